Background: an optimization exercise with open tools, aiming at small area. Do not read the settings as production practice. Function was checked by simulation only, so behaviour that the tests miss may differ from the original. The runs stand in the order in which they began. Some may have run side by side, so a run need not build on the results above it, and the first need not be the original design. Some runs may be left out. An edit can pass the tests and still lose a function that they never use. No activity file was given, so power comes from the tool's default toggle rates.

===== flow/config.mk =====
export PLATFORM = sky130hd
export DESIGN_NAME = alu_issue
export DESIGN_NICKNAME = alu_issue
export VERILOG_FILES = /design/flow/design.v
export SDC_FILE = /design/flow/constraint.sdc
export NUM_CORES = 4
export LEC_CHECK = 0
export CAP_MARGIN = 20
export CORE_MARGIN = 2
export CORE_UTILIZATION = 45
export SETUP_SLACK_MARGIN = 0.3
export SLEW_MARGIN = 20

===== flow/constraint.sdc =====
create_clock -name core_clock -period 6.0 [get_ports {clk}]
set_input_delay 1.2000 -clock core_clock [delete_from_list [all_inputs] [get_ports {clk}]]
set_output_delay 1.2000 -clock core_clock [all_outputs]
set_load 0.01 [all_outputs]

===== flow/design.v =====
package riscv_types;
    localparam int XLEN = 32;
    typedef logic [4:0] rs_addr_t;
    typedef enum logic [1:0] {
        SRC1_RS1  = 2'd0,
        SRC1_PC   = 2'd1,
        SRC1_ZERO = 2'd2
    } src1_sel_t;
    typedef enum logic {
        SRC2_RS2 = 1'b0,
        SRC2_IMM = 1'b1
    } src2_sel_t;
    typedef enum logic [1:0] {
        LOGIC_XOR  = 2'd0,
        LOGIC_OR   = 2'd1,
        LOGIC_AND  = 2'd2,
        LOGIC_NONE = 2'd3
    } alu_logic_op_t;
    typedef struct packed {
        rs_addr_t      rs1_addr;
        rs_addr_t      rs2_addr;
        rs_addr_t      rd_addr;
        logic          rd_en;
        src1_sel_t     src1_sel;
        src2_sel_t     src2_sel;
        logic [XLEN-1:0] imm;
        logic [XLEN-1:0] pc;
        logic          is_unsigned;
        logic          subtract;
        logic          arith;
        logic          lshift;
        logic          shifter_path;
        logic          slt_path;
        alu_logic_op_t logic_op;
    } alu_dec_t;
    typedef struct packed {
        logic [XLEN:0]   in1;
        logic [XLEN:0]   in2;
        logic [XLEN-1:0] shifter_in;
        logic [4:0]      shift_amount;
        logic            subtract;
        logic            arith;
        logic            lshift;
        logic            shifter_path;
        logic            slt_path;
        alu_logic_op_t   logic_op;
    } alu_inputs_t;
    function automatic logic [31:0] addr_onehot(input rs_addr_t addr);
        addr_onehot = 32'h0000_0001 << addr;
    endfunction
endpackage
module reg_file_2r1w #(
    parameter int XLEN = 32
) (
    input  logic            clk,
    input  logic            rst,
    input  riscv_types::rs_addr_t ra1,
    input  riscv_types::rs_addr_t ra2,
    output logic [XLEN-1:0] rd1,
    output logic [XLEN-1:0] rd2,
    input  logic            we,
    input  riscv_types::rs_addr_t wa,
    input  logic [XLEN-1:0] wd
);
    logic [XLEN-1:0] regs_r [32];
    always_ff @(posedge clk) begin
        if (rst) begin
            for (int i = 0; i < 32; i++) begin
                regs_r[i] <= '0;
            end
        end else if (we && (wa != 5'd0)) begin
            regs_r[wa] <= wd;
        end
    end
    assign rd1 = (ra1 == 5'd0) ? '0 : regs_r[ra1];
    assign rd2 = (ra2 == 5'd0) ? '0 : regs_r[ra2];
endmodule
module alu_issue #(
    parameter int XLEN = riscv_types::XLEN
) (
    input  logic        clk,
    input  logic        rst,
    input  logic        dec_valid,
    output logic        dec_ready,
    input  logic [90:0] dec_op,
    output logic        issue_valid,
    input  logic        issue_ready,
    output logic [109:0] alu_inputs,
    output logic [4:0]  issue_rd_addr,
    output logic        issue_rd_en,
    input  logic        wb_en,
    input  logic [4:0]  wb_addr,
    input  logic [31:0] wb_data,
    input  logic        flush
);
    riscv_types::alu_dec_t        op_s;
    logic [XLEN-1:0] rs1_rf_s, rs2_rf_s;
    logic [XLEN-1:0] rs1_val_s, rs2_val_s;
    logic [XLEN-1:0] src1_s, src2_s;
    logic [31:0]     sb_r, sb_next_s, live_s;
    logic [31:0]     wb_clr_s, flush_clr_s, set_s;
    logic            hazard_s, blocked_s, dec_ready_s, accept_s, flush_held_s;
    riscv_types::alu_inputs_t     ai_next_s, ai_r;
    logic            issue_valid_r, issue_rd_en_r;
    riscv_types::rs_addr_t        issue_rd_addr_r;
    assign op_s = riscv_types::alu_dec_t'(dec_op);
    reg_file_2r1w #(.XLEN(XLEN)) u_rf (
        .clk (clk),
        .rst (rst),
        .ra1 (op_s.rs1_addr),
        .ra2 (op_s.rs2_addr),
        .rd1 (rs1_rf_s),
        .rd2 (rs2_rf_s),
        .we  (wb_en),
        .wa  (wb_addr),
        .wd  (wb_data)
    );
    always_comb begin
        rs1_val_s = rs1_rf_s;
        rs2_val_s = rs2_rf_s;
        if (wb_en && (wb_addr == op_s.rs1_addr) && (op_s.rs1_addr != 5'd0)) begin
            rs1_val_s = wb_data;
        end else begin
            rs1_val_s = rs1_rf_s;
        end
        if (wb_en && (wb_addr == op_s.rs2_addr) && (op_s.rs2_addr != 5'd0)) begin
            rs2_val_s = wb_data;
        end else begin
            rs2_val_s = rs2_rf_s;
        end
    end
    assign wb_clr_s = wb_en ? riscv_types::addr_onehot(wb_addr) : 32'd0;
    assign live_s   = sb_r & ~wb_clr_s;
    assign hazard_s = ((op_s.src1_sel == riscv_types::SRC1_RS1) && live_s[op_s.rs1_addr]) ||
                      ((op_s.src2_sel == riscv_types::SRC2_RS2) && live_s[op_s.rs2_addr]) ||
                      (op_s.rd_en && live_s[op_s.rd_addr]);
    assign blocked_s   = issue_valid_r && !issue_ready;
    assign dec_ready_s = !rst && !flush && !hazard_s && !blocked_s;
    assign accept_s    = dec_valid && dec_ready_s;
    assign flush_held_s = flush && issue_valid_r && !issue_ready;
    assign flush_clr_s  = (flush_held_s && issue_rd_en_r) ? riscv_types::addr_onehot(issue_rd_addr_r) : 32'd0;
    assign set_s        = (accept_s && op_s.rd_en && (op_s.rd_addr != 5'd0)) ?
                          riscv_types::addr_onehot(op_s.rd_addr) : 32'd0;
    assign sb_next_s    = ((sb_r & ~wb_clr_s & ~flush_clr_s) | set_s) & ~32'd1;
    always_comb begin
        src1_s    = '0;
        src2_s    = '0;
        ai_next_s = '0;
        case (op_s.src1_sel)
            riscv_types::SRC1_RS1:  src1_s = rs1_val_s;
            riscv_types::SRC1_PC:   src1_s = op_s.pc;
            riscv_types::SRC1_ZERO: src1_s = '0;
            default:   src1_s = '0;
        endcase
        case (op_s.src2_sel)
            riscv_types::SRC2_RS2: src2_s = rs2_val_s;
            riscv_types::SRC2_IMM: src2_s = op_s.imm;
            default:  src2_s = op_s.imm;
        endcase
        ai_next_s.in1          = {(op_s.is_unsigned ? 1'b0 : src1_s[XLEN-1]), src1_s};
        ai_next_s.in2          = {(op_s.is_unsigned ? 1'b0 : src2_s[XLEN-1]), src2_s};
        ai_next_s.shifter_in   = rs1_val_s;
        ai_next_s.shift_amount = src2_s[4:0];
        ai_next_s.subtract     = op_s.subtract;
        ai_next_s.arith        = op_s.arith;
        ai_next_s.lshift       = op_s.lshift;
        ai_next_s.shifter_path = op_s.shifter_path;
        ai_next_s.slt_path     = op_s.slt_path;
        ai_next_s.logic_op     = op_s.logic_op;
    end
    always_ff @(posedge clk) begin
        if (rst) begin
            sb_r <= 32'd0;
        end else begin
            sb_r <= sb_next_s;
        end
    end
    always_ff @(posedge clk) begin
        if (rst) begin
            issue_valid_r   <= 1'b0;
            ai_r            <= '0;
            issue_rd_addr_r <= 5'd0;
            issue_rd_en_r   <= 1'b0;
        end else if (accept_s) begin
            issue_valid_r   <= 1'b1;
            ai_r            <= ai_next_s;
            issue_rd_addr_r <= op_s.rd_addr;
            issue_rd_en_r   <= op_s.rd_en;
        end else if (flush || issue_ready) begin
            issue_valid_r   <= 1'b0;
        end else begin
            issue_valid_r   <= issue_valid_r;
        end
    end
    assign dec_ready     = dec_ready_s;
    assign issue_valid   = issue_valid_r;
    assign alu_inputs    = ai_r;
    assign issue_rd_addr = issue_rd_addr_r;
    assign issue_rd_en   = issue_rd_en_r;
endmodule

===== flow/run.sh =====
#!/bin/bash
# synth_recipe.tcl (not shown) runs the flow's synth.tcl, then flattens the netlist and writes it again
# the make line also repeats each setting of config.mk as NAME=value (left out here)
make -C /OpenROAD-flow-scripts/flow DESIGN_CONFIG=/design/flow/config.mk WORK_HOME=/design/flow/orfs CLKGATE_MAP_FILE= SYNTH_SCRIPT=/design/flow/synth_recipe.tcl finish

==> out/qor.json, run 1 <==
{
  "grt_util_all_layers": {"value": 29.7, "unit": "%"},
  "synth_seq_cells": {"value": 1167},
  "synthDistinctLibCells": {"value": 67},
  "final_setup_skew": {"value": 28.4, "unit": "ps"},
  "startpoint": {"value": "wb_addr[2]"},
  "cts-root-to-sink-buffers": {"value": 3},
  "h-tree-depth": {"value": 4},
  "cellPowerDensity": {"value": 279, "unit": "nW/um^2"},
  "grt_remaining_overflow": {"value": 0},
  "hold_path_startpoint": {"value": "ai_r[30]"},
  "layout.cells.most_common": {"value": "and2_1"},
  "top_family_by_delay_on_critical_path": {"value": "simple AND/OR/NAND/NOR gates"},
  "vias": {"value": 40400},
  "fraction_of_final_layout_cells_with_drive_strength_greater_than_1": {"value": 24.7, "unit": "%"},
  "endpoint_kind": {"value": "output pin"},
  "critical_path.startpoint_type": {"value": "input port"},
  "yosysTopAreaCellShare": {"value": 49.2, "unit": "%"},
  "wirelength": {"value": 210, "unit": "mm"},
  "place_hpwl": {"value": 124, "unit": "mm"},
  "effective_utilization_at_floorplan": {"value": 45.4, "unit": "%"},
  "die_h": {"value": 377, "unit": "microns"},
  "dp.cells": {"value": 6110},
  "clock_latency": {"value": 780, "unit": "ps"},
  "run_status": {"value": "timing/DRC/antenna clean"},
  "via_density_per_instance": {"value": 6.36},
  "timing_worst_slew_pin_value": {"value": 1200, "unit": "ps"},
  "detail_route.iter0.violations": {"value": 5290},
  "final_core_util": {"value": 52.1, "unit": "%"},
  "die_width": {"value": 377, "unit": "microns"},
  "ir_worst_vdd": {"value": 0.311, "unit": "mV"},
  "critical-path-slowest-cell": {"value": "clkdlybuf4s50_1"},
  "placed_area": {"value": 67600, "unit": "sq um"},
  "synth.yosys.seq_area_share": {"value": 53.8, "unit": "%"},
  "antenna_found_initial": {"value": 15},
  "cp.required": {"value": 4800, "unit": "ps"},
  "floorplan.io_pins": {"value": 252},
  "grt_max_degree": {"value": 86},
  "post_layout_net_count": {"value": 4587},
  "floorplan.rows": {"value": 136},
  "syn2layout_area_growth": {"value": 14.8, "unit": "%"},
  "hold_viol": {"value": 0},
  "max_cap_viol_count": {"value": 0},
  "period_minus_slack": {"value": 5520, "unit": "ps"},
  "avgRoutedWirePerCell": {"value": 33.1, "unit": "microns"},
  "critical_path.max_stage_delay": {"value": 560, "unit": "ps"},
  "finalSetupTns": {"value": 0, "unit": "ps"},
  "critPathKind": {"value": "input port to output pin"},
  "number_of_instances_in_the_synthesized_netlist": {"value": 4311},
  "place.gp.congestion": {"value": 0.933},
  "die_ar": {"value": 142000, "unit": "sq um"},
  "cts-buffers-inserted": {"value": 133},
  "cp_cell_sequence": {"value": "clkdlybuf4s50_1 > nand4b_1 > buf_4 > o21ai_0 > o22ai_1 > nor4_1 > nor3_1 > nor4_2 > and2_1 > clkdlybuf4s50_1"},
  "vias_in_the_first_global_route": {"value": 40400},
  "critPathMaxFanout": {"value": 15},
  "area_of_the_mapped_netlist": {"value": 62500, "unit": "sq um"},
  "drt.antenna.violating_nets": {"value": 0},
  "drt-pass1-iter-count": {"value": 5},
  "async_reset_ff_share": {"value": 0, "unit": "%"},
  "syn_avg_cell_area": {"value": 14.5, "unit": "sq um"},
  "data_arrival_time_of_the_worst_path": {"value": 4320, "unit": "ps"},
  "synth_enable_flop_cells": {"value": 1024},
  "ys_dominant_reg_cell": {"value": "edfxtp_1"},
  "hp-class": {"value": "flip-flop to flip-flop"},
  "portBuffers": {"value": 251},
  "rsz0062_at_grt": {"value": "false"},
  "critical_path.reg2reg.startpoint": {"value": "sb_r[15]"},
  "period_utilization": {"value": 92.0, "unit": "%"},
  "slew_viol_final": {"value": 0},
  "detail_route.drc_violations": {"value": 0},
  "placeableCoreArea": {"value": 138000, "unit": "sq um"},
  "synthesis.yosys.warnings": {"value": 2},
  "worst_setup_hold_path_clk_slew": {"value": 60, "unit": "ps"},
  "final_cell_mix": {"value": "and2_1, edfxtp_1, mux4_2"},
  "finalSetupViolations": {"value": 0},
  "remaining_max_slew_budget_at_the_tightest_pin": {"value": 19.9, "unit": "%"},
  "synth_top_cell_by_area": {"value": "edfxtp_1"},
  "clock.fmax": {"value": 181, "unit": "MHz"},
  "total_leakage_power": {"value": 24.9, "unit": "nW"},
  "grt_pass1_wl": {"value": 299, "unit": "mm"},
  "crit_buf_inv": {"value": 3},
  "design_area": {"value": 71800, "unit": "sq um"},
  "cts-root-buf": {"value": "clkbuf_16"},
  "layoutNonFillerInstCount": {"value": 6353},
  "crit_path_frequent_cell": {"value": "clkdlybuf4s50_1"},
  "synth_top_cells_by_area": {"value": "edfxtp_1, mux4_2, and2_1"},
  "cts.sink_count": {"value": 1167},
  "clock_tree_from_tritoncts": {"value": "built"}
}
[worst reg2reg max path: cells and delay by family (launching register included)]
kind	cells	cell delay (ps)
and+or+nand+nor	3	870
muxes	1	410
DFF	1	350
buffers and inverters	1	340
AOI/OAI and AO/OA	3	910
[cell type report]
| type | instances | area (sq um) |
|---|---|---|
| Clock inverter | 61 | 495 |
| Multi-Input combinational cell | 2695 | 27600 |
| Sequential cell | 1167 | 33600 |
| Timing Repair Buffer | 439 | 4090 |
| Antenna cell | 4 | 10.0 |
| Clock buffer | 176 | 3640 |
| Inverter | 17 | 68.8 |
| Fill cell | 11400 | 65900 |
| Tap cell | 1794 | 2240 |
[Yosys cell counts, drive strengths merged (46+ instances only)]
cell	n
mux2i	114
nor2b	46
nand2	159
dfxtp	143
mux4	610
and2	1028
o21ai	131
clkbuf	336
nand2b	77
nor2	77
edfxtp	1024
buf	127
[routing by layer]
metal | global-route usage [%] | wire, microns | up-vias
li1 | - | - | 16700
met1 | 41.3 | 83700 | 20900
met2 | 46.3 | 98000 | 2378
met3 | 6.53 | 21700 | 427
met4 | 10.4 | 7000 | 6
met5 | 0 | 33 | -
[report_power, final]
| group | internal (W) | switching, W |
|---|---|---|
| clock network | 0.00453 | 0.00339 |
| registers | 0.00926 | 0.000214 |
| logic | 0.00114 | 0.00145 |
| total | 0.0149 | 0.00506 |
[through the flow]
stage | power (W) | hold WS, ps | worst slack [ps]
floorplan | 0.0111 | 496 | 1910
global placement | 0.0122 | 461 | 245
detailed placement | 0.0122 | 465 | 276
CTS | 0.0200 | 475 | 305
global route | 0.0205 | 491 | 356
finish | 0.0200 | 472 | 480
[flip-flops by register name (all words and copies together), names as in the netlist]
name and cells:
u_rf.regs_r 1024, sb_r 31, ai_r 105, issue_rd_en_r 1
issue_valid_r 1, issue_rd_addr_r 5
[kinds of logic after synthesis]
| group | after synthesis | synth area share (%) |
|---|---|---|
| buf+inv | 480 | 3.07 |
| flops | 1167 | 53.8 |
| mux | 769 | 24.7 |
| xor+xnor | 9 | 0.126 |
| compound gates | 417 | 4.51 |
| other cells | 1 | 0.00600 |
| simple gates | 1468 | 13.8 |
[worst paths after layout]
check / depth (start not counted) / endpoint / slack, ps
setup reg to reg: 8 / ai_r[60] / 3020
hold / removal: 2 / ai_r[30] / 470
hold reg to reg: 2 / ai_r[30] / 470
setup / recovery: 10 / dec_ready / 480
[repair_timing]
item | 4_1_cts | 5_1_grt
gates resized for setup | 3 | 12
pin swaps | 1 | 0
setup buffers | 2 | 0
setup endpoints to repair | 1 | 1
hold buffers | 0 | 0
hold endpoints to repair | 0 | 0
==> run 2, diff against run 1 <==
==> flow/design.v (replaced) <==
package riscv_types;
    localparam int XLEN = 32;
    typedef logic [4:0] rs_addr_t;
    typedef enum logic [1:0] {
        SRC1_RS1  = 2'd0,
        SRC1_PC   = 2'd1,
        SRC1_ZERO = 2'd2
    } src1_sel_t;
    typedef enum logic {
        SRC2_RS2 = 1'b0,
        SRC2_IMM = 1'b1
    } src2_sel_t;
    typedef enum logic [1:0] {
        LOGIC_XOR  = 2'd0,
        LOGIC_OR   = 2'd1,
        LOGIC_AND  = 2'd2,
        LOGIC_NONE = 2'd3
    } alu_logic_op_t;
    typedef struct packed {
        rs_addr_t      rs1_addr;
        rs_addr_t      rs2_addr;
        rs_addr_t      rd_addr;
        logic          rd_en;
        src1_sel_t     src1_sel;
        src2_sel_t     src2_sel;
        logic [XLEN-1:0] imm;
        logic [XLEN-1:0] pc;
        logic          is_unsigned;
        logic          subtract;
        logic          arith;
        logic          lshift;
        logic          shifter_path;
        logic          slt_path;
        alu_logic_op_t logic_op;
    } alu_dec_t;
    typedef struct packed {
        logic [XLEN:0]   in1;
        logic [XLEN:0]   in2;
        logic [XLEN-1:0] shifter_in;
        logic [4:0]      shift_amount;
        logic            subtract;
        logic            arith;
        logic            lshift;
        logic            shifter_path;
        logic            slt_path;
        alu_logic_op_t   logic_op;
    } alu_inputs_t;
    function automatic logic [31:0] addr_onehot(input rs_addr_t addr);
        addr_onehot = 32'h0000_0001 << addr;
    endfunction
endpackage
module reg_file_2r1w #(
    parameter int XLEN = 32
) (
    input  logic                 clk,
    input  logic                 rst,
    input  logic                 we,
    input  logic [4:0]           wa,
    input  logic [XLEN-1:0]      wd,
    output logic [32*XLEN-1:0]   q
);
    logic [XLEN-1:0] din_s;
    assign din_s = wd & {XLEN{~rst}};
    assign q[XLEN-1:0] = '0;
    for (genvar i = 1; i < 32; i++) begin : g_row
        logic [XLEN-1:0] row_r;
        logic            row_we_s;
        assign row_we_s = rst | (we && (wa == i[4:0]));
        always_ff @(posedge clk) begin
            if (row_we_s) row_r <= din_s;
        end
        assign q[i*XLEN +: XLEN] = row_r;
    end
endmodule
module alu_issue #(
    parameter int XLEN = riscv_types::XLEN
) (
    input  logic        clk,
    input  logic        rst,
    input  logic        dec_valid,
    output logic        dec_ready,
    input  logic [90:0] dec_op,
    output logic        issue_valid,
    input  logic        issue_ready,
    output logic [109:0] alu_inputs,
    output logic [4:0]  issue_rd_addr,
    output logic        issue_rd_en,
    input  logic        wb_en,
    input  logic [4:0]  wb_addr,
    input  logic [31:0] wb_data,
    input  logic        flush
);
    logic [4:0]  rs1_a, rs2_a, rd_a;
    logic        rd_en;
    logic [1:0]  src1_sel;
    logic        src2_sel;
    logic [31:0] imm, pc;
    logic        is_unsigned;
    logic [6:0]  ctrl;
    assign rs1_a       = dec_op[90:86];
    assign rs2_a       = dec_op[85:81];
    assign rd_a        = dec_op[80:76];
    assign rd_en       = dec_op[75];
    assign src1_sel    = dec_op[74:73];
    assign src2_sel    = dec_op[72];
    assign imm         = dec_op[71:40];
    assign pc          = dec_op[39:8];
    assign is_unsigned = dec_op[7];
    assign ctrl        = dec_op[6:0];
    logic [32*XLEN-1:0] rf_q;
    reg_file_2r1w #(.XLEN(XLEN)) u_rf (
        .clk (clk),
        .rst (rst),
        .we  (wb_en),
        .wa  (wb_addr),
        .wd  (wb_data),
        .q   (rf_q)
    );
    logic        byp1_s, byp2_s;
    logic [31:0] sel1_s, sel2_s;
    logic [XLEN-1:0] rs1_val_s, rs2_val_s;
    assign byp1_s = wb_en && (wb_addr == rs1_a) && (rs1_a != 5'd0);
    assign byp2_s = wb_en && (wb_addr == rs2_a) && (rs2_a != 5'd0);
    always_comb begin
        rs1_val_s = byp1_s ? wb_data : '0;
        rs2_val_s = byp2_s ? wb_data : '0;
        for (int i = 1; i < 32; i++) begin
            sel1_s[i] = (rs1_a == i[4:0]) && !byp1_s;
            sel2_s[i] = (rs2_a == i[4:0]) && !byp2_s;
            rs1_val_s = rs1_val_s | (rf_q[i*XLEN +: XLEN] & {XLEN{sel1_s[i]}});
            rs2_val_s = rs2_val_s | (rf_q[i*XLEN +: XLEN] & {XLEN{sel2_s[i]}});
        end
        sel1_s[0] = 1'b0;
        sel2_s[0] = 1'b0;
    end
    logic [31:1] sb_r, live_s, wb_clr_s, flush_clr_s, set_s;
    logic        hazard_s, blocked_s, dec_ready_s, accept_s, flush_held_s;
    logic        issue_valid_r, issue_rd_en_r;
    logic [4:0]  issue_rd_addr_r;
    always_comb begin
        for (int i = 1; i < 32; i++) begin
            wb_clr_s[i]    = wb_en && (wb_addr == i[4:0]);
            flush_clr_s[i] = flush_held_s && issue_rd_en_r && (issue_rd_addr_r == i[4:0]);
            set_s[i]       = accept_s && rd_en && (rd_a == i[4:0]);
        end
    end
    assign live_s = sb_r & ~wb_clr_s;
    logic live1_s, live2_s, lived_s;
    assign live1_s = (rs1_a != 5'd0) && live_s[rs1_a];
    assign live2_s = (rs2_a != 5'd0) && live_s[rs2_a];
    assign lived_s = (rd_a  != 5'd0) && live_s[rd_a];
    assign hazard_s = ((src1_sel == 2'd0) && live1_s) ||
                      (!src2_sel && live2_s) ||
                      (rd_en && lived_s);
    assign blocked_s   = issue_valid_r && !issue_ready;
    assign dec_ready_s = !rst && !flush && !hazard_s && !blocked_s;
    assign accept_s    = dec_valid && dec_ready_s;
    assign flush_held_s = flush && blocked_s;
    always_ff @(posedge clk) begin
        if (rst) sb_r <= '0;
        else     sb_r <= (sb_r & ~wb_clr_s & ~flush_clr_s) | set_s;
    end
    logic [XLEN-1:0] src1_s, src2_s;
    logic [XLEN-1:0] src1_r, src2_r, shin_r;
    logic            uns_r;
    logic [6:0]      ctrl_r;
    assign src1_s = (src1_sel == 2'd0) ? rs1_val_s :
                    (src1_sel == 2'd1) ? pc : '0;
    assign src2_s = src2_sel ? imm : rs2_val_s;
    always_ff @(posedge clk) begin
        if (!blocked_s) begin
            src1_r          <= src1_s;
            src2_r          <= src2_s;
            shin_r          <= rs1_val_s;
            uns_r           <= is_unsigned;
            ctrl_r          <= ctrl;
            issue_rd_addr_r <= rd_a;
            issue_rd_en_r   <= rd_en;
        end
    end
    always_ff @(posedge clk) begin
        if (rst)                         issue_valid_r <= 1'b0;
        else if (accept_s)               issue_valid_r <= 1'b1;
        else if (flush || issue_ready)   issue_valid_r <= 1'b0;
    end
    assign dec_ready     = dec_ready_s;
    assign issue_valid   = issue_valid_r;
    assign alu_inputs    = {~uns_r & src1_r[XLEN-1], src1_r,
                            ~uns_r & src2_r[XLEN-1], src2_r,
                            shin_r, src2_r[4:0], ctrl_r};
    assign issue_rd_addr = issue_rd_addr_r;
    assign issue_rd_en   = issue_rd_en_r;
endmodule
==> run 2 against run 1 <==
Die area shrank 20%. Non-clock buffer count increased by 142. Synthesized cell count shrank 20%. Clock skew increased by 3.8 ps. Power shrank 0.72%. Sequential share of layout area increased by 8.6 points. Routed wire length rose by 21%. Register-to-register slack improved by 480 ps. Critical path type unchanged. Highest routed layer unchanged.
==> out/qor.json, run 2 <==
{
  "largest-register": {"value": "u_rf.g_row.row_r"},
  "hold_viol": {"value": 0},
  "critPathKind": {"value": "input port to output pin"},
  "fillers": {"value": 8826},
  "syn_avg_cell_area": {"value": 14.4, "unit": "sq um"},
  "total_leakage_power": {"value": 20.2, "unit": "nW"},
  "portion_of_total_power_attributed_to_the_clock_network": {"value": 39.4, "unit": "%"},
  "p_seq_share": {"value": 50.1, "unit": "%"},
  "area_of_the_mapped_netlist": {"value": 49700, "unit": "sq um"},
  "data_arrival_time_of_the_worst_path": {"value": 4400, "unit": "ps"},
  "via_density_per_instance": {"value": 8.01},
  "ys_dominant_reg_cell": {"value": "edfxtp_1"},
  "synth_enable_flop_cells": {"value": 1102},
  "cts-buffers-inserted": {"value": 115},
  "grt_util_all_layers": {"value": 43.6, "unit": "%"},
  "finalSetupTns": {"value": 0, "unit": "ps"},
  "avgRoutedWirePerCell": {"value": 46.5, "unit": "microns"},
  "portBuffers": {"value": 251},
  "grt_max_degree": {"value": 70},
  "placeableCoreArea": {"value": 109000, "unit": "sq um"},
  "worst_setup_hold_path_clk_slew": {"value": 60, "unit": "ps"},
  "cp.required": {"value": 4800, "unit": "ps"},
  "clock_latency": {"value": 750, "unit": "ps"},
  "timing_worst_slew_pin_value": {"value": 1370, "unit": "ps"},
  "vias_in_the_first_global_route": {"value": 40100},
  "hp-class": {"value": "flip-flop to flip-flop"},
  "async_reset_ff_share": {"value": 0, "unit": "%"},
  "multiInputGateArea": {"value": 15400, "unit": "sq um"},
  "drt-pass1-iter-count": {"value": 16},
  "run_status": {"value": "timing/DRC/antenna clean"},
  "die_h": {"value": 336, "unit": "microns"},
  "final-seq-area": {"value": 33700, "unit": "sq um"},
  "place_hpwl": {"value": 150, "unit": "mm"},
  "period_minus_slack": {"value": 5600, "unit": "ps"},
  "leading_cell_type_by_number_of_instances_after_synthesis": {"value": "edfxtp_1"},
  "period_utilization": {"value": 93.3, "unit": "%"},
  "design_area": {"value": 60800, "unit": "sq um"},
  "clock.fmax": {"value": 179, "unit": "MHz"},
  "drt.antenna.violating_nets": {"value": 0},
  "antenna_found_initial": {"value": 11},
  "cellPowerDensity": {"value": 326, "unit": "nW/um^2"},
  "grt_remaining_overflow": {"value": 0},
  "final_setup_skew": {"value": 32.2, "unit": "ps"},
  "remaining_max_slew_budget_at_the_tightest_pin": {"value": 8.28, "unit": "%"},
  "floorplan.rows": {"value": 121},
  "synthesis.yosys.warnings": {"value": 2},
  "cts-root-to-sink-buffers": {"value": 3},
  "critical_path.startpoint_type": {"value": "input port"},
  "effective_utilization_at_floorplan": {"value": 45.5, "unit": "%"},
  "clock_tree_from_tritoncts": {"value": "built"},
  "floorplan.io_pins": {"value": 252},
  "syn2layout_area_growth": {"value": 22.3, "unit": "%"},
  "cts.sink_count": {"value": 1134},
  "rsz0062_at_grt": {"value": "false"},
  "max_cap_viol_count": {"value": 0},
  "cts-root-buf": {"value": "clkbuf_16"},
  "layout.cells.most_common": {"value": "edfxtp_1"},
  "yosys-top-cells-count": {"value": "edfxtp_1, a22oi_1, a221oi_1"},
  "ir_worst_vdd": {"value": 0.245, "unit": "mV"},
  "yosysTopAreaCellShare": {"value": 66.5, "unit": "%"},
  "critPathMaxFanout": {"value": 15},
  "timing.hold.ws": {"value": 505, "unit": "ps"},
  "grt_pass1_wl": {"value": 335, "unit": "mm"},
  "die_ar": {"value": 113000, "unit": "sq um"},
  "synthDistinctLibCells": {"value": 84},
  "synth_top_cells_by_area": {"value": "edfxtp_1, a22oi_1, a221oi_1"},
  "h-tree-depth": {"value": 3},
  "combPwrFrac": {"value": 10.5, "unit": "%"},
  "fraction_of_final_layout_cells_with_drive_strength_greater_than_1": {"value": 16.5, "unit": "%"},
  "number_of_instances_in_the_synthesized_netlist": {"value": 3458},
  "endpoint_kind": {"value": "output pin"},
  "synth_seq_cells": {"value": 1134},
  "detail_route.iter0.violations": {"value": 10500},
  "sw_frac_of_total": {"value": 25.5, "unit": "%"},
  "net-switching-power": {"value": 0.00506, "unit": "W"},
  "largest_register_ffs": {"value": 992},
  "vias": {"value": 43700},
  "power_report.internal_total": {"value": 0.0148, "unit": "W"},
  "synth.yosys.seq_area_share": {"value": 67.8, "unit": "%"},
  "synth_top_cell_by_area": {"value": "edfxtp_1"},
  "finalSetupViolations": {"value": 0},
  "slew_viol_final": {"value": 0},
  "post_layout_net_count": {"value": 4011},
  "detail_route.drc_violations": {"value": 0},
  "placed_area": {"value": 56600, "unit": "sq um"},
  "place.gp.congestion": {"value": 0.989},
  "final_cell_mix": {"value": "edfxtp_1, a22oi_1, buf_4"},
  "wirelength": {"value": 254, "unit": "mm"},
  "die_width": {"value": 336, "unit": "microns"},
  "p_total": {"value": 0.0198, "unit": "W"}
}
-- run 2: final timing paths --
kind	slack, ps	to	startpoint	cells past startpoint
worst max register to register	3500	src1_r[10]	u_rf.g_row[15].row_r[10]	6
worst min register to register	510	sb_r[20]	sb_r[20]	2
worst max-delay path	400	dec_ready	wb_addr[0]	12
worst min-delay path	510	sb_r[20]	sb_r[20]	2
-- run 2: stage by stage --
stage	worst slack [ps]	utilization (%)	std cells
after floorplan	1320	-	3458
after global placement	282	51.7	5215
after detailed placement	247	51.8	5217
final	400	55.6	5450
after CTS	308	55.5	5433
after global routing	301	55.6	5438
-- run 2: final cells by class --
type / instances / share of cell area, %
Inverter: 51 / 0.323
Timing Repair Buffer: 581 / 9.07
Multi-Input combinational cell: 1979 / 25.3
Clock buffer: 130 / 4.96
Antenna cell: 13 / 0.0535
Sequential cell: 1134 / 55.5
Tap cell: 1476 / 3.04
Clock inverter: 86 / 1.76
-- run 2: kinds of logic after synthesis --
logic type,count (synthesis),share of synthesized area [%]
simple gates,595,6.59
compound gates,1330,21.5
buf+inv,345,2.92
mux,17,0.345
flops,1134,67.8
xor+xnor,22,0.418
fa+ha+maj,15,0.377
-- run 2: power groups by stage --
stage	Clock [W]	Combinational (W)	Sequential, W
finish	0.00783	0.00208	0.00994
floorplan	0	0.000715	0.00997
global route	0.00813	0.00207	0.00997
detailed placement	0	0.00194	0.0101
global placement	0	0.00193	0.0101
CTS	0.00781	0.00194	0.00990
-- run 2: metal layers --
metal / global-route usage, % / part of all wire [%]
met5: 1.96 / 0.17
met4: 27.9 / 8.4
met3: 21.6 / 19
met2: 59.6 / 39
met1: 54.5 / 33
-- run 2: repair_timing --
action	4_1_cts	5_1_grt
setup buffers	0	1
endpoints found under the setup margin	1	1
resized for setup	3	19
hold buffers	0	0
pin swaps	0	2
-- run 2: critical path, stage by stage --
cell and delay [ps]:
clkdlybuf4s50_1 510, buf_4 250, nand4bb_1 150, buf_4 270, o21ai_1 190, mux2_2 300
o221ai_1 160, nor4bb_1 390, a311oi_1 110, buf_4 180, and4b_1 210, clkdlybuf4s50_1 480
==> run 3, diff against run 2 <==
==> flow/flow/run.sh (new file) <==
#!/bin/bash
# Standard ORFS layout with two changes: the port buffers are the smallest
# buffer cell, and clock tree synthesis uses no dummy loads.
set -euo pipefail
cd "$(dirname "$0")/.."
export BUFFER_PORTS_ARGS="-buffer_cell sky130_fd_sc_hd__buf_1"
export CTS_ARGS="-sink_clustering_enable -repair_clock_nets -dont_use_dummy_load"
bash standard.sh > flow_standard.log 2>&1
==> flow/standard.sh (new file) <==
#!/bin/bash
# synth_recipe.tcl (not shown) runs the flow's synth.tcl, then flattens the netlist and writes it again
# the make line also repeats each setting of config.mk as NAME=value (left out here)
make -C /OpenROAD-flow-scripts/flow DESIGN_CONFIG=/design/flow/config.mk WORK_HOME=/design/flow/orfs CLKGATE_MAP_FILE= SYNTH_SCRIPT=/design/flow/synth_recipe.tcl "${@:-finish}"
removed: flow/run.sh
==> run 3 against run 2 <==
Still clean. Sequential share of layout area rose by 3.4 points. Non-clock buffer count fell by 80. Worst setup slack got worse by 63 ps. Routed wire length fell by 1.6%. Critical endpoint unchanged.
==> out/qor.json, run 3 <==
{
  "placeableCoreArea": {"value": 109000, "unit": "sq um"},
  "hp-class": {"value": "flip-flop to flip-flop"},
  "portBuffers": {"value": 251},
  "largest_register_ffs": {"value": 992},
  "antenna_found_initial": {"value": 14},
  "largest-register": {"value": "u_rf.g_row.row_r"},
  "drt.antenna.violating_nets": {"value": 0},
  "via_density_per_instance": {"value": 8.14},
  "layout.cells.most_common": {"value": "edfxtp_1"},
  "h-tree-depth": {"value": 3},
  "synth_enable_flop_cells": {"value": 1102},
  "net-switching-power": {"value": 0.00470, "unit": "W"},
  "hold_viol": {"value": 0},
  "critPathKind": {"value": "input port to output pin"},
  "p_seq_share": {"value": 55.4, "unit": "%"},
  "synth_top_cell_by_area": {"value": "edfxtp_1"},
  "final_cell_mix": {"value": "edfxtp_1, a22oi_1, buf_1"},
  "regToRegEndpoint": {"value": "sb_r[22]"},
  "cts-root-buf": {"value": "clkbuf_16"},
  "worst_setup_hold_path_clk_slew": {"value": 50, "unit": "ps"},
  "cts-root-to-sink-buffers": {"value": 3},
  "combPwrFrac": {"value": 10.2, "unit": "%"},
  "run_status": {"value": "timing/DRC/antenna clean"},
  "hold-path-endpoint": {"value": "sb_r[20]"},
  "critical_path.startpoint_type": {"value": "input port"},
  "effective_utilization_at_floorplan": {"value": 45.5, "unit": "%"},
  "cts-buffers-inserted": {"value": 116},
  "vias_in_the_first_global_route": {"value": 39300},
  "number_of_instances_in_the_synthesized_netlist": {"value": 3458},
  "timing_worst_slew_pin_value": {"value": 1400, "unit": "ps"},
  "regToRegSetupSlack": {"value": 3210, "unit": "ps"},
  "synth.yosys.seq_area_share": {"value": 67.8, "unit": "%"},
  "async_reset_ff_share": {"value": 0, "unit": "%"},
  "max_cap_viol_count": {"value": 0},
  "synth_top_cells_by_area": {"value": "edfxtp_1, a22oi_1, a221oi_1"},
  "post_layout_net_count": {"value": 3932},
  "grt_max_degree": {"value": 59},
  "sw_frac_of_total": {"value": 26.1, "unit": "%"},
  "whs_path_depth": {"value": 2},
  "fraction_of_final_layout_cells_with_drive_strength_greater_than_1": {"value": 13.1, "unit": "%"},
  "detail_route.drc_violations": {"value": 0},
  "die_ar": {"value": 113000, "unit": "sq um"},
  "clock_latency": {"value": 730, "unit": "ps"},
  "remaining_max_slew_budget_at_the_tightest_pin": {"value": 6.84, "unit": "%"},
  "synth_seq_cells": {"value": 1134},
  "worst_r2r_path_depth": {"value": 7},
  "post_cts.repair.setup_buffers": {"value": 0},
  "detail_route.iter0.violations": {"value": 11500},
  "clock_tree_from_tritoncts": {"value": "built"},
  "avgRoutedWirePerCell": {"value": 47.4, "unit": "microns"},
  "cellPowerDensity": {"value": 315, "unit": "nW/um^2"},
  "portion_of_total_power_attributed_to_the_clock_network": {"value": 34.4, "unit": "%"},
  "rsz0062_at_grt": {"value": "false"},
  "power_report.internal_total": {"value": 0.0133, "unit": "W"},
  "syn_avg_cell_area": {"value": 14.4, "unit": "sq um"},
  "synthDistinctLibCells": {"value": 84},
  "yosysTopAreaCellShare": {"value": 66.5, "unit": "%"},
  "finalSetupViolations": {"value": 0},
  "cp.required": {"value": 4800, "unit": "ps"},
  "critPathMaxFanout": {"value": 13},
  "place.gp.congestion": {"value": 1.00},
  "data_arrival_time_of_the_worst_path": {"value": 4460, "unit": "ps"},
  "die_h": {"value": 336, "unit": "microns"},
  "cts.sink_count": {"value": 1134},
  "floorplan.rows": {"value": 121},
  "hold_path_startpoint": {"value": "sb_r[20]"},
  "grt_remaining_overflow": {"value": 0},
  "synthesis.yosys.warnings": {"value": 2},
  "slew_viol_final": {"value": 0},
  "drt-pass1-iter-count": {"value": 14},
  "wirelength": {"value": 250, "unit": "mm"},
  "p_total": {"value": 0.0180, "unit": "W"},
  "critical_path.reg2reg.startpoint": {"value": "sb_r[29]"},
  "total_leakage_power": {"value": 18.5, "unit": "nW"},
  "ir_worst_vdd": {"value": 0.216, "unit": "mV"},
  "finalSetupTns": {"value": 0, "unit": "ps"},
  "vias": {"value": 42900},
  "grt_pass1_wl": {"value": 329, "unit": "mm"},
  "ys_dominant_reg_cell": {"value": "edfxtp_1"},
  "grt_util_all_layers": {"value": 42.9, "unit": "%"},
  "die_width": {"value": 336, "unit": "microns"},
  "leading_cell_type_by_number_of_instances_after_synthesis": {"value": "edfxtp_1"},
  "area_of_the_mapped_netlist": {"value": 49700, "unit": "sq um"},
  "yosys-top-cells-count": {"value": "edfxtp_1, a22oi_1, a221oi_1"},
  "endpoint_kind": {"value": "output pin"},
  "place_hpwl": {"value": 150, "unit": "mm"},
  "syn2layout_area_growth": {"value": 15.2, "unit": "%"},
  "clock.fmax": {"value": 177, "unit": "MHz"},
  "period_utilization": {"value": 94.4, "unit": "%"},
  "floorplan.io_pins": {"value": 252},
  "period_minus_slack": {"value": 5660, "unit": "ps"},
  "final_setup_skew": {"value": 41.8, "unit": "ps"}
}
==> run 3: cell counts after synthesis <==
No cell type changed its count.
==> run 3: worst max path at each step <==
stage / from / endpoint / slack, ps / cells past startpoint
2_1_floorplan: dec_op[76] / dec_ready / 1320 / 11
3_3_place_gp: wb_addr[2] / dec_ready / 430 / 9
3_5_place_dp: wb_addr[2] / dec_ready / 520 / 9
4_1_cts: wb_addr[2] / dec_ready / 510 / 9
5_1_grt: wb_addr[2] / dec_ready / 390 / 10
6_report: wb_addr[2] / dec_ready / 340 / 10
==> run 3: final cells by class <==
cell class / instances / area [sq um]
fill: 9053 / 52000
sequential: 1134 / 33700
multi-input combinational: 1979 / 15400
timing repair buffer: 501 / 3210
clock buffer: 116 / 2900
tap: 1476 / 1850
inverter: 51 / 196
antenna: 10 / 25.0
==> run 3: critical path, cell delays in order <==
cell      delay, ps
buf_1           630
nand4b_1        630
buf_4           380
nor2_1          290
o22ai_1         160
nor3_1          200
o31ai_1         100
a311oi_1        380
and4b_1         300
buf_1           170
==> run 3: kinds of logic (layout without fill, tap and decap cells) <==
| logic type | count (synthesis) | in the layout | synth area share [%] |
|---|---|---|---|
| fa+ha+maj | 15 | 15 | 0.377 |
| xor+xnor | 22 | 22 | 0.418 |
| flops | 1134 | 1134 | 67.8 |
| buf+inv | 345 | 668 | 2.92 |
| simple gates | 595 | 595 | 6.59 |
| mux | 17 | 17 | 0.345 |
| compound gates | 1330 | 1330 | 21.5 |
| other cells | 0 | 10 | 0 |
==> run 3: routing by layer <==
layer / vias to the layer above / GRT usage [%] / part of all wire (%)
met5: - / 0.128 / 0.080
met4: 18 / 25.0 / 8.1
met3: 1441 / 20.4 / 19
met2: 5324 / 60.1 / 40
met1: 20700 / 53.9 / 33
li1: 15400 / - / -
==> run 3: timing repair <==
action	in CTS	in global routing
hold buffers	0	0
gates resized for setup	0	1
endpoints found under the setup margin	0	1
==> run 3: power by group through the flow <==
stage               clock, W  combinational [W]  sequential (W)
finish               0.00621            0.00184         0.00998
global route         0.00646            0.00182          0.0100
CTS                  0.00618            0.00170         0.00993
detailed placement         0            0.00169          0.0101
global placement           0            0.00169          0.0101
floorplan                  0           0.000715         0.00997
==> run 3: metrics by stage <==
step	area, sq um	worst slack (ps)	cells	utilization (%)	hold slack, ps
final	57300	338	5267	52.4	483
after global placement	54200	434	5135	49.6	450
after CTS	57200	512	5255	52.3	478
after detailed placement	54300	517	5139	49.7	466
after global routing	57300	395	5257	52.4	530
after floorplan	49700	1320	3458	-	437
==> run 4, diff against run 3 <==
--- a/flow/design.v
+++ b/flow/design.v
@@ -119,15 +119,15 @@
     logic        byp1_s, byp2_s;
     logic [31:0] sel1_s, sel2_s;
-    logic [XLEN-1:0] rs1_val_s, rs2_val_s;
+    logic [XLEN-1:0] rs1_val_s, src2_s;
     assign byp1_s = wb_en && (wb_addr == rs1_a) && (rs1_a != 5'd0);
-    assign byp2_s = wb_en && (wb_addr == rs2_a) && (rs2_a != 5'd0);
+    assign byp2_s = wb_en && (wb_addr == rs2_a) && (rs2_a != 5'd0) && !src2_sel;
     always_comb begin
         rs1_val_s = byp1_s ? wb_data : '0;
-        rs2_val_s = byp2_s ? wb_data : '0;
+        src2_s    = (byp2_s ? wb_data : '0) | (src2_sel ? imm : '0);
         for (int i = 1; i < 32; i++) begin
             sel1_s[i] = (rs1_a == i[4:0]) && !byp1_s;
-            sel2_s[i] = (rs2_a == i[4:0]) && !byp2_s;
+            sel2_s[i] = (rs2_a == i[4:0]) && !byp2_s && !src2_sel;
             rs1_val_s = rs1_val_s | (rf_q[i*XLEN +: XLEN] & {XLEN{sel1_s[i]}});
-            rs2_val_s = rs2_val_s | (rf_q[i*XLEN +: XLEN] & {XLEN{sel2_s[i]}});
+            src2_s    = src2_s    | (rf_q[i*XLEN +: XLEN] & {XLEN{sel2_s[i]}});
         end
         sel1_s[0] = 1'b0;
@@ -161,5 +161,5 @@
         else     sb_r <= (sb_r & ~wb_clr_s & ~flush_clr_s) | set_s;
     end
-    logic [XLEN-1:0] src1_s, src2_s;
+    logic [XLEN-1:0] src1_s;
     logic [XLEN-1:0] src1_r, src2_r, shin_r;
     logic            uns_r;
@@ -167,5 +167,4 @@
     assign src1_s = (src1_sel == 2'd0) ? rs1_val_s :
                     (src1_sel == 2'd1) ? pc : '0;
-    assign src2_s = src2_sel ? imm : rs2_val_s;
     always_ff @(posedge clk) begin
         if (!blocked_s) begin
==> flow/flow/run.sh (replaced) <==
#!/bin/bash
# Standard ORFS layout with these changes: the port buffers are the smallest
# buffer cell, and clock tree synthesis uses no dummy loads and larger sink
# clusters (fewer leaf buffers).
set -euo pipefail
cd "$(dirname "$0")/.."
export BUFFER_PORTS_ARGS="-buffer_cell sky130_fd_sc_hd__buf_1"
export CTS_ARGS="-sink_clustering_enable -repair_clock_nets -dont_use_dummy_load -buf_list sky130_fd_sc_hd__clkbuf_16 -sink_clustering_size 25 -sink_clustering_max_diameter 100"
bash standard.sh > flow_standard.log 2>&1
--- a/flow/config.mk
+++ b/flow/config.mk
@@ -6,7 +6,7 @@
 export NUM_CORES = 4
 export LEC_CHECK = 0
-export CAP_MARGIN = 20
+export CAP_MARGIN = 10
 export CORE_MARGIN = 2
 export CORE_UTILIZATION = 45
-export SETUP_SLACK_MARGIN = 0.3
-export SLEW_MARGIN = 20
+export SETUP_SLACK_MARGIN = 0.1
+export SLEW_MARGIN = 10
==> run 4 against run 3 <==
First-iteration DRC count fell by 9.2%. Still clean. Synthesized area is 0.29% lower. Synthesized cell count shrank 0.78%. Count of clock-buffer cells in the layout is 63 lower. Power fell by 13%. Die area fell by 0.29%. Sequential share of layout area rose by 2.9 points. Sequential cell count unchanged. Register-to-register slack got worse by 270 ps. Clock skew is 7.5 ps higher. Highest routed layer unchanged. Routed wire length fell by 6.0%.
==> out/qor.json, run 4 <==
{
  "h-tree-depth": {"value": 2},
  "cts-root-to-sink-buffers": {"value": 3},
  "drt-pass1-iter-count": {"value": 8},
  "rsz0062_at_grt": {"value": "false"},
  "synth_simple_gate_area_share": {"value": 7.19, "unit": "%"},
  "synth_top_cells_by_area": {"value": "edfxtp_1, a22oi_1, a221oi_1"},
  "synthesis.yosys.warnings": {"value": 2},
  "floorplan.io_pins": {"value": 252},
  "synth_enable_flop_cells": {"value": 1102},
  "critical_path.startpoint_type": {"value": "input port"},
  "cp.required": {"value": 4800, "unit": "ps"},
  "fraction_of_final_layout_cells_with_drive_strength_greater_than_1": {"value": 11.6, "unit": "%"},
  "async_reset_ff_share": {"value": 0, "unit": "%"},
  "largest_register_ffs": {"value": 992},
  "synth_xor_xnor_area_share": {"value": 0.424, "unit": "%"},
  "leading_cell_type_by_number_of_instances_after_synthesis": {"value": "edfxtp_1"},
  "grt_max_degree": {"value": 114},
  "cts-buffers-inserted": {"value": 53},
  "synth_mux_area_share": {"value": 0.298, "unit": "%"},
  "wirelength": {"value": 234, "unit": "mm"},
  "run_status": {"value": "timing/DRC/antenna clean"},
  "detail_route.iter0.violations": {"value": 10500},
  "placeableCoreArea": {"value": 109000, "unit": "sq um"},
  "via_density_per_instance": {"value": 8.00},
  "data_arrival_time_of_the_worst_path": {"value": 4490, "unit": "ps"},
  "period_utilization": {"value": 94.9, "unit": "%"},
  "finalSetupTns": {"value": 0, "unit": "ps"},
  "drt.antenna.violating_nets": {"value": 0},
  "critPathKind": {"value": "input port to output pin"},
  "layout.cells.most_common": {"value": "edfxtp_1"},
  "net-switching-power": {"value": 0.00418, "unit": "W"},
  "synth_adder_area_share": {"value": 0.379, "unit": "%"},
  "period_minus_slack": {"value": 5690, "unit": "ps"},
  "synth.yosys.seq_area_share": {"value": 68.0, "unit": "%"},
  "portBuffers": {"value": 251},
  "final_setup_skew": {"value": 49.3, "unit": "ps"},
  "p_seq_share": {"value": 63.5, "unit": "%"},
  "clock.fmax": {"value": 176, "unit": "MHz"},
  "vias": {"value": 40600},
  "power_report.internal_total": {"value": 0.0115, "unit": "W"},
  "cellPowerDensity": {"value": 287, "unit": "nW/um^2"},
  "post_layout_net_count": {"value": 3805},
  "number_of_instances_in_the_synthesized_netlist": {"value": 3431},
  "grt_remaining_overflow": {"value": 0},
  "combPwrFrac": {"value": 10.5, "unit": "%"},
  "portion_of_total_power_attributed_to_the_clock_network": {"value": 26.0, "unit": "%"},
  "yosysTopAreaCellShare": {"value": 66.7, "unit": "%"},
  "floorplan.rows": {"value": 121},
  "total_leakage_power": {"value": 17.8, "unit": "nW"},
  "crit_path_frequent_cell": {"value": "buf_1"},
  "sw_frac_of_total": {"value": 26.6, "unit": "%"},
  "timing_worst_slew_pin_value": {"value": 1430, "unit": "ps"},
  "clock_latency": {"value": 720, "unit": "ps"},
  "antenna_found_initial": {"value": 9},
  "finalSetupViolations": {"value": 0},
  "remaining_max_slew_budget_at_the_tightest_pin": {"value": 4.25, "unit": "%"},
  "effective_utilization_at_floorplan": {"value": 45.5, "unit": "%"},
  "dp.cells": {"value": 5015},
  "ys_dominant_reg_cell": {"value": "edfxtp_1"},
  "hp-class": {"value": "flip-flop to flip-flop"},
  "synth_compound_gate_area_share": {"value": 20.5, "unit": "%"},
  "slew_viol_final": {"value": 0},
  "die_h": {"value": 336, "unit": "microns"},
  "vias_in_the_first_global_route": {"value": 38100},
  "top_family_by_delay_on_critical_path": {"value": "compound AO/OA/AOI/OAI gates"},
  "clock_tree_from_tritoncts": {"value": "built"},
  "max_cap_viol_count": {"value": 0},
  "avgRoutedWirePerCell": {"value": 46.2, "unit": "microns"},
  "cts-root-buf": {"value": "clkbuf_16"},
  "largest-register": {"value": "u_rf.g_row.row_r"},
  "cp_cell_sequence": {"value": "buf_1 > nand4_1 > o21ai_0 > mux4_2 > o2111ai_1 > o32a_1 > a211oi_4 > and3_1 > buf_1"},
  "place.gp.congestion": {"value": 0.984},
  "final_cell_mix": {"value": "edfxtp_1, a22oi_1, buf_1"},
  "cts.sink_count": {"value": 1134},
  "crit_buf_inv": {"value": 2},
  "synth_top_cell_by_area": {"value": "edfxtp_1"},
  "area_of_the_mapped_netlist": {"value": 49600, "unit": "sq um"},
  "synthDistinctLibCells": {"value": 76},
  "endpoint_kind": {"value": "output pin"},
  "cts_hold_repair.buffers": {"value": 0},
  "critical-path-slowest-cell": {"value": "o21ai_0"},
  "detail_route.drc_violations": {"value": 0},
  "layoutNonFillerInstCount": {"value": 5073},
  "yosys-top-cells-count": {"value": "edfxtp_1, a22oi_1, a221oi_1"},
  "die_ar": {"value": 113000, "unit": "sq um"},
  "syn_avg_cell_area": {"value": 14.5, "unit": "sq um"},
  "syn2layout_area_growth": {"value": 10.2, "unit": "%"},
  "critical_path.max_stage_delay": {"value": 880, "unit": "ps"},
  "post_cts.repair.setup_buffers": {"value": 0},
  "hold_viol": {"value": 0},
  "grt_util_all_layers": {"value": 40.5, "unit": "%"},
  "synth_comb_area_leader": {"value": "compound AO/OA/AOI/OAI gates"},
  "ir_worst_vdd": {"value": 0.236, "unit": "mV"},
  "worst_setup_hold_path_clk_slew": {"value": 70, "unit": "ps"},
  "cts.repair.resized": {"value": 0},
  "place_hpwl": {"value": 132, "unit": "mm"},
  "synth_seq_cells": {"value": 1134},
  "critPathMaxFanout": {"value": 11},
  "fillers": {"value": 9226},
  "die_width": {"value": 336, "unit": "microns"},
  "grt_pass1_wl": {"value": 313, "unit": "mm"}
}
[run 4: cell count changes after synthesis, sizes merged, moves of 25 or more]
cell   previous run  this run
nand3            56       209
or4              16        41
nand2           116        81
nand4           165        63
a211o            30         4
o32a             32         2
a22o            193       225
[run 4: metal layers]
layer / up-vias / wire length [microns] / global-route usage (%)
li1: 14900 / - / -
met1: 19600 / 78600 / 52.0
met2: 4809 / 95600 / 57.8
met3: 1242 / 42600 / 16.8
met4: 8 / 17300 / 22.8
met5: - / 295 / 0.936
[run 4: power by group through the flow]
stage | Clock, W | Sequential (W) | Combinational (W)
finish | 0.00408 | 0.00996 | 0.00165
detailed placement | 0 | 0.0101 | 0.00156
global route | 0.00429 | 0.0100 | 0.00167
global placement | 0 | 0.0101 | 0.00155
floorplan | 0 | 0.0100 | 0.000681
CTS | 0.00405 | 0.00992 | 0.00156
[run 4: tightest hold or removal path: cells and delay by family, from the launching register on]
kind | cells | cell delay [ps]
compound gates | 2 | 200
flops | 1 | 300
[run 4: cell type report]
class	count	area, sq um	area share [%]
Tap cell	1414	1770	3.24
Sequential cell	1134	33700	61.8
Clock buffer	53	1330	2.43
Timing Repair Buffer	462	2750	5.03
Multi-Input combinational cell	1958	14900	27.2
Antenna cell	5	12.5	0.0229
Inverter	47	176	0.323
[run 4: cells by family after synthesis]
kind of cell | count (synthesis)
flops | 1134
buf+inv | 339
xor+xnor | 24
mux | 12
fa+ha+maj | 15
simple gates | 647
compound gates | 1260
[run 4: per-stage QoR]
| stage | setup slack [ps] | instance area, sq um | power, W | hold WS [ps] | util [%] |
|---|---|---|---|---|---|
| after floorplan | 846 | 49600 | 0.0107 | 496 | - |
| after global placement | 384 | 53300 | 0.0117 | 514 | 48.9 |
| after detailed placement | 414 | 53300 | 0.0117 | 528 | 48.9 |
| after CTS | 398 | 54600 | 0.0155 | 538 | 50.1 |
| after global routing | 183 | 54600 | 0.0160 | 591 | 50.1 |
| final | 309 | 54600 | 0.0157 | 539 | 50.1 |
[run 4: final timing paths]
kind,cells past startpoint,slack (ps),to,from
max,9,310,dec_ready,wb_addr[0]
min,2,540,sb_r[5],sb_r[5]
max reg2reg,7,2940,sb_r[15],issue_valid_r
min reg2reg,2,540,sb_r[5],sb_r[5]
==> run 5, diff against run 4 <==
==> flow/flow/run.sh (replaced) <==
#!/bin/bash
# Standard ORFS layout with these changes:
#  - synthesis maps the logic with an area-oriented ABC script (abc_area_nf.script);
#    everything else in synthesis, including the flip-flop mapping, is unchanged;
#  - the port buffers are the smallest buffer cell;
#  - clock tree synthesis uses no dummy loads and larger sink clusters.
set -euo pipefail
cd "$(dirname "$0")/.."
W=$(pwd)
rm -rf "$W/scripts_area"
cp -r "$FLOW_HOME/scripts" "$W/scripts_area"
cp "$W/flow/abc_area_nf.script" "$W/scripts_area/abc_speed.script"
SCRIPTS_DIR="$W/scripts_area" bash standard.sh synth > flow_synth.log 2>&1
export BUFFER_PORTS_ARGS="-buffer_cell sky130_fd_sc_hd__buf_1"
export CTS_ARGS="-sink_clustering_enable -repair_clock_nets -dont_use_dummy_load -buf_list sky130_fd_sc_hd__clkbuf_16 -sink_clustering_size 25 -sink_clustering_max_diameter 100"
bash standard.sh > flow_standard.log 2>&1
==> flow/flow/abc_area_nf.script (new file) <==
&get -n
&st
&syn2
&dch
&nf -R 1000 -p -F 8 -A 4
&put
--- a/flow/config.mk
+++ b/flow/config.mk
@@ -8,5 +8,6 @@
 export CAP_MARGIN = 10
 export CORE_MARGIN = 2
-export CORE_UTILIZATION = 45
+export CORE_UTILIZATION = 60
+export PLACE_DENSITY = 0.7
 export SETUP_SLACK_MARGIN = 0.1
 export SLEW_MARGIN = 10
==> run 5 against run 4 <==
Now fails the layout checks on capacitance limit, slew limit. Register-to-register slack got worse by 70 ps. First-iteration DRC count rose by 31%. Clock power down 3%. Via count shrank 0.36%. Die area is 29% lower. Critical path depth is 1 higher. Hold slack better by 35 ps. Power down 2.1%. Routed wire length down 7.2%. Non-clock buffer count increased by 4. Global-route usage rose by 12 points. Cell area is 3.9% lower.
==> out/qor.json, run 5 <==
{
  "layout.cells.most_common": {"value": "edfxtp_1"},
  "cts.sink_count": {"value": 1134},
  "cts-root-to-sink-buffers": {"value": 3},
  "rsz0062_at_grt": {"value": "false"},
  "regToRegEndpoint": {"value": "sb_r[14]"},
  "cts-buffers-inserted": {"value": 52},
  "die_ar": {"value": 80200, "unit": "sq um"},
  "final_setup_skew": {"value": 54.7, "unit": "ps"},
  "place_hpwl": {"value": 128, "unit": "mm"},
  "power_report.internal_total": {"value": 0.0114, "unit": "W"},
  "period_utilization": {"value": 92.9, "unit": "%"},
  "ir_worst_vdd": {"value": 0.312, "unit": "mV"},
  "number_of_instances_in_the_synthesized_netlist": {"value": 3048},
  "wirelength": {"value": 218, "unit": "mm"},
  "timing_worst_slew_pin_value": {"value": 1510, "unit": "ps"},
  "total_leakage_power": {"value": 17.2, "unit": "nW"},
  "p_total": {"value": 0.0154, "unit": "W"},
  "syn_avg_cell_area": {"value": 15.3, "unit": "sq um"},
  "grt_pass1_wl": {"value": 293, "unit": "mm"},
  "final_cell_mix": {"value": "edfxtp_1, a222oi_1, nand2_1"},
  "clock.fmax": {"value": 179, "unit": "MHz"},
  "antenna_found_initial": {"value": 8},
  "die_width": {"value": 283, "unit": "microns"},
  "crit_buf_inv": {"value": 2},
  "critPathMaxFanout": {"value": 13},
  "cts.repair.resized": {"value": 0},
  "net-switching-power": {"value": 0.00395, "unit": "W"},
  "slew_viol_final": {"value": 27},
  "p_seq_share": {"value": 64.6, "unit": "%"},
  "endpoint_kind": {"value": "output pin"},
  "h-tree-depth": {"value": 2},
  "via_density_per_instance": {"value": 8.78},
  "dp.cells": {"value": 4549},
  "avgRoutedWirePerCell": {"value": 47.3, "unit": "microns"},
  "largest_register_ffs": {"value": 992},
  "period_minus_slack": {"value": 5570, "unit": "ps"},
  "clock_latency": {"value": 710, "unit": "ps"},
  "grt_max_degree": {"value": 62},
  "synth_enable_flop_cells": {"value": 1102},
  "effective_utilization_at_floorplan": {"value": 60.5, "unit": "%"},
  "floorplan.rows": {"value": 102},
  "checks_that_blocked_layout_checks": {"value": "capacitance limit, slew limit"},
  "cts-root-buf": {"value": "clkbuf_16"},
  "grt_remaining_overflow": {"value": 0},
  "hold_viol": {"value": 0},
  "cp_cell_sequence": {"value": "buf_1 > nand2_1 > o21ai_0 > nor2_1 > o311a_1 > a21oi_1 > a21oi_1 > a2111oi_0 > and3_1 > buf_1"},
  "portion_of_total_power_attributed_to_the_clock_network": {"value": 25.7, "unit": "%"},
  "data_arrival_time_of_the_worst_path": {"value": 4370, "unit": "ps"},
  "crit_end": {"value": "dec_ready"},
  "floorplan.io_pins": {"value": 252},
  "synth.yosys.seq_area_share": {"value": 72.1, "unit": "%"},
  "place.gp.congestion": {"value": 1.05},
  "die_h": {"value": 283, "unit": "microns"},
  "combPwrFrac": {"value": 9.7, "unit": "%"},
  "critical_path.max_stage_delay": {"value": 570, "unit": "ps"},
  "leading_cell_type_by_number_of_instances_after_synthesis": {"value": "edfxtp_1"},
  "clock_tree_from_tritoncts": {"value": "built"},
  "worst_r2r_path_depth": {"value": 12},
  "yosys-top-cells-count": {"value": "edfxtp_1, nand2_1, a222oi_1"},
  "max_cap_viol_count": {"value": 1},
  "drt-pass1-iter-count": {"value": 20},
  "portBuffers": {"value": 251},
  "detail_route.iter0.violations": {"value": 13700},
  "finalSetupViolations": {"value": 0},
  "vias": {"value": 40500},
  "drt.antenna.violating_nets": {"value": 0},
  "layoutNonFillerInstCount": {"value": 4606},
  "cp_num_cells": {"value": 10},
  "largest-register": {"value": "u_rf.g_row.row_r"},
  "area_of_the_mapped_netlist": {"value": 46800, "unit": "sq um"},
  "critical_path.reg2reg.startpoint": {"value": "sb_r[28]"},
  "ys_dominant_reg_cell": {"value": "edfxtp_1"},
  "syn2layout_area_growth": {"value": 12.3, "unit": "%"},
  "vias_in_the_first_global_route": {"value": 38300},
  "regToRegSetupSlack": {"value": 2870, "unit": "ps"},
  "post_cts.repair.setup_buffers": {"value": 0},
  "top_family_by_delay_on_critical_path": {"value": "compound AO/OA/AOI/OAI gates"},
  "synth_top_cell_by_area": {"value": "edfxtp_1"},
  "post_layout_net_count": {"value": 3712},
  "run_status": {"value": "complete, but fails checks"},
  "critical_path.startpoint_type": {"value": "input port"},
  "critPathKind": {"value": "input port to output pin"},
  "finalSetupTns": {"value": 0, "unit": "ps"},
  "async_reset_ff_share": {"value": 0, "unit": "%"},
  "fraction_of_final_layout_cells_with_drive_strength_greater_than_1": {"value": 10.4, "unit": "%"},
  "detail_route.drc_violations": {"value": 0},
  "synthDistinctLibCells": {"value": 47},
  "synthesis.yosys.warnings": {"value": 2},
  "critical-path-slowest-cell": {"value": "o21ai_0"},
  "synth_seq_cells": {"value": 1134},
  "sw_frac_of_total": {"value": 25.7, "unit": "%"},
  "cp.required": {"value": 4800, "unit": "ps"},
  "cts_hold_repair.buffers": {"value": 0},
  "remaining_max_slew_budget_at_the_tightest_pin": {"value": -0.544, "unit": "%"},
  "grt_util_all_layers": {"value": 52.7, "unit": "%"},
  "cellPowerDensity": {"value": 293, "unit": "nW/um^2"},
  "placeableCoreArea": {"value": 77300, "unit": "sq um"},
  "startpoint": {"value": "wb_addr[3]"},
  "yosysTopAreaCellShare": {"value": 70.8, "unit": "%"},
  "synth_top_cells_by_area": {"value": "edfxtp_1, a222oi_1, a22oi_1"},
  "worst_setup_hold_path_clk_slew": {"value": 100, "unit": "ps"},
  "hp-class": {"value": "flip-flop to flip-flop"}
}
==> run 5: cells by family after synthesis <==
kind of cell    share of synthesized area (%)
mux                                     0.878
simple gates                             9.48
buf+inv                                 0.153
xor+xnor                                0.356
fa+ha+maj                               0.401
compound gates                           16.6
flops                                    72.1
==> run 5: stage by stage <==
stage / utilization (%) / setup slack, ps / hold slack (ps) / cell area [sq um]
final: 67.9 / 426 / 575 / 52500
after CTS: 67.9 / 560 / 572 / 52500
after detailed placement: 66.2 / 469 / 549 / 51200
after global routing: 67.9 / 242 / 623 / 52500
after floorplan: - / 106 / 523 / 46800
after global placement: 66.2 / 462 / 552 / 51200
==> run 5: worst min-delay path by stage <==
stage	from	depth (start not counted)	to	slack, ps
final	u_rf.g_row[13].row_r[30]	2	src2_r[30]	570
after global routing	u_rf.g_row[13].row_r[30]	2	src2_r[30]	620
after CTS	u_rf.g_row[14].row_r[18]	2	src2_r[18]	570
after detailed placement	u_rf.g_row[14].row_r[18]	2	src2_r[18]	550
after global placement	u_rf.g_row[14].row_r[18]	2	src2_r[18]	550
after floorplan	u_rf.g_row[14].row_r[18]	2	src2_r[18]	520
==> run 5: final cells by class <==
class	count	area, sq um
inverter	9	38.8
multi-input combinational	1900	13400
timing repair buffer	466	2710
clock buffer	52	1300
sequential	1134	33700
antenna	5	12.5
fill	5492	24800
tap	1040	1300
==> run 5: power groups by stage <==
| stage | logic (W) | registers [W] | clock network [W] |
|---|---|---|---|
| CTS | 0.00138 | 0.00989 | 0.00387 |
| detailed placement | 0.00137 | 0.0101 | 0 |
| global route | 0.00147 | 0.00997 | 0.00414 |
| global placement | 0.00136 | 0.0100 | 0 |
| floorplan | 0.000558 | 0.00999 | 0 |
| finish | 0.00149 | 0.00993 | 0.00395 |
==> run 5: per-layer routing <==
layer  GRT usage [%]  routed length [microns]  share of wire, %  vias to the layer above
met5           0.595                      272              0.12                        -
met4            31.8                    19500               9.0                       15
met1            66.0                    65400                30                    19000
met3            30.1                    47700                22                     1489
met2            70.6                    84700                39                     5512
li1                -                        -                 -                    14500
==> run 5: worst register-to-register path, cell delays in order (launching register included) <==
cell       delay [ps]
dfxtp_1           310
and2_0            230
nor2_1            120
a2111oi_0          70
o311a_1           390
a21oi_1           130
a21oi_1           130
a2111oi_0         450
and3_1            310
nand4b_1          250
nor2b_1           380
a21oi_1           140
nor2_1            160
==> run 6, diff against run 5 <==
--- a/flow/config.mk
+++ b/flow/config.mk
@@ -8,6 +8,5 @@
 export CAP_MARGIN = 10
 export CORE_MARGIN = 2
-export CORE_UTILIZATION = 60
-export PLACE_DENSITY = 0.7
+export CORE_UTILIZATION = 45
 export SETUP_SLACK_MARGIN = 0.1
 export SLEW_MARGIN = 10
==> run 6 against run 5 <==
Now clean on timing, DRC and antenna. Routed wire length up 9.0%. Critical path depth up 5. Highest routed layer unchanged. Largest power group unchanged. Critical endpoint unchanged. Cell area up 1.7%. Synthesized area unchanged. Sequential share of layout area down 1.0 points. Non-clock buffer count up 49. Count of clock-buffer cells in the layout up 2.
==> out/qor.json, run 6 <==
{
  "async_reset_ff_share": {"value": 0, "unit": "%"},
  "avgRoutedWirePerCell": {"value": 47.5, "unit": "microns"},
  "synth_top_cells_by_area": {"value": "edfxtp_1, a222oi_1, a22oi_1"},
  "vias": {"value": 40000},
  "critPathMaxFanout": {"value": 6},
  "endpoint_kind": {"value": "output pin"},
  "ys_dominant_reg_cell": {"value": "edfxtp_1"},
  "post_layout_net_count": {"value": 3763},
  "cts.sink_count": {"value": 1134},
  "syn2layout_area_growth": {"value": 14.2, "unit": "%"},
  "cts-root-buf": {"value": "clkbuf_16"},
  "die_h": {"value": 326, "unit": "microns"},
  "antenna_found_initial": {"value": 6},
  "synth.yosys.seq_area_share": {"value": 72.1, "unit": "%"},
  "synth_seq_cells": {"value": 1134},
  "portBuffers": {"value": 251},
  "critical_path.reg2reg.startpoint": {"value": "sb_r[27]"},
  "critical_path.startpoint_type": {"value": "input port"},
  "synth_xor_xnor_area_share": {"value": 0.356, "unit": "%"},
  "synth_enable_flop_cells": {"value": 1102},
  "grt_max_degree": {"value": 67},
  "synth_compound_gate_area_share": {"value": 16.6, "unit": "%"},
  "max_cap_viol_count": {"value": 0},
  "whs_path_depth": {"value": 2},
  "worst_setup_hold_path_clk_slew": {"value": 110, "unit": "ps"},
  "hold_viol": {"value": 0},
  "startpoint": {"value": "wb_en"},
  "floorplan.io_pins": {"value": 252},
  "finalSetupTns": {"value": 0, "unit": "ps"},
  "clock_latency": {"value": 700, "unit": "ps"},
  "h-tree-depth": {"value": 2},
  "rsz0062_at_grt": {"value": "false"},
  "fillers": {"value": 8796},
  "timing_worst_slew_pin_value": {"value": 1420, "unit": "ps"},
  "final_setup_skew": {"value": 44.2, "unit": "ps"},
  "yosysTopAreaCellShare": {"value": 70.8, "unit": "%"},
  "cts-root-to-sink-buffers": {"value": 3},
  "detail_route.iter0.violations": {"value": 11400},
  "cellPowerDensity": {"value": 292, "unit": "nW/um^2"},
  "largest-register": {"value": "u_rf.g_row.row_r"},
  "place.gp.congestion": {"value": 1.01},
  "cp.required": {"value": 4800, "unit": "ps"},
  "data_arrival_time_of_the_worst_path": {"value": 4450, "unit": "ps"},
  "floorplan.rows": {"value": 118},
  "syn_avg_cell_area": {"value": 15.3, "unit": "sq um"},
  "synthesis.yosys.warnings": {"value": 2},
  "critPathKind": {"value": "input port to output pin"},
  "remaining_max_slew_budget_at_the_tightest_pin": {"value": 5.22, "unit": "%"},
  "finalSetupViolations": {"value": 0},
  "drt.antenna.violating_nets": {"value": 0},
  "grt_util_all_layers": {"value": 43.2, "unit": "%"},
  "regToRegSetupSlack": {"value": 2670, "unit": "ps"},
  "leading_cell_type_by_number_of_instances_after_synthesis": {"value": "edfxtp_1"},
  "worst_r2r_path_depth": {"value": 11},
  "synth_mux_area_share": {"value": 0.878, "unit": "%"},
  "synthDistinctLibCells": {"value": 47},
  "grt_pass1_wl": {"value": 315, "unit": "mm"},
  "synth_adder_area_share": {"value": 0.401, "unit": "%"},
  "layout.cells.most_common": {"value": "edfxtp_1"},
  "clock.fmax": {"value": 177, "unit": "MHz"},
  "fraction_of_final_layout_cells_with_drive_strength_greater_than_1": {"value": 11.8, "unit": "%"},
  "total_leakage_power": {"value": 17.5, "unit": "nW"},
  "die_width": {"value": 326, "unit": "microns"},
  "synth_simple_gate_area_share": {"value": 9.48, "unit": "%"},
  "hold_path_startpoint": {"value": "u_rf.g_row[13].row_r[21]"},
  "drt-pass1-iter-count": {"value": 14},
  "synth_comb_area_leader": {"value": "compound AO/OA/AOI/OAI gates"},
  "clock_tree_from_tritoncts": {"value": "built"},
  "regToRegEndpoint": {"value": "sb_r[10]"},
  "largest_register_ffs": {"value": 992},
  "synth_top_cell_by_area": {"value": "edfxtp_1"},
  "run_status": {"value": "timing/DRC/antenna clean"},
  "cts_hold_repair.buffers": {"value": 0},
  "area_of_the_mapped_netlist": {"value": 46800, "unit": "sq um"},
  "period_utilization": {"value": 94.2, "unit": "%"},
  "hp-class": {"value": "flip-flop to flip-flop"},
  "number_of_instances_in_the_synthesized_netlist": {"value": 3048},
  "ir_worst_vdd": {"value": 0.252, "unit": "mV"},
  "final_cell_mix": {"value": "edfxtp_1, a222oi_1, nand2_1"},
  "final_core_util": {"value": 51.7, "unit": "%"},
  "slew_viol_final": {"value": 0},
  "detail_route.drc_violations": {"value": 0},
  "yosys-top-cells-count": {"value": "edfxtp_1, nand2_1, a222oi_1"},
  "period_minus_slack": {"value": 5650, "unit": "ps"},
  "place_hpwl": {"value": 142, "unit": "mm"},
  "hold-path-endpoint": {"value": "src2_r[21]"},
  "wirelength": {"value": 237, "unit": "mm"},
  "placeableCoreArea": {"value": 103000, "unit": "sq um"},
  "vias_in_the_first_global_route": {"value": 38000},
  "grt_remaining_overflow": {"value": 0},
  "effective_utilization_at_floorplan": {"value": 45.2, "unit": "%"},
  "die_ar": {"value": 107000, "unit": "sq um"},
  "cts-buffers-inserted": {"value": 54},
  "via_density_per_instance": {"value": 8.00}
}
-- run 6: stage by stage --
| stage | worst slack (ps) | area (sq um) | hold slack [ps] | power [W] | std cells |
|---|---|---|---|---|---|
| after floorplan | 106 | 46800 | 523 | 0.0105 | 3048 |
| after global placement | 130 | 51900 | 552 | 0.0115 | 4934 |
| after detailed placement | 200 | 51900 | 549 | 0.0115 | 4934 |
| after CTS | 193 | 53300 | 580 | 0.0154 | 4988 |
| after global routing | 271 | 53400 | 607 | 0.0158 | 4992 |
| final | 350 | 53400 | 582 | 0.0156 | 4998 |
-- run 6: area by class of cell --
cell class | count | area (sq um) | share of cell area [%]
inverters | 9 | 38.8 | 0.0726
flip-flops and latches | 1134 | 33700 | 63.2
diodes | 6 | 15.0 | 0.0281
well taps | 1380 | 1730 | 3.23
multi-input cells | 1900 | 13400 | 25.2
clock buffers | 54 | 1350 | 2.53
repair buffers | 515 | 3100 | 5.80
-- run 6: timing repair --
item                                    CTS  global route
resized for setup                         0             1
setup buffers                             0             0
endpoints found under the setup margin    0             1
-- run 6: kinds of logic after synthesis --
logic type                 after synthesis
and+or+nand+nor                        893
adders and majority gates               15
buffers and inverters                   14
DFF                                   1134
AOI/OAI and AO/OA                      937
muxes                                   36
xor gates and xnor gates                19
-- run 6: power breakdown --
group	switching, W	total (W)	internal, W	leakage [nW]
Sequential	0.000439	0.00994	0.00950	11.1
Clock	0.00250	0.00411	0.00160	0.665
Combinational	0.00115	0.00153	0.000379	5.80
-- run 6: per-layer routing --
| metal | share of wire [%] | wire (microns) | up-vias | global-route usage, % |
|---|---|---|---|---|
| li1 | - | - | 14600 | - |
| met1 | 33 | 79200 | 19500 | 55.1 |
| met2 | 41 | 97200 | 4855 | 61.0 |
| met3 | 18 | 42500 | 1105 | 17.8 |
| met4 | 7.8 | 18500 | 8 | 27.1 |
| met5 | 0.020 | 48 | - | 0.177 |
-- run 6: worst max-delay path, cell delays in order --
cell and delay [ps]:
buf_1 280, nand2_1 150, nor3_1 550, nand2_1 210
and2_0 210, buf_4 160, o21ai_0 150, a21oi_1 60
a311oi_1 680, nor3_1 80, o21ai_0 110, a31oi_1 90
o21ai_0 80, and3_1 250, buf_1 190
-- run 6: how the worst max path moves through the flow --
stage                 end  cells past startpoint
6_report        dec_ready                     15
5_1_grt         dec_ready                     15
4_1_cts         dec_ready                     11
3_5_place_dp    dec_ready                     11
3_3_place_gp    dec_ready                     11
2_1_floorplan  src1_r[12]                     15
==> run 7, diff against run 6 <==
--- a/flow/design.v
+++ b/flow/design.v
@@ -118,19 +118,39 @@
     );
     logic        byp1_s, byp2_s;
-    logic [31:0] sel1_s, sel2_s;
     logic [XLEN-1:0] rs1_val_s, src2_s;
     assign byp1_s = wb_en && (wb_addr == rs1_a) && (rs1_a != 5'd0);
     assign byp2_s = wb_en && (wb_addr == rs2_a) && (rs2_a != 5'd0) && !src2_sel;
+    logic [XLEN-1:0] srcv_s [33];
+    logic [32:0]     s1_s, s2_s;
     always_comb begin
-        rs1_val_s = byp1_s ? wb_data : '0;
-        src2_s    = (byp2_s ? wb_data : '0) | (src2_sel ? imm : '0);
+        srcv_s[0]  = wb_data;
+        for (int i = 1; i < 32; i++) srcv_s[i] = rf_q[i*XLEN +: XLEN];
+        srcv_s[32] = imm;
         for (int i = 1; i < 32; i++) begin
-            sel1_s[i] = (rs1_a == i[4:0]) && !byp1_s;
-            sel2_s[i] = (rs2_a == i[4:0]) && !byp2_s && !src2_sel;
-            rs1_val_s = rs1_val_s | (rf_q[i*XLEN +: XLEN] & {XLEN{sel1_s[i]}});
-            src2_s    = src2_s    | (rf_q[i*XLEN +: XLEN] & {XLEN{sel2_s[i]}});
-        end
-        sel1_s[0] = 1'b0;
-        sel2_s[0] = 1'b0;
+            s1_s[i] = (rs1_a == i[4:0]) && !byp1_s;
+            s2_s[i] = (rs2_a == i[4:0]) && !byp2_s && !src2_sel;
+        end
+        s1_s[0]  = byp1_s;
+        s2_s[0]  = byp2_s;
+        s1_s[32] = 1'b0;
+        s2_s[32] = src2_sel;
+    end
+    logic [XLEN-1:0] g1_s [11];
+    logic [XLEN-1:0] g2_s [11];
+    always_comb begin
+        for (int g = 0; g < 11; g++) begin
+            g1_s[g] = '1;
+            g2_s[g] = '1;
+        end
+        for (int i = 0; i < 33; i++) begin
+            g1_s[i/3] = g1_s[i/3] & ~(srcv_s[i] & {XLEN{s1_s[i]}});
+            g2_s[i/3] = g2_s[i/3] & ~(srcv_s[i] & {XLEN{s2_s[i]}});
+        end
+        rs1_val_s = ~(g1_s[0] & g1_s[1] & g1_s[2] & g1_s[3]) |
+                    ~(g1_s[4] & g1_s[5] & g1_s[6] & g1_s[7]) |
+                    ~(g1_s[8] & g1_s[9] & g1_s[10]);
+        src2_s    = ~(g2_s[0] & g2_s[1] & g2_s[2] & g2_s[3]) |
+                    ~(g2_s[4] & g2_s[5] & g2_s[6] & g2_s[7]) |
+                    ~(g2_s[8] & g2_s[9] & g2_s[10]);
     end
     logic [31:1] sb_r, live_s, wb_clr_s, flush_clr_s, set_s;
==> flow/flow/abc_area_nf.script (replaced) <==
&get -n
&st
&dch
&nf -R 1000 -p
&put
==> run 7 against run 6 <==
Sequential share of layout area rose by 2.2 points. Count of clock-buffer cells in the layout fell by 1. Cell area fell by 3.3%. Worst setup slack improved by 49 ps. Die area fell by 1.6%. Register-to-register slack got worse by 120 ps. Still clean on timing, DRC and antenna. Largest cell class unchanged. Non-clock buffer count fell by 118. Highest routed layer unchanged. Global-route usage fell by 8.9 points. Core utilization fell by 0.87 points. Via count fell by 12%. Critical endpoint unchanged.
==> out/qor.json, run 7 <==
{
  "place_hpwl": {"value": 112, "unit": "mm"},
  "whs_path_depth": {"value": 2},
  "endpoint_kind": {"value": "output pin"},
  "remaining_max_slew_budget_at_the_tightest_pin": {"value": 6.94, "unit": "%"},
  "die_h": {"value": 324, "unit": "microns"},
  "yosysTopAreaCellShare": {"value": 72.0, "unit": "%"},
  "worst_r2r_path_depth": {"value": 12},
  "wirelength": {"value": 186, "unit": "mm"},
  "detail_route.drc_violations": {"value": 0},
  "drt.antenna.violating_nets": {"value": 0},
  "timing.hold.ws": {"value": 609, "unit": "ps"},
  "via_density_per_instance": {"value": 7.72},
  "clock_tree_from_tritoncts": {"value": "built"},
  "cts.repair.resized": {"value": 0},
  "cts-root-buf": {"value": "clkbuf_16"},
  "critical_path.max_stage_delay": {"value": 510, "unit": "ps"},
  "run_status": {"value": "timing/DRC/antenna clean"},
  "grt_max_degree": {"value": 77},
  "clock_latency": {"value": 710, "unit": "ps"},
  "rsz0062_at_grt": {"value": "false"},
  "critPathMaxFanout": {"value": 6},
  "hold_path_startpoint": {"value": "u_rf.g_row[27].row_r[3]"},
  "synth_seq_cells": {"value": 1134},
  "synth.yosys.seq_area_share": {"value": 73.4, "unit": "%"},
  "antenna_found_initial": {"value": 13},
  "synth_enable_flop_cells": {"value": 1102},
  "fraction_of_final_layout_cells_with_drive_strength_greater_than_1": {"value": 10.5, "unit": "%"},
  "portBuffers": {"value": 251},
  "clock.fmax": {"value": 179, "unit": "MHz"},
  "ys_dominant_reg_cell": {"value": "edfxtp_1"},
  "final_setup_skew": {"value": 67.6, "unit": "ps"},
  "largest_register_ffs": {"value": 992},
  "finalSetupViolations": {"value": 0},
  "detail_route.iter0.violations": {"value": 10200},
  "layout.cells.most_common": {"value": "edfxtp_1"},
  "ir_worst_vdd": {"value": 0.262, "unit": "mV"},
  "data_arrival_time_of_the_worst_path": {"value": 4400, "unit": "ps"},
  "place.gp.congestion": {"value": 0.924},
  "avgRoutedWirePerCell": {"value": 40.5, "unit": "microns"},
  "critical_path.startpoint_type": {"value": "input port"},
  "post_layout_net_count": {"value": 3364},
  "syn2layout_area_growth": {"value": 12.2, "unit": "%"},
  "critical-path-slowest-cell": {"value": "o21ai_0"},
  "regToRegEndpoint": {"value": "sb_r[29]"},
  "number_of_instances_in_the_synthesized_netlist": {"value": 2768},
  "die_width": {"value": 324, "unit": "microns"},
  "die_ar": {"value": 105000, "unit": "sq um"},
  "area_of_the_mapped_netlist": {"value": 46000, "unit": "sq um"},
  "final_cell_mix": {"value": "edfxtp_1, a222oi_1, buf_1"},
  "timing_worst_slew_pin_value": {"value": 1390, "unit": "ps"},
  "finalSetupTns": {"value": 0, "unit": "ps"},
  "hp-class": {"value": "flip-flop to flip-flop"},
  "syn_avg_cell_area": {"value": 16.6, "unit": "sq um"},
  "grt_remaining_overflow": {"value": 0},
  "critical_path.reg2reg.startpoint": {"value": "sb_r[19]"},
  "synthesis.yosys.warnings": {"value": 5},
  "regToRegSetupSlack": {"value": 2550, "unit": "ps"},
  "cp_cell_sequence": {"value": "buf_1 > nand2_1 > nor3_1 > nand2_1 > and2_0 > a221oi_1 > a311oi_1 > a211oi_1 > a31oi_1 > o21ai_0 > o2111ai_1 > nor2_1 > buf_1"},
  "effective_utilization_at_floorplan": {"value": 45.3, "unit": "%"},
  "placeableCoreArea": {"value": 102000, "unit": "sq um"},
  "worst_setup_hold_path_clk_slew": {"value": 100, "unit": "ps"},
  "vias": {"value": 35400},
  "floorplan.rows": {"value": 117},
  "async_reset_ff_share": {"value": 0, "unit": "%"},
  "synthDistinctLibCells": {"value": 38},
  "leading_cell_type_by_number_of_instances_after_synthesis": {"value": "edfxtp_1"},
  "hold_viol": {"value": 0},
  "slew_viol_final": {"value": 0},
  "yosys-top-cells-count": {"value": "edfxtp_1, a222oi_1, nand4_1"},
  "grt_util_all_layers": {"value": 34.3, "unit": "%"},
  "post_cts.repair.setup_buffers": {"value": 0},
  "cts.sink_count": {"value": 1134},
  "period_minus_slack": {"value": 5600, "unit": "ps"},
  "cellPowerDensity": {"value": 296, "unit": "nW/um^2"},
  "period_utilization": {"value": 93.4, "unit": "%"},
  "max_cap_viol_count": {"value": 0},
  "final_core_util": {"value": 50.8, "unit": "%"},
  "cts-buffers-inserted": {"value": 53},
  "drt-pass1-iter-count": {"value": 12},
  "total_leakage_power": {"value": 16.1, "unit": "nW"},
  "cts_hold_repair.buffers": {"value": 0},
  "cts-root-to-sink-buffers": {"value": 3},
  "synth_top_cells_by_area": {"value": "edfxtp_1, a222oi_1, nand4_1"},
  "floorplan.io_pins": {"value": 252},
  "vias_in_the_first_global_route": {"value": 33600},
  "hold-path-endpoint": {"value": "src2_r[3]"},
  "critPathKind": {"value": "input port to output pin"},
  "h-tree-depth": {"value": 2},
  "grt_pass1_wl": {"value": 252, "unit": "mm"},
  "cp.required": {"value": 4800, "unit": "ps"},
  "synth_top_cell_by_area": {"value": "edfxtp_1"},
  "largest-register": {"value": "u_rf.g_row.row_r"}
}
[run 7: changes by cell type in the layout (fill, tap and decap cells not counted), moves of 22 or more]
cell,delta
nand2_1,-235
nor2b_1,-25
nand3_1,-22
a221oi_1,-54
nor2_2,+38
buf_4,-113
a222oi_1,+250
a22o_1,+39
nand4_1,+31
mux2i_1,-32
a21oi_1,+32
a22oi_1,-244
[run 7: routing by layer]
| layer | track usage (%) | share of wire, % | wire length, microns | vias up |
|---|---|---|---|---|
| li1 | - | - | - | 13800 |
| met1 | 43.6 | 34 | 63700 | 17600 |
| met2 | 52.9 | 45 | 83100 | 3395 |
| met3 | 13.2 | 16 | 30300 | 528 |
| met4 | 13.7 | 4.6 | 8510 | 8 |
| met5 | 0 | 0.030 | 55 | - |
[run 7: cell families after synthesis]
kind of cell               synth area share, %
DFF                                       73.4
xor gates and xnor gates                 0.381
AOI/OAI and AO/OA                         18.0
and+or+nand+nor                           7.43
buffers and inverters                    0.139
muxes                                    0.245
adders and majority gates                0.408
[run 7: worst max path at each step]
stage                           from        end  slack (ps)
after detailed placement  wb_addr[4]  dec_ready         480
after CTS                 wb_addr[4]  dec_ready         470
final                     wb_addr[4]  dec_ready         400
after floorplan           dec_op[81]  src2_r[0]         770
after global placement    wb_addr[4]  dec_ready         610
after global routing      wb_addr[4]  dec_ready         170
[run 7: stage by stage]
stage / total power (W) / cells / area, sq um / worst slack [ps]
3_5_place_dp: 0.0114 / 4528 / 50200 / 478
3_3_place_gp: 0.0114 / 4528 / 50200 / 609
6_report: 0.0153 / 4582 / 51600 / 399
5_1_grt: 0.0156 / 4581 / 51600 / 169
4_1_cts: 0.0152 / 4581 / 51500 / 472
2_1_floorplan: 0.0105 / 2768 / 46000 / 771
[run 7: final cells by class]
class	instances	area (sq um)
diodes	1	2.50
clock buffers	53	1330
fillers	8542	50000
inverters	7	31.3
multi-input cells	1622	12700
flip-flops and latches	1134	33700
well taps	1368	1710
repair buffers	397	2130
[run 7: critical path: cells and delay by family]
family                 cells  cell delay [ps]
AND/OR/NAND/NOR            5             1310
AO/OA/AOI/OAI              6             1480
buffers and inverters      2              400
[run 7: power breakdown]
part           total (W)  internal (W)  switching [W]
sequential       0.00985       0.00950       0.000359
combinational    0.00146      0.000352        0.00111
clock            0.00397       0.00158        0.00239
==> run 8, diff against run 7 <==
--- a/flow/config.mk
+++ b/flow/config.mk
@@ -8,5 +8,5 @@
 export CAP_MARGIN = 10
 export CORE_MARGIN = 2
-export CORE_UTILIZATION = 45
+export CORE_UTILIZATION = 52
 export SETUP_SLACK_MARGIN = 0.1
 export SLEW_MARGIN = 10
==> run 8 against run 7 <==
Fmax shrank 1.6%. Worst setup slack lost 89 ps. Die area shrank 13%. Clock skew grew 6.0 ps. Critical path depth grew 3. Via count grew 0.43%. Clock power shrank 3%. Hold slack gained 1.4 ps. First-iteration DRC count shrank 6.0%.
==> out/qor.json, run 8 <==
{
  "floorplan.io_pins": {"value": 252},
  "remaining_max_slew_budget_at_the_tightest_pin": {"value": 14.8, "unit": "%"},
  "cts.sink_count": {"value": 1134},
  "die_width": {"value": 301, "unit": "microns"},
  "wirelength": {"value": 187, "unit": "mm"},
  "place.gp.congestion": {"value": 0.916},
  "number_of_instances_in_the_synthesized_netlist": {"value": 2768},
  "ys_dominant_reg_cell": {"value": "edfxtp_1"},
  "floorplan.rows": {"value": 109},
  "period_minus_slack": {"value": 5690, "unit": "ps"},
  "grt_remaining_overflow": {"value": 0},
  "cp.required": {"value": 4800, "unit": "ps"},
  "antenna_found_initial": {"value": 11},
  "fraction_of_final_layout_cells_with_drive_strength_greater_than_1": {"value": 11.0, "unit": "%"},
  "cts-buffers-inserted": {"value": 51},
  "place_hpwl": {"value": 118, "unit": "mm"},
  "via_density_per_instance": {"value": 8.08},
  "whs_path_depth": {"value": 2},
  "hold-path-endpoint": {"value": "src2_r[28]"},
  "rsz0062_at_grt": {"value": "false"},
  "run_status": {"value": "timing/DRC/antenna clean"},
  "total_leakage_power": {"value": 16.2, "unit": "nW"},
  "synth_seq_cells": {"value": 1134},
  "synth_top_cell_by_area": {"value": "edfxtp_1"},
  "cellPowerDensity": {"value": 296, "unit": "nW/um^2"},
  "final-seq-area": {"value": 33700, "unit": "sq um"},
  "final_core_util": {"value": 58.5, "unit": "%"},
  "synth.yosys.seq_area_share": {"value": 73.4, "unit": "%"},
  "data_arrival_time_of_the_worst_path": {"value": 4490, "unit": "ps"},
  "grt_pass1_wl": {"value": 254, "unit": "mm"},
  "slew_viol_final": {"value": 0},
  "grt_max_degree": {"value": 70},
  "post_layout_net_count": {"value": 3382},
  "layout.cells.most_common": {"value": "edfxtp_1"},
  "critical_path.startpoint_type": {"value": "input port"},
  "clock_latency": {"value": 660, "unit": "ps"},
  "final_cell_mix": {"value": "edfxtp_1, a222oi_1, buf_1"},
  "placed_area": {"value": 50200, "unit": "sq um"},
  "largest-register": {"value": "u_rf.g_row.row_r"},
  "clock_tree_from_tritoncts": {"value": "built"},
  "post_cts.repair.setup_buffers": {"value": 0},
  "fillers": {"value": 6847},
  "regToRegEndpoint": {"value": "sb_r[30]"},
  "critical_path.reg2reg.startpoint": {"value": "sb_r[19]"},
  "async_reset_ff_share": {"value": 0, "unit": "%"},
  "period_utilization": {"value": 94.8, "unit": "%"},
  "die_h": {"value": 301, "unit": "microns"},
  "die_ar": {"value": 90800, "unit": "sq um"},
  "hp-class": {"value": "flip-flop to flip-flop"},
  "clock.fmax": {"value": 176, "unit": "MHz"},
  "yosysTopAreaCellShare": {"value": 72.0, "unit": "%"},
  "critPathKind": {"value": "input port to output pin"},
  "multiInputGateArea": {"value": 12700, "unit": "sq um"},
  "largest_register_ffs": {"value": 992},
  "final_setup_skew": {"value": 73.6, "unit": "ps"},
  "drt.antenna.violating_nets": {"value": 0},
  "design_area": {"value": 51500, "unit": "sq um"},
  "vias_in_the_first_global_route": {"value": 33500},
  "ir_worst_vdd": {"value": 0.295, "unit": "mV"},
  "h-tree-depth": {"value": 2},
  "effective_utilization_at_floorplan": {"value": 52.3, "unit": "%"},
  "critPathMaxFanout": {"value": 10},
  "cts-root-buf": {"value": "clkbuf_16"},
  "leading_cell_type_by_number_of_instances_after_synthesis": {"value": "edfxtp_1"},
  "synth_top_cells_by_area": {"value": "edfxtp_1, a222oi_1, nand4_1"},
  "syn2layout_area_growth": {"value": 12.0, "unit": "%"},
  "timing_worst_slew_pin_value": {"value": 1280, "unit": "ps"},
  "synth_enable_flop_cells": {"value": 1102},
  "drt-pass1-iter-count": {"value": 14},
  "portBuffers": {"value": 251},
  "detail_route.drc_violations": {"value": 0},
  "avgRoutedWirePerCell": {"value": 42.5, "unit": "microns"},
  "grt_util_all_layers": {"value": 40.0, "unit": "%"},
  "synthesis.yosys.warnings": {"value": 5},
  "detail_route.iter0.violations": {"value": 9629},
  "timing.hold.ws": {"value": 610, "unit": "ps"},
  "hold_viol": {"value": 0},
  "finalSetupViolations": {"value": 0},
  "worst_setup_hold_path_clk_slew": {"value": 100, "unit": "ps"},
  "worst_r2r_path_depth": {"value": 12},
  "max_cap_viol_count": {"value": 0},
  "regToRegSetupSlack": {"value": 2630, "unit": "ps"},
  "syn_avg_cell_area": {"value": 16.6, "unit": "sq um"},
  "placeableCoreArea": {"value": 88000, "unit": "sq um"},
  "yosys-top-cells-count": {"value": "edfxtp_1, a222oi_1, nand4_1"},
  "hold_path_startpoint": {"value": "u_rf.g_row[30].row_r[28]"},
  "vias": {"value": 35500},
  "endpoint_kind": {"value": "output pin"},
  "area_of_the_mapped_netlist": {"value": 46000, "unit": "sq um"},
  "finalSetupTns": {"value": 0, "unit": "ps"},
  "cts-root-to-sink-buffers": {"value": 3},
  "synthDistinctLibCells": {"value": 38}
}
run 8: stage by stage:
step	total power, W	setup WS [ps]	cells
after global placement	0.0114	172	4343
after CTS	0.0151	290	4396
after global routing	0.0155	121	4397
final	0.0152	309	4398
after detailed placement	0.0114	301	4345
after floorplan	0.0105	771	2768
run 8: layer usage:
metal	vias up	track usage (%)	routed length, microns
met5	-	1.38	136
li1	13900	-	-
met4	16	19.6	10900
met3	568	13.7	30400
met1	17700	52.6	63500
met2	3395	59.5	81900
run 8: report_power, final:
group          internal, W  switching (W)  leakage [nW]
Sequential         0.00949       0.000359          11.1
Combinational     0.000358        0.00114          4.51
Clock              0.00152        0.00235         0.628
Total               0.0114        0.00385          16.2
run 8: how the worst max path moves through the flow:
stage / from / end
after global routing: wb_addr[1] / dec_ready
after global placement: wb_addr[4] / dec_ready
final: wb_addr[1] / dec_ready
after detailed placement: wb_addr[1] / dec_ready
after CTS: wb_addr[4] / dec_ready
after floorplan: dec_op[81] / src2_r[0]
run 8: what timing repair did:
| action | in CTS | in global routing |
|---|---|---|
| gates resized for setup | 0 | 2 |
| hold buffers | 0 | 0 |
| endpoints found under the setup margin | 0 | 1 |
run 8: layout make-up:
| type | instances | area share, % |
|---|---|---|
| sequential | 1134 | 65.5 |
| tap | 1165 | 2.83 |
| timing repair buffer | 417 | 4.39 |
| clock buffer | 51 | 2.48 |
| multi-input combinational | 1622 | 24.7 |
| inverter | 7 | 0.0608 |
| antenna | 2 | 0.00972 |
run 8: kinds of logic after synthesis:
logic type	share of synthesized area (%)
muxes	0.245
DFF	73.4
adders and majority gates	0.408
buffers and inverters	0.139
AOI/OAI and AO/OA	18.0
and+or+nand+nor	7.43
xor gates and xnor gates	0.381
run 8: critical path: stages:
cell,delay (ps)
buf_1,430
nand2b_1,230
nand3b_1,270
nor2_1,390
nor2b_1,180
nand2_1,100
nand2_1,50
a21oi_1,150
o31ai_1,90
a21oi_1,290
o21ai_0,110
and3_1,190
o21ai_1,200
o2111ai_1,220
nor2_1,210
buf_1,180
==> run 9, diff against run 8 <==
--- a/flow/config.mk
+++ b/flow/config.mk
@@ -8,5 +8,6 @@
 export CAP_MARGIN = 10
 export CORE_MARGIN = 2
-export CORE_UTILIZATION = 52
+export CORE_UTILIZATION = 45
+export GPL_ROUTABILITY_DRIVEN = 0
 export SETUP_SLACK_MARGIN = 0.1
 export SLEW_MARGIN = 10
==> run 9 against run 8 <==
Largest power group unchanged. Clock skew down 2.9 ps. Core utilization shrank 7.8 points. Die area rose by 15%. Register-to-register slack worse by 300 ps. Cell count is 3.8% higher. Via count fell by 0.91%. Non-clock buffer count decreased by 35. Still clean. Count of clock-buffer cells in the layout up 1.
==> out/qor.json, run 9 <==
{
  "grt_max_degree": {"value": 68},
  "critPathMaxFanout": {"value": 14},
  "die_h": {"value": 324, "unit": "microns"},
  "worst_r2r_path_depth": {"value": 12},
  "floorplan.io_pins": {"value": 252},
  "critical_path.max_stage_delay": {"value": 500, "unit": "ps"},
  "final_setup_skew": {"value": 70.7, "unit": "ps"},
  "yosys-top-cells-count": {"value": "edfxtp_1, a222oi_1, nand4_1"},
  "finalSetupViolations": {"value": 0},
  "clock_latency": {"value": 690, "unit": "ps"},
  "data_arrival_time_of_the_worst_path": {"value": 4490, "unit": "ps"},
  "worst_setup_hold_path_clk_slew": {"value": 100, "unit": "ps"},
  "largest_register_ffs": {"value": 992},
  "synthesis.yosys.warnings": {"value": 5},
  "final_cell_mix": {"value": "edfxtp_1, a222oi_1, buf_1"},
  "max_cap_viol_count": {"value": 0},
  "die_width": {"value": 324, "unit": "microns"},
  "critical_path.reg2reg.startpoint": {"value": "sb_r[3]"},
  "floorplan.rows": {"value": 117},
  "wirelength": {"value": 180, "unit": "mm"},
  "top_family_by_delay_on_critical_path": {"value": "simple AND/OR/NAND/NOR gates"},
  "cp_cell_sequence": {"value": "buf_1 > nor2b_1 > nand3_1 > nor2_1 > nor2b_1 > a221oi_1 > a311oi_1 > a211oi_1 > o21ai_0 > and3_1 > o21ai_1 > o2111ai_1 > nor2_1 > buf_1"},
  "layout.cells.most_common": {"value": "edfxtp_1"},
  "run_status": {"value": "timing/DRC/antenna clean"},
  "largest-register": {"value": "u_rf.g_row.row_r"},
  "clock_tree_from_tritoncts": {"value": "built"},
  "grt_remaining_overflow": {"value": 0},
  "h-tree-depth": {"value": 2},
  "number_of_instances_in_the_synthesized_netlist": {"value": 2768},
  "antenna_found_initial": {"value": 8},
  "place_hpwl": {"value": 108, "unit": "mm"},
  "hp-class": {"value": "flip-flop to flip-flop"},
  "die_ar": {"value": 105000, "unit": "sq um"},
  "synth_top_cell_by_area": {"value": "edfxtp_1"},
  "synth_top_cells_by_area": {"value": "edfxtp_1, a222oi_1, nand4_1"},
  "crit_buf_inv": {"value": 2},
  "remaining_max_slew_budget_at_the_tightest_pin": {"value": 7.40, "unit": "%"},
  "synth_enable_flop_cells": {"value": 1102},
  "endpoint_kind": {"value": "output pin"},
  "cts-root-buf": {"value": "clkbuf_16"},
  "whs_path_depth": {"value": 2},
  "dp.cells": {"value": 4512},
  "grt_util_all_layers": {"value": 33.2, "unit": "%"},
  "layoutNonFillerInstCount": {"value": 4567},
  "drt.antenna.violating_nets": {"value": 0},
  "synth.yosys.seq_area_share": {"value": 73.4, "unit": "%"},
  "synthDistinctLibCells": {"value": 38},
  "timing_worst_slew_pin_value": {"value": 1390, "unit": "ps"},
  "area_of_the_mapped_netlist": {"value": 46000, "unit": "sq um"},
  "cts-buffers-inserted": {"value": 52},
  "yosysTopAreaCellShare": {"value": 72.0, "unit": "%"},
  "syn2layout_area_growth": {"value": 12.0, "unit": "%"},
  "ir_worst_vdd": {"value": 0.226, "unit": "mV"},
  "vias": {"value": 35200},
  "leading_cell_type_by_number_of_instances_after_synthesis": {"value": "edfxtp_1"},
  "critPathKind": {"value": "input port to output pin"},
  "hold-path-endpoint": {"value": "src2_r[4]"},
  "post_layout_net_count": {"value": 3348},
  "hold_path_startpoint": {"value": "u_rf.g_row[30].row_r[4]"},
  "slew_viol_final": {"value": 0},
  "post_cts.repair.setup_buffers": {"value": 0},
  "cts.sink_count": {"value": 1134},
  "avgRoutedWirePerCell": {"value": 39.4, "unit": "microns"},
  "vias_in_the_first_global_route": {"value": 33900},
  "grt_pass1_wl": {"value": 246, "unit": "mm"},
  "critical-path-slowest-cell": {"value": "buf_1"},
  "cp.required": {"value": 4800, "unit": "ps"},
  "portBuffers": {"value": 251},
  "synth_seq_cells": {"value": 1134},
  "detail_route.iter0.violations": {"value": 9904},
  "final_core_util": {"value": 50.7, "unit": "%"},
  "regToRegEndpoint": {"value": "sb_r[29]"},
  "detail_route.drc_violations": {"value": 0},
  "critical_path.startpoint_type": {"value": "input port"},
  "clock.fmax": {"value": 176, "unit": "MHz"},
  "regToRegSetupSlack": {"value": 2330, "unit": "ps"},
  "placeableCoreArea": {"value": 102000, "unit": "sq um"},
  "via_density_per_instance": {"value": 7.71},
  "cts-root-to-sink-buffers": {"value": 3},
  "cellPowerDensity": {"value": 296, "unit": "nW/um^2"},
  "period_utilization": {"value": 94.9, "unit": "%"},
  "fraction_of_final_layout_cells_with_drive_strength_greater_than_1": {"value": 10.0, "unit": "%"},
  "finalSetupTns": {"value": 0, "unit": "ps"},
  "hold_viol": {"value": 0},
  "fillers": {"value": 8491},
  "drt-pass1-iter-count": {"value": 15},
  "total_leakage_power": {"value": 16.1, "unit": "nW"},
  "effective_utilization_at_floorplan": {"value": 45.3, "unit": "%"},
  "async_reset_ff_share": {"value": 0, "unit": "%"},
  "rsz0062_at_grt": {"value": "false"},
  "ys_dominant_reg_cell": {"value": "edfxtp_1"},
  "syn_avg_cell_area": {"value": 16.6, "unit": "sq um"},
  "period_minus_slack": {"value": 5690, "unit": "ps"}
}
run 9: cell counts after synthesis:
No cell type changed its count.
run 9: where the power goes:
part           internal (W)  switching (W)
logic              0.000347        0.00109
registers           0.00950       0.000369
clock network       0.00155        0.00238
total                0.0114        0.00384
run 9: how the worst max path moves through the flow:
| stage | cells past startpoint | start | slack [ps] | end |
|---|---|---|---|---|
| after floorplan | 11 | dec_op[81] | 770 | src2_r[0] |
| after global placement | 13 | wb_addr[4] | 400 | dec_ready |
| after detailed placement | 16 | wb_addr[2] | 340 | sb_r[29] |
| after CTS | 13 | wb_addr[4] | 360 | dec_ready |
| after global routing | 14 | wb_addr[2] | 120 | dec_ready |
| final | 14 | wb_addr[2] | 310 | dec_ready |
run 9: layout make-up:
| cell class | instances | area, sq um | share of cell area [%] |
|---|---|---|---|
| sequential | 1134 | 33700 | 65.5 |
| multi-input combinational | 1622 | 12700 | 24.6 |
| timing repair buffer | 382 | 2040 | 3.96 |
| tap | 1368 | 1710 | 3.32 |
| clock buffer | 52 | 1300 | 2.53 |
| inverter | 7 | 31.3 | 0.0607 |
| antenna | 2 | 5.00 | 0.00972 |
run 9: repair_timing:
action                     in CTS  in global routing
gates resized for setup         0                  1
setup endpoints to repair       0                  1
hold buffers                    0                  0
run 9: per-layer routing:
layer	share of wire [%]	GRT usage [%]
met4	4.8	14.8
met5	0.080	0
met3	17	12.6
met2	44	50.3
met1	34	42.5
run 9: worst register-to-register path, cell delays in order (launching register included):
cell and delay, ps:
dfxtp_1 310, and2_0 230, a221oi_1 350, a31oi_1 80, a211oi_1 250, o21ai_0 180
and3_1 230, o21ai_1 180, o2111ai_1 230, nor2_1 220, and3_1 920, nand4_1 170
a21oi_1 270
run 9: metrics by stage:
step	hold slack, ps	worst slack, ps	power [W]	cell area [sq um]
2_1_floorplan	548	771	0.0105	46000
3_3_place_gp	570	403	0.0113	50100
3_5_place_dp	574	337	0.0114	50100
4_1_cts	597	358	0.0151	51400
5_1_grt	631	119	0.0156	51500
6_report	594	307	0.0152	51500
run 9: kinds of logic (layout without fill, tap and decap cells):
| kind of cell | after synthesis | count (layout) | share of synthesized area [%] |
|---|---|---|---|
| AOI/OAI and AO/OA | 940 | 940 | 18.0 |
| xor gates and xnor gates | 20 | 20 | 0.381 |
| adders and majority gates | 15 | 15 | 0.408 |
| buffers and inverters | 12 | 441 | 0.139 |
| DFF | 1134 | 1134 | 73.4 |
| muxes | 5 | 5 | 0.245 |
| other | 0 | 2 | 0 |
| and+or+nand+nor | 642 | 642 | 7.43 |

-- afterwards: timing with drivers on the ports --
No port has a modelled driver above. Below, the same layouts with a new extraction and two added sets of constraints.
Step 1 sets driving cells, clkbuf_16 on the clock port and buf_2 on the other inputs (assumed; they add their load-dependent delay and slew).
Step 2 adds t to the input delays and takes it off the output delays; t is the mean of the earliest and latest rising clock arrival at the registers after step 1. Input paths then give back, and output paths get back, about the clock's delay inside the block.
Slacks: ideal / step 1 / step 2; pairs: ideal / step 1.
run | t (ns) | setup slack, ns | worst slew at a driven data input, ns
run 1 | 0.853 | 0.480 / 0.459 / 0.459 | 0.11
run 2 | 0.805 | 0.400 / 0.378 / 0.254 | 0.10
run 3 | 0.778 | 0.338 / 0.306 / 0.198 | 0.09
run 4 | 0.756 | 0.309 / 0.286 / 0.286 | 0.07
run 5 | 0.740 | 0.426 / 0.396 / 0.087 | 0.26
run 6 | 0.772 | 0.350 / 0.325 / 0.279 | 0.16
run 7 | 0.744 | 0.399 / 0.348 / 0.348 | 0.08
run 8 | 0.704 | 0.309 / 0.287 / 0.287 | 0.12
run 9 | 0.725 | 0.307 / 0.271 / 0.158 | 0.07
The setup slack of run 5, which loses most, moves by -0.030 ns with the drivers and by -0.339 ns with both steps.
